Background: an optimization exercise with open tools, aiming at small area, a short achievable clock period and few clock cycles per item. Do not read the settings as production practice. Where RTL was checked, it was by simulation tests only, not by an equivalence proof against the original. Order is by start time. A run may have started before the one above it ended, and the first run may already hold edits. The series may have gaps, and a smaller design here may also do less where the tests do not look. No functional check of the RTL was part of run 3. No activity file was given, so power comes from the tool's default toggle rates.

==> design.v <==
`timescale 1ns / 1ps
package chbd_pkg;
  localparam int NUM_LEN = 16;   
  localparam int LEN_IW  = 4;    
  typedef logic [2:0] opcode_t;
  localparam opcode_t OP_CLEAR  = 3'd0;
  localparam opcode_t OP_COUNT  = 3'd1;
  localparam opcode_t OP_SYMBOL = 3'd2;
  localparam opcode_t OP_FINISH = 3'd3;
  localparam opcode_t OP_DECODE = 3'd4;
  typedef logic [2:0] status_t;
  localparam status_t ST_OK       = 3'd0;
  localparam status_t ST_SYMBOL   = 3'd1;
  localparam status_t ST_INVALID  = 3'd2;
  localparam status_t ST_NOTBUILT = 3'd3;
  localparam status_t ST_OVERFULL = 3'd4;
  localparam status_t ST_MISMATCH = 3'd5;
  typedef struct packed {
    logic        we;
    logic [16:0] first;
    logic [8:0]  offset;
  } walk_wr_t;
  typedef struct packed {
    logic        done;
    status_t     status;
    logic [15:0] last;
    logic [4:0]  longest;
  } walk_fin_t;
endpackage
`timescale 1ns / 1ps
import chbd_pkg::*;
module chbd_build_walk #(
  parameter int MAX_CODE_LENGTH = 16,
  parameter int MAX_SYMBOLS     = 256
) (
  input  logic                         clk,
  input  logic                         rst,
  input  logic                         go,
  input  logic [8:0]                   total,
  input  logic [7:0]                   n,
  output logic [chbd_pkg::LEN_IW-1:0]  idx,
  output chbd_pkg::walk_wr_t           wr,
  output chbd_pkg::walk_fin_t          fin
);
  logic              active;
  logic [LEN_IW-1:0] k;
  logic [17:0]       code;
  logic [8:0]        used;
  logic [8:0]        tot;
  logic [15:0]       last;
  logic [4:0]        longest;
  logic [4:0]  len;
  logic [17:0] space;
  logic [8:0]  kv;
  logic [17:0] ko;
  logic [17:0] code_sum;
  logic [9:0]  used_sum;
  logic        fail;
  logic        last_len;
  logic [17:0] last_code_next;
  logic [4:0]  longest_next;
  always_comb begin
    len      = {1'b0, k} + 5'd1;
    space    = 18'd1 << len;
    kv       = (used < tot) ? (tot - used) : 9'd0;
    ko       = (code < space) ? (space - code) : 18'd0;
    code_sum = code + {10'd0, n};
    used_sum = {1'b0, used} + {2'd0, n};
    fail     = (kv < {1'b0, n}) || (ko < {10'd0, n});
    last_len = (k == LEN_IW'(MAX_CODE_LENGTH - 1));
    if (n != 8'd0) begin
      last_code_next = code_sum - 18'd1;
      longest_next   = len;
    end else begin
      last_code_next = {2'd0, last};
      longest_next   = longest;
    end
  end
  assign idx       = k;
  assign wr.we     = active;
  assign wr.first  = code[16:0];
  assign wr.offset = used;
  always_comb begin
    fin.done    = active && (fail || last_len);
    fin.last    = last_code_next[15:0];
    fin.longest = longest_next;
    priority if (fail) begin
      fin.status = ({9'd0, kv} <= ko) ? ST_MISMATCH : ST_OVERFULL;
    end else if (used_sum != {1'b0, tot}) begin
      fin.status = ST_MISMATCH;
    end else begin
      fin.status = ST_OK;
    end
  end
  always_ff @(posedge clk) begin
    if (rst) begin
      active <= 1'b0;
    end else if (go) begin
      active <= 1'b1;
    end else if (fin.done) begin
      active <= 1'b0;
    end
  end
  always_ff @(posedge clk) begin
    if (go) begin
      k       <= '0;
      code    <= '0;
      used    <= '0;
      last    <= '0;
      longest <= '0;
      tot     <= (total > 9'(MAX_SYMBOLS)) ? 9'(MAX_SYMBOLS + 1) : total;
    end else if (active) begin
      k       <= k + LEN_IW'(1);
      code    <= code_sum << 1;
      used    <= used_sum[8:0];
      last    <= last_code_next[15:0];
      longest <= longest_next;
    end
  end
endmodule
`timescale 1ns / 1ps
import chbd_pkg::*;
module canonical_huffman_bit_decoder #(
  parameter int MAX_CODE_LENGTH = 16,
  parameter int MAX_SYMBOLS     = 256
) (
  input  logic              clk,
  input  logic              rst,
  input  logic              start,
  output logic              busy,
  input  chbd_pkg::opcode_t opcode,
  input  logic [4:0]        level,
  input  logic [7:0]        count,
  input  logic [7:0]        symbol_index,
  input  logic [7:0]        symbol,
  input  logic [8:0]        value_total,
  input  logic              bit_req,
  output logic              done,
  output chbd_pkg::status_t status,
  output logic [7:0]        decoded_symbol,
  output logic [4:0]        code_length
);
  localparam int AW = (MAX_SYMBOLS > 1) ? $clog2(MAX_SYMBOLS) : 1;
  localparam logic [1:0] S_IDLE = 2'd0;
  localparam logic [1:0] S_WALK = 2'd1;
  localparam logic [1:0] S_RESP = 2'd2;
  logic [1:0] state;
  logic [1:0] state_next;
  logic [7:0]  counts    [NUM_LEN];
  logic [16:0] first_tab [NUM_LEN];
  logic [8:0]  offset_tab[NUM_LEN];
  logic [15:0] last_code;
  logic [4:0]  longest;
  logic        ready;
  logic [15:0] pcode;
  logic [4:0]  plen;
  logic [7:0] sym_ram[MAX_SYMBOLS];
  logic [7:0] sym_rd;
  chbd_pkg::status_t    rsp_status;
  logic [4:0] rsp_len;
  logic       rsp_sym;
  logic accept;
  assign accept = start && !busy;
  assign busy   = (state != S_IDLE);
  logic [LEN_IW-1:0] walk_idx;
  chbd_pkg::walk_wr_t          walk_wr;
  chbd_pkg::walk_fin_t         walk_fin;
  chbd_build_walk #(
    .MAX_CODE_LENGTH(MAX_CODE_LENGTH),
    .MAX_SYMBOLS    (MAX_SYMBOLS)
  ) u_walk (
    .clk  (clk),
    .rst  (rst),
    .go   (accept && (opcode == OP_FINISH)),
    .total(value_total),
    .n    (counts[walk_idx]),
    .idx  (walk_idx),
    .wr   (walk_wr),
    .fin  (walk_fin)
  );
  logic [4:0]        dl;
  logic [16:0]       dp;
  logic [4:0]        shamt;
  logic [16:0]       lim;
  logic [LEN_IW-1:0] dk;
  logic [16:0]       rel;
  logic [16:0]       pos;
  logic              bad_bit;
  logic              hit;
  logic              lvl_ok;
  logic [LEN_IW-1:0] lvl_idx;
  always_comb begin
    dl      = plen + 5'd1;
    dp      = {pcode, bit_req};
    shamt   = longest - dl;
    lim     = {1'b0, last_code} >> shamt;
    dk      = plen[LEN_IW-1:0];
    rel     = dp - first_tab[dk];
    pos     = {8'd0, offset_tab[dk]} + rel;
    bad_bit = (dl > longest) || (dp > lim);
    hit     = (dp >= first_tab[dk]) && (rel < {9'd0, counts[dk]});
    lvl_ok  = (level >= 5'd1) && (level <= 5'(MAX_CODE_LENGTH));
    lvl_idx = LEN_IW'(level - 5'd1);
  end
  always_ff @(posedge clk) begin
    if (accept && (opcode == OP_SYMBOL) && ({1'b0, symbol_index} < 9'(MAX_SYMBOLS))) begin
      sym_ram[symbol_index[AW-1:0]] <= symbol;
    end
    if (accept) begin
      sym_rd <= sym_ram[pos[AW-1:0]];
    end
  end
  always_comb begin
    state_next = state;
    unique case (state)
      S_IDLE: begin
        if (accept) state_next = (opcode == OP_FINISH) ? S_WALK : S_RESP;
      end
      S_WALK: begin
        if (walk_fin.done) state_next = S_RESP;
      end
      S_RESP: begin
        state_next = S_IDLE;
      end
      default: begin
        state_next = S_IDLE;
      end
    endcase
  end
  always_ff @(posedge clk) begin
    if (rst) begin
      state <= S_IDLE;
    end else begin
      state <= state_next;
    end
  end
  always_ff @(posedge clk) begin
    if (rst) begin
      for (int i = 0; i < NUM_LEN; i++) begin
        counts[i]     <= '0;
        first_tab[i]  <= '0;
        offset_tab[i] <= '0;
      end
      last_code <= '0;
      longest   <= '0;
      ready     <= 1'b0;
      pcode     <= '0;
      plen      <= '0;
    end else begin
      if (walk_wr.we) begin
        first_tab[walk_idx]  <= walk_wr.first;
        offset_tab[walk_idx] <= walk_wr.offset;
      end
      if (walk_fin.done) begin
        if (walk_fin.status == ST_OK) begin
          last_code <= walk_fin.last;
          longest   <= walk_fin.longest;
          ready     <= 1'b1;
          pcode     <= '0;
          plen      <= '0;
        end else begin
          ready <= 1'b0;
        end
      end
      if (accept) begin
        unique case (opcode)
          OP_CLEAR: begin
            for (int i = 0; i < NUM_LEN; i++) begin
              counts[i]     <= '0;
              first_tab[i]  <= '0;
              offset_tab[i] <= '0;
            end
            last_code <= '0;
            longest   <= '0;
            ready     <= 1'b0;
            pcode     <= '0;
            plen      <= '0;
          end
          OP_COUNT: begin
            ready <= 1'b0;
            pcode <= '0;
            plen  <= '0;
            if (lvl_ok) counts[lvl_idx] <= count;
          end
          OP_SYMBOL: begin
            ready <= 1'b0;
            pcode <= '0;
            plen  <= '0;
          end
          OP_DECODE: begin
            if (ready && !bad_bit) begin
              if (hit) begin
                pcode <= '0;
                plen  <= '0;
              end else begin
                pcode <= dp[15:0];
                plen  <= dl;
              end
            end
          end
          default: begin
          end
        endcase
      end
    end
  end
  always_ff @(posedge clk) begin
    if (accept) begin
      rsp_status <= ST_OK;
      rsp_len    <= '0;
      rsp_sym    <= 1'b0;
      if (opcode == OP_DECODE) begin
        priority if (!ready) begin
          rsp_status <= ST_NOTBUILT;
        end else if (bad_bit) begin
          rsp_status <= ST_INVALID;
        end else if (hit) begin
          rsp_status <= ST_SYMBOL;
          rsp_len    <= dl;
          rsp_sym    <= (pos < 17'(MAX_SYMBOLS));
        end else begin
          rsp_status <= ST_OK;
        end
      end
    end else if (walk_fin.done) begin
      rsp_status <= walk_fin.status;
    end
  end
  assign done           = (state == S_RESP);
  assign status         = done ? rsp_status : ST_OK;
  assign code_length    = done ? rsp_len : 5'd0;
  assign decoded_symbol = (done && rsp_sym) ? sym_rd : 8'd0;
endmodule
==> run.sh <==
#!/bin/bash
# synth_recipe.tcl (not shown) runs the flow's synth.tcl, then flattens the netlist and writes it again
# the make line also repeats each setting of config.mk as NAME=value (left out here)
make -C /OpenROAD-flow-scripts/flow DESIGN_CONFIG=/design/flow/config.mk WORK_HOME=/design/flow/orfs CLKGATE_MAP_FILE= SYNTH_SCRIPT=/design/flow/synth_recipe.tcl finish
==> config.mk <==
export PLATFORM = sky130hd
export DESIGN_NAME = canonical_huffman_bit_decoder
export DESIGN_NICKNAME = canonical_huffman_bit_decoder
export VERILOG_FILES = /design/flow/design.v
export SDC_FILE = /design/flow/constraint.sdc
export NUM_CORES = 4
export LEC_CHECK = 0
export CAP_MARGIN = 20
export CORE_MARGIN = 2
export CORE_UTILIZATION = 40
export SLEW_MARGIN = 20
==> constraint.sdc <==
create_clock -name core_clock -period 9.0 [get_ports {clk}]
set_input_delay 1.8000 -clock core_clock [delete_from_list [all_inputs] [get_ports {clk}]]
set_output_delay 1.8000 -clock core_clock [all_outputs]
set_load 0.01 [all_outputs]
==> flow_metrics.py, run 1 <==
metrics = {
    "status": {
        "status": "timing/DRC/antenna clean",
    },
    "sta": {
        "tightest_slew_ps": 1153,
        "fin_crit_ps": 8210,
        "period_share_pct": 91.22,
        "fmax_mhz": 121.8,
        "clock_skew_ps": 111.5,
        "finalHoldViolations": 0,
        "slew_headroom_pct": 22.92,
        "setup_viol": 0,
        "tns_ps": 0,
        "rsz0062_at_grt": "false",
        "finalMaxSlewViolations": 0,
    },
    "floorplanning": {
        "die_area_sq_mm": 0.2909,
        "io_pins": 63,
        "num_rows": 196,
        "core_area_sq_mm": 0.2852,
        "dieHeight_um": 539.3,
        "start_util_pct": 40.19,
        "die_w_um": 539.3,
    },
    "worst_setup_path": {
        "worst-r2r-setup-slack_ps": 790,
        "critPathKind": "reg2reg",
        "crit_arrival_ps": 8730,
        "path_cells": "buf_4 > buf_4 > mux4_2 > mux4_2 > inv_1 > ha_1 > xnor2_1 > ha_1 > a21o_1 > a221o_1 > a211oi_1 > o211ai_1 > a211oi_1 > nand3_1 > nor3_2 > nand4_1 > a221oi_2",
        "worstSetupStartpointType": "flip-flop",
        "cp.required_ps": 9520,
        "r2r_start": "plen[0]",
        "critPathMaxFanout": 30,
        "cp-startpoint": "plen[0]",
        "endpoint": "rsp_sym",
        "reg2reg_depth": 17,
        "crit_slowest_cell": "dfxtp_4",
        "cp-end-kind": "flip-flop",
        "slowest_delay_ps": 770,
        "rr_endpoint": "rsp_sym",
    },
    "pwr": {
        "power.leakage_uw": 0.04078,
        "p_total_uw": 31060,
        "powerDensity_mw_per_mm2": 240.5,
        "ir_drop_mv": 0.1671,
    },
    "clock_tree": {
        "cts_tree": "built",
        "root_buffer": "clkbuf_16",
        "clk_path_buf_depth": 4,
        "worstSkewPairLatency_ps": 920,
        "cts-htree-levels": 5,
        "post_cts_resize_count": 0,
        "cts_made_buffers": 290,
        "holdBufCountCts": 0,
        "cts.sink_count": 2703,
        "postCtsSetupBuffers": 0,
        "clk_pin_slew_ps": 60,
    },
    "min_path": {
        "hold_path_depth": 2,
        "min_path_type": "reg2reg",
    },
    "drt": {
        "drc": 0,
        "drtAntennaViolNets": 0,
        "vias_per_cell": 5.860,
        "drtPass1Iterations": 6,
        "drt_iter0_markers": 6656,
        "vias": 59880,
        "wirelength_um": 295800,
        "wl_per_cell_um": 28.95,
    },
    "global_routing": {
        "grt-ovfl-total": 0,
        "grt_pass1_vias": 60710,
        "grt_pass1_wl_um": 430900,
        "grt_max_degree": 174,
        "antenna_found_initial": 8,
        "grtUsageTotal_pct": 20.15,
    },
    "logic_synthesis": {
        "syn_nets": 6340,
        "synth_ff_type": "edfxtp_1",
        "syn_area_sq_mm": 0.1146,
        "synth_seq_cells": 2703,
        "synth_most_common_cell": "edfxtp_1",
        "synth_edf_count": 2602,
        "postSynth.asyncResetShare_pct": 0,
        "ys_warn_count": 2,
        "synthTopCellsByArea": "edfxtp_1 (68%), mux4_2 (17%), dfxtp_1 (1.8%)",
        "yosys.area.top_type_share_pct": 68.16,
        "syn_inst": 6161,
        "synth_commonest_cells": "edfxtp_1 (2602), mux4_2 (881), nor2_1 (460)",
        "syn_area_per_cell_sq_um": 18.61,
        "seq_area_frac_synth_pct": 69.92,
        "ys_types": 86,
        "synth_largest_area_cell": "edfxtp_1",
    },
    "job": {
        "maxCapViolCount": 0,
    },
    "placed_design": {
        "io_buffers": 62,
        "dpl.hpwl_um": 181900,
        "place_congestion": 0.8502,
        "dpl_cell_area_sq_mm": 0.1198,
    },
    "cells_and_area": {
        "syn_to_final_growth_pct": 12.65,
        "design_area_sq_mm": 0.1291,
        "layout-drive-gt1-share_pct": 23.35,
        "filler_cell_count": 23880,
        "fin_util_pct": 45.28,
        "layout.nets": 6412,
    },
}
## sequential cells by signal, indices dropped and copies added (netlist names), 5 cells and up, named ones only
| signal | flops |
|---|---|
| sym_ram | 2048 |
| first_tab | 256 |
| offset_tab | 144 |
| counts | 128 |
| u_walk.code | 17 |
| last_code | 16 |
| pcode | 16 |
| u_walk.last | 16 |
| u_walk.tot | 9 |
| u_walk.used | 9 |
| sym_rd | 8 |
| longest | 5 |
| plen | 5 |
| rsp_len | 5 |
| u_walk.longest | 5 |
## report_power, final
part           leakage, uW  switching, uW  internal [uW]
clock              0.00449           4920           6790
combinational       0.0113           3140           1980
sequential          0.0250            220          14000
total               0.0408           8280          22800
## final cells by class
cell class / instances / area [sq um] / area share, %
clock inverters: 167 / 1633 / 1.264
clock buffers: 345 / 7559 / 5.853
multi-input cells: 2945 / 32800 / 25.40
inverters: 111 / 416.7 / 0.3226
flip-flops and latches: 2703 / 80180 / 62.09
repair buffers: 182 / 1838 / 1.423
well taps: 3762 / 4707 / 3.645
diodes: 3 / 7.507 / 0.005813
## per-layer routing
layer	wire length, um	GRT usage [%]	part of all wire [%]	vias to the layer above
li1	-	-	-	25320
met4	7842	5.409	2.7	0
met2	144500	33.03	49	2262
met3	20150	3.204	6.8	416
met5	0	0	0	-
met1	123300	28.05	42	31880
## metrics by stage
| stage | worst slack (ps) | hold WS, ps | std cells |
|---|---|---|---|
| detailed placement | 502.8 | 471.5 | 9700 |
| global route | 272.3 | 497.0 | 10220 |
| floorplan | 2487 | 432.7 | 6161 |
| global placement | 370.3 | 467.3 | 9700 |
| CTS | 406.8 | 486.8 | 10210 |
| finish | 790.1 | 482.2 | 10220 |
## how the worst min path moves through the flow
stage / startpoint / end / slack, ps
floorplan: last_code[0] / last_code[0] / 430
global route: last_code[8] / last_code[8] / 500
finish: last_code[10] / last_code[10] / 480
CTS: u_walk.last[2] / u_walk.last[2] / 490
detailed placement: longest[0] / longest[0] / 470
global placement: longest[0] / longest[0] / 470
## worst max-delay path: cells and delay by family (launching register included)
family          cells  cell delay (ps)
compound gates      6             2660
xor+xnor            1              490
fa+ha+maj           2              630
buf+inv             3             1140
flops               1              770
mux                 2             1060
simple gates        3             1120
## kinds of logic after synthesis
group                      synth area share [%]
AOI/OAI and AO/OA                         2.180
muxes                                     17.96
adders and majority gates                 1.508
DFF                                       69.92
and+or+nand+nor                           6.035
buffers and inverters                     1.774
xor gates and xnor gates                 0.6221
## layout by cell type (no fill, tap or decap), drive strengths merged, types with 54 or more instances in the layout
cell type      instances
inv                  117
ha                   127
a21oi                119
and2                 184
clkbuf               345
edfxtp              2602
dfxtp                101
clkinv               129
nor3                 284
nor2                 461
mux4                 882
nor4                 106
clkdlybuf4s50         54
o21ai                 89
nand2                121
buf                  128
mux2i                 60
Testbench counts, summed over its fixed seeds: cycles 185,540, items 91,490.
==> inputs of run 2 (changes only) <==
==> design.v (replaced) <==
`timescale 1ns / 1ps
package chbd_pkg;
  localparam int NUM_LEN = 16;   
  localparam int LEN_IW  = 4;    
  typedef logic [2:0] opcode_t;
  localparam opcode_t OP_CLEAR  = 3'd0;
  localparam opcode_t OP_COUNT  = 3'd1;
  localparam opcode_t OP_SYMBOL = 3'd2;
  localparam opcode_t OP_FINISH = 3'd3;
  localparam opcode_t OP_DECODE = 3'd4;
  typedef logic [2:0] status_t;
  localparam status_t ST_OK       = 3'd0;
  localparam status_t ST_SYMBOL   = 3'd1;
  localparam status_t ST_INVALID  = 3'd2;
  localparam status_t ST_NOTBUILT = 3'd3;
  localparam status_t ST_OVERFULL = 3'd4;
  localparam status_t ST_MISMATCH = 3'd5;
endpackage
`timescale 1ns / 1ps
import chbd_pkg::*;
module chbd_build_walk (
  input  logic                  clk,
  input  logic                  rst,
  input  logic                  go_bg,      
  input  logic                  clr,        
  input  logic                  go_st,      
  input  logic [8:0]            total,      
  input  logic [7:0]            n,          
  output logic [3:0]            idx,
  output logic                  busy,       
  output logic                  st_done,    
  output chbd_pkg::status_t     st_status,
  output logic                  r_ofl,
  output logic [11:0]           r_sum,
  output logic [15:0]           r_last,
  output logic [4:0]            r_longest
);
  logic        active;
  logic        prime;      
  logic        st_mode;
  logic [3:0]  k;
  logic [7:0]  n_q;
  logic [16:0] code;
  logic [11:0] used;
  logic        ofl;
  logic [15:0] last;
  logic [4:0]  longest;
  logic [8:0]  tot;
  logic [4:0]  len;
  logic [16:0] space;
  logic [16:0] code_sum;
  logic [11:0] used_sum;
  logic        ofl_here;
  logic        kv_fail;
  logic [11:0] kv;
  logic [16:0] ko;
  logic        last_len;
  logic        step;
  always_comb begin
    len      = {1'b0, k} + 5'd1;
    space    = 17'd1 << len;
    code_sum = code + {9'd0, n_q};
    used_sum = used + {4'd0, n_q};
    ofl_here = (code_sum > space);
    kv_fail  = (used_sum > {3'd0, tot});
    kv       = {3'd0, tot} - used;
    ko       = space - code;
    last_len = (k == 4'd15);
    step     = active && !prime;
  end
  assign idx  = prime ? 4'd0 : k + 4'd1;
  assign busy = active;
  always_comb begin
    st_done   = step && st_mode && (kv_fail || ofl_here || last_len);
    st_status = ST_MISMATCH;
    if ((kv_fail || ofl_here) && ({5'd0, kv} > ko)) st_status = ST_OVERFULL;
  end
  always_ff @(posedge clk) begin
    if (rst) begin
      active    <= 1'b0;
      prime     <= 1'b0;
      st_mode   <= 1'b0;
      r_ofl     <= 1'b0;
      r_sum     <= '0;
      r_last    <= '0;
      r_longest <= '0;
    end else if (clr) begin
      active    <= 1'b0;
      prime     <= 1'b0;
      st_mode   <= 1'b0;
      r_ofl     <= 1'b0;
      r_sum     <= '0;
      r_last    <= '0;
      r_longest <= '0;
    end else if (go_bg || go_st) begin
      active  <= 1'b1;
      prime   <= 1'b1;
      st_mode <= go_st;
    end else if (active) begin
      prime <= 1'b0;
      if (step && last_len) begin
        active <= 1'b0;
        if (!st_mode) begin
          r_ofl     <= ofl || ofl_here;
          r_sum     <= used_sum;
          r_last    <= (n_q != 8'd0) ? 16'(code_sum - 17'd1) : last;
          r_longest <= (n_q != 8'd0) ? 5'd16 : longest;
        end
      end
      if (st_done) active <= 1'b0;
    end
  end
  always_ff @(posedge clk) begin
    if (go_bg || go_st) begin
      k       <= '0;
      code    <= '0;
      used    <= '0;
      ofl     <= 1'b0;
      last    <= '0;
      longest <= '0;
    end else if (step) begin
      k    <= k + 4'd1;
      code <= {code_sum[15:0], 1'b0};
      used <= used_sum;
      ofl  <= ofl || ofl_here;
      if (n_q != 8'd0) begin
        last    <= 16'(code_sum - 17'd1);
        longest <= len;
      end
    end
    if (go_st) tot <= total;
    n_q <= n;
  end
endmodule
`timescale 1ns / 1ps
import chbd_pkg::*;
module canonical_huffman_bit_decoder #(
  parameter int MAX_CODE_LENGTH = 16,
  parameter int MAX_SYMBOLS     = 256
) (
  input  logic              clk,
  input  logic              rst,
  input  logic              start,
  output logic              busy,
  input  chbd_pkg::opcode_t opcode,
  input  logic [4:0]        level,
  input  logic [7:0]        count,
  input  logic [7:0]        symbol_index,
  input  logic [7:0]        symbol,
  input  logic [8:0]        value_total,
  input  logic              bit_req,
  output logic              done,
  output chbd_pkg::status_t status,
  output logic [7:0]        decoded_symbol,
  output logic [4:0]        code_length
);
  logic [15:0] in_p;
  always_comb begin
    unique case (opcode)
      OP_COUNT:  in_p = {3'd0, level, count};
      OP_SYMBOL: in_p = {symbol_index, symbol};
      OP_FINISH: in_p = {7'd0, value_total};
      default:   in_p = {15'd0, bit_req};
    endcase
  end
  logic        s_v;
  logic [2:0]  s_op;
  logic [15:0] s_p;
  logic        a_v;
  logic [2:0]  a_op;
  logic [15:0] a_p;
  logic        a_hold;
  logic        accept;
  assign busy   = s_v;
  assign accept = start && !s_v;
  always_ff @(posedge clk) begin
    if (rst) begin
      s_v <= 1'b0;
      a_v <= 1'b0;
    end else if (a_hold) begin
      if (accept) s_v <= 1'b1;
    end else begin
      s_v <= 1'b0;
      a_v <= s_v || accept;
    end
  end
  always_ff @(posedge clk) begin
    if (a_hold) begin
      if (accept) begin
        s_op <= opcode;
        s_p  <= in_p;
      end
    end else if (s_v) begin
      a_op <= s_op;
      a_p  <= s_p;
    end else begin
      a_op <= opcode;
      a_p  <= in_p;
    end
  end
  logic [7:0]  counts [NUM_LEN];
  logic        ready;
  logic [4:0]  k;        
  logic [14:0] q;        
  logic        eq;       
  logic [8:0]  off;      
  logic [7:0]  r_cnt;    
  logic        r_lb;     
  logic        r_lv;     
  logic [7:0] sym_ram[MAX_SYMBOLS];
  logic        w_busy;
  logic        w_st_done;
  chbd_pkg::status_t     w_st_status;
  logic        w_ofl;
  logic [11:0] w_sum;
  logic [15:0] w_last;
  logic [4:0]  w_longest;
  logic [3:0]  w_idx;
  logic        w_go_bg;
  logic        w_go_st;
  logic        w_clr;
  logic [8:0]  tot;
  logic a_clear, a_count, a_symbol, a_finish, a_decode;
  always_comb begin
    a_clear  = a_v && (a_op == OP_CLEAR);
    a_count  = a_v && (a_op == OP_COUNT);
    a_symbol = a_v && (a_op == OP_SYMBOL);
    a_finish = a_v && (a_op == OP_FINISH);
    a_decode = a_v && (a_op == OP_DECODE);
  end
  assign tot = (a_p[8:0] > 9'd256) ? 9'd257 : a_p[8:0];
  logic fin_ok;
  logic fin_wait;     
  assign fin_ok = !w_ofl && (w_sum == {3'd0, tot});
  assign w_clr   = a_clear;
  assign w_go_bg = a_count;
  assign w_go_st = a_finish && !w_busy && !fin_ok && !fin_wait;
  always_ff @(posedge clk) begin
    if (rst) begin
      fin_wait <= 1'b0;
    end else if (w_go_st) begin
      fin_wait <= 1'b1;
    end else if (w_st_done) begin
      fin_wait <= 1'b0;
    end
  end
  logic fin_take;
  assign fin_take = a_finish && !w_busy && fin_ok || w_st_done;
  assign a_hold   = a_finish && !fin_take;
  chbd_build_walk u_walk (
    .clk       (clk),
    .rst       (rst),
    .go_bg     (w_go_bg),
    .clr       (w_clr),
    .go_st     (w_go_st),
    .total     (tot),
    .n         (counts[w_idx]),
    .idx       (w_idx),
    .busy      (w_busy),
    .st_done   (w_st_done),
    .st_status (w_st_status),
    .r_ofl     (w_ofl),
    .r_sum     (w_sum),
    .r_last    (w_last),
    .r_longest (w_longest)
  );
  logic        b;
  logic [15:0] rel;
  logic        hit;
  logic        inv;
  logic [15:0] q_sub;
  logic [4:0]  dl;
  logic [8:0]  pos;
  always_comb begin
    b     = a_p[0];
    dl    = k + 5'd1;
    rel   = {q, b};
    hit   = (q[14:7] == 8'd0) && ({q[6:0], b} < r_cnt);
    inv   = !r_lv || (eq && b && !r_lb);
    q_sub = rel - {8'd0, r_cnt};
    pos   = off + {1'b0, q[6:0], b};
  end
  logic [7:0] row1_cnt;
  logic       row1_lb;
  logic       row1_lv;
  logic [7:0] rown_cnt;
  logic       rown_lb;
  logic       rown_lv;
  logic [4:0] kn;
  logic [4:0] lb1_i;
  logic [4:0] lbn_i;
  always_comb begin
    row1_cnt = counts[0];
    lb1_i    = w_longest - 5'd1;
    row1_lb  = w_last[lb1_i[3:0]];
    row1_lv  = (w_longest != 5'd0);
    kn       = k + 5'd2;
    rown_cnt = (kn <= 5'd16) ? counts[4'(kn - 5'd1)] : 8'd0;
    lbn_i    = w_longest - kn;
    rown_lb  = w_last[lbn_i[3:0]];
    rown_lv  = (kn <= w_longest);
  end
  logic part_clr;
  assign part_clr = a_clear || a_count || a_symbol ||
                    (a_finish && fin_take && !w_st_done) ||
                    (a_decode && ready && !inv && hit);
  always_ff @(posedge clk) begin
    if (rst) begin
      for (int i = 0; i < NUM_LEN; i++) counts[i] <= '0;
      ready <= 1'b0;
    end else begin
      if (a_clear) begin
        for (int i = 0; i < NUM_LEN; i++) counts[i] <= '0;
      end
      if (a_count && (a_p[12:8] >= 5'd1) && (a_p[12:8] <= 5'd16)) begin
        counts[4'(a_p[12:8] - 5'd1)] <= a_p[7:0];
      end
      if (a_clear || a_count || a_symbol) ready <= 1'b0;
      if (fin_take) ready <= !w_st_done;
    end
  end
  always_ff @(posedge clk) begin
    if (rst || part_clr) begin
      k     <= '0;
      q     <= '0;
      eq    <= 1'b1;
      off   <= '0;
      r_cnt <= row1_cnt;
      r_lb  <= row1_lb;
      r_lv  <= row1_lv;
    end else if (a_decode && ready && !inv) begin
      k     <= dl;
      q     <= q_sub[14:0];
      eq    <= eq && (b == r_lb);
      off   <= off + {1'b0, r_cnt};
      r_cnt <= rown_cnt;
      r_lb  <= rown_lb;
      r_lv  <= rown_lv;
    end
  end
  always_ff @(posedge clk) begin
    if (a_symbol) sym_ram[a_p[15:8]] <= a_p[7:0];
  end
  logic        r1_v;
  chbd_pkg::status_t     r1_st;
  logic [4:0]  r1_len;
  logic        r1_sym;
  logic [7:0]  r1_pos;
  always_ff @(posedge clk) begin
    if (rst) begin
      r1_v <= 1'b0;
    end else begin
      r1_v <= a_v && !a_hold;
    end
  end
  always_ff @(posedge clk) begin
    r1_st  <= ST_OK;
    r1_len <= '0;
    r1_sym <= 1'b0;
    r1_pos <= pos[7:0];
    if (a_decode) begin
      if (!ready) begin
        r1_st <= ST_NOTBUILT;
      end else if (inv) begin
        r1_st <= ST_INVALID;
      end else if (hit) begin
        r1_st  <= ST_SYMBOL;
        r1_len <= dl;
        r1_sym <= !pos[8];
      end
    end
    if (w_st_done) r1_st <= w_st_status;
  end
  logic       r2_v;
  chbd_pkg::status_t    r2_st;
  logic [4:0] r2_len;
  logic [7:0] r2_sym;
  always_ff @(posedge clk) begin
    if (rst || !r1_v) begin
      r2_v   <= 1'b0;
      r2_st  <= ST_OK;
      r2_len <= '0;
      r2_sym <= '0;
    end else begin
      r2_v   <= 1'b1;
      r2_st  <= r1_st;
      r2_len <= r1_len;
      r2_sym <= r1_sym ? sym_ram[r1_pos] : 8'd0;
    end
  end
  assign done           = r2_v;
  assign status         = r2_st;
  assign code_length    = r2_len;
  assign decoded_symbol = r2_sym;
endmodule
==> run 2 against run 1 <==
Against the previous run: highest routed layer unchanged; combinational power decreased by 32%; first-iteration DRC count decreased by 24%; clock-buffer cell count decreased by 54; synthesized cell count decreased by 14%.
==> flow_metrics.py, run 2 <==
metrics = {
    "worst_setup_path": {
        "cp.required_ps": 9560,
        "worstSetupStartpointType": "flip-flop",
        "critPathMaxFanout": 33,
        "path_buf_inv": 5,
        "path_delay_family": "buffers and inverters",
        "path_cells": "buf_4 > clkinv_1 > ha_1 > nand2_1 > ha_1 > a21o_1 > a21oi_1 > nand2_1 > a211o_1 > o21ai_0 > o2111ai_1 > o311ai_2 > buf_4 > nand2_1 > buf_4 > nor3b_2 > buf_4",
        "critPathKind": "reg2reg",
        "path_common_cell": "buf_4",
        "slowest_delay_ps": 750,
        "crit_arrival_ps": 6690,
        "crit_slowest_cell": "clkinv_1",
        "cp-end-kind": "flip-flop",
    },
    "drt": {
        "drt_iter0_markers": 5050,
        "drtAntennaViolNets": 0,
        "wirelength_um": 241200,
        "drtPass1Iterations": 6,
        "vias": 50040,
        "vias_per_cell": 5.601,
        "drc": 0,
        "wl_per_cell_um": 27.00,
    },
    "global_routing": {
        "grt-ovfl-total": 0,
        "grt_pass1_vias": 50510,
        "grtUsageTotal_pct": 19.13,
        "grt_max_degree": 209,
        "grt_pass1_wl_um": 354000,
        "antenna_found_initial": 11,
    },
    "placed_design": {
        "place_inst": 8486,
        "dpl_worst_slack_ps": 2986,
        "dpl.hpwl_um": 147600,
        "place_congestion": 0.8202,
        "io_buffers": 62,
        "dpl_cell_area_sq_mm": 0.1036,
    },
    "sta": {
        "period_share_pct": 68.16,
        "tns_ps": 0,
        "slew_headroom_pct": 10.84,
        "finalMaxSlewViolations": 0,
        "clock_skew_ps": 92.28,
        "tightest_slew_ps": 1337,
        "finalHoldViolations": 0,
        "setup_viol": 0,
        "setup_ws_ps": 2866,
        "fin_crit_ps": 6134,
        "rsz0062_at_grt": "false",
        "fmax_mhz": 163.0,
    },
    "logic_synthesis": {
        "synth_most_common_cell": "edfxtp_1",
        "synthTopCellsByArea": "edfxtp_1 (68%), mux4_2 (16%), dfxtp_1 (3.4%)",
        "synth_compound_area_share_pct": 2.654,
        "ys_warn_count": 2,
        "synth_seq_cells": 2401,
        "synth_largest_area_cell": "edfxtp_1",
        "synthXorXnorAreaFrac_pct": 0.8920,
        "ys_types": 74,
        "postSynth.asyncResetShare_pct": 0,
        "seq_area_frac_synth_pct": 71.01,
        "synth_edf_count": 2233,
        "yosys.area_share.adder_pct": 1.663,
        "synth_commonest_cells": "edfxtp_1 (2233), mux4_2 (716), nor2_1 (407)",
        "synth_comb_area_leader": "multiplexers",
        "syn_area_sq_mm": 0.09917,
        "synth_ff_type": "edfxtp_1",
        "synthMuxAreaShare_pct": 17.06,
        "syn_nets": 5492,
        "yosys.area_share.simple_pct": 5.020,
        "yosys.area.top_type_share_pct": 67.61,
        "syn_area_per_cell_sq_um": 18.64,
        "syn_inst": 5320,
    },
    "cells_and_area": {
        "layout_common_cells": "edfxtp_1 (2233), mux4_2 (716), nor2_1 (404)",
        "design_area_sq_mm": 0.1112,
        "fin_util_pct": 45.16,
        "stdcell_count": 8934,
        "largest_reg_flops": 2048,
        "layout-drive-gt1-share_pct": 21.47,
        "syn_to_final_growth_pct": 12.10,
        "final_common_cell": "edfxtp_1",
        "filler_cell_count": 20810,
        "layout.nets": 5589,
    },
    "clock_tree": {
        "cts_made_buffers": 239,
        "root_buffer": "clkbuf_16",
        "clk_pin_slew_ps": 60,
        "post_cts_resize_count": 0,
        "cts.sink_count": 2401,
        "postCtsSetupBuffers": 0,
        "cts-htree-levels": 4,
        "cts_tree": "built",
        "clk_path_buf_depth": 3,
        "holdBufCountCts": 0,
        "worstSkewPairLatency_ps": 910,
    },
    "pwr": {
        "powerDensity_mw_per_mm2": 231.3,
        "ir_drop_mv": 0.2211,
        "power.leakage_uw": 0.03527,
    },
    "floorplanning": {
        "dieHeight_um": 501.9,
        "start_util_pct": 40.29,
        "die_area_sq_mm": 0.2519,
        "io_pins": 63,
        "core_area_sq_mm": 0.2462,
        "num_rows": 182,
        "die_w_um": 501.9,
    },
    "min_path": {
        "min_path_type": "reg2reg",
    },
    "job": {
        "maxCapViolCount": 0,
    },
    "status": {
        "status": "timing/DRC/antenna clean",
    },
}
run 2: cell count changes in the layout (fill, tap and decap cells not counted), moves of 24 or more:
cell,previous run,this run
nor3_1,281,49
nand2_1,104,268
mux2_2,9,34
and3_1,45,13
xnor2_1,43,67
and2_1,184,148
nor2_1,454,404
nand3_1,41,72
a21oi_1,117,143
edfxtp_1,2602,2233
mux4_2,881,716
clkbuf_16,294,240
nor4_1,103,10
dfxtp_1,93,162
run 2: final timing paths:
check | slack [ps] | cells after the start | start | end
setup / recovery | 2870 | 17 | u_walk.k[0] | s_p[14]
hold / removal | 430 | 1 | r1_len[4] | r2_len[4]
setup reg to reg | 2870 | 17 | u_walk.k[0] | s_p[14]
hold reg to reg | 430 | 1 | r1_len[4] | r2_len[4]
run 2: cell type report:
class / count / area, sq um / area share [%]
repair buffers: 155 / 1495 / 1.345
well taps: 3312 / 4144 / 3.728
diodes: 4 / 10.01 / 0.009004
flip-flops and latches: 2401 / 70440 / 63.36
multi-input cells: 2508 / 27130 / 24.40
clock inverters: 151 / 1340 / 1.205
inverters: 112 / 420.4 / 0.3782
clock buffers: 291 / 6197 / 5.575
run 2: power by group:
group	internal [uW]	leakage (uW)	total (uW)	switching (uW)
logic	1390	0.00942	3490	2100
registers	12500	0.0222	12600	159
clock network	5340	0.00367	9610	4280
total	19200	0.0353	25700	6540
run 2: through the flow:
stage	hold WS, ps	power, uW
2_1_floorplan	405.7	15360
3_3_place_gp	430.8	16270
3_5_place_dp	423.4	16330
4_1_cts	437.6	25900
5_1_grt	454.9	26710
6_report	432.7	25720
run 2: kinds of logic (layout without fill, tap and decap cells):
kind of cell	Yosys count	count (layout)
buffers and inverters	411	709
adders and majority gates	127	127
and+or+nand+nor	1081	1081
other	0	4
xor gates and xnor gates	101	101
muxes	791	791
DFF	2401	2401
AOI/OAI and AO/OA	408	408
run 2: layer usage:
metal	routed length (um)	GRT usage (%)	vias up	part of all wire [%]
met3	14310	2.672	298	5.9
met4	4757	4.413	0	2.0
met2	117900	31.03	1553	49
met1	104200	27.47	26620	43
li1	-	-	21570	-
met5	0	0	-	0
Testbench counts for the RTL of run 2, summed over its fixed seeds: cycles 92,140, items 91,490.
==> inputs of run 3 (changes only) <==
==> design.v (replaced) <==
`timescale 1ns / 1ps
package chbd_pkg;
  localparam int NUM_LEN = 16;   
  localparam int LEN_IW  = 4;    
  typedef logic [2:0] opcode_t;
  localparam opcode_t OP_CLEAR  = 3'd0;
  localparam opcode_t OP_COUNT  = 3'd1;
  localparam opcode_t OP_SYMBOL = 3'd2;
  localparam opcode_t OP_FINISH = 3'd3;
  localparam opcode_t OP_DECODE = 3'd4;
  typedef logic [2:0] status_t;
  localparam status_t ST_OK       = 3'd0;
  localparam status_t ST_SYMBOL   = 3'd1;
  localparam status_t ST_INVALID  = 3'd2;
  localparam status_t ST_NOTBUILT = 3'd3;
  localparam status_t ST_OVERFULL = 3'd4;
  localparam status_t ST_MISMATCH = 3'd5;
endpackage
`timescale 1ns / 1ps
import chbd_pkg::*;
module chbd_build_walk (
  input  logic                  clk,
  input  logic                  rst,
  input  logic                  go_bg,      
  input  logic                  clr,        
  input  logic                  go_st,      
  input  logic [8:0]            total,      
  input  logic [7:0]            n,          
  output logic [3:0]            idx,
  output logic                  busy,       
  output chbd_pkg::status_t     st_status,  
  output logic                  r_ofl,
  output logic [11:0]           r_sum,
  output logic [15:0]           r_free,     
  output logic [4:0]            r_longest
);
  logic        active;
  logic        prime;      
  logic        st_mode;
  logic [7:0]  n_q;        
  logic [3:0]  k;
  logic [16:0] f;
  logic [12:0] acc;
  logic [17:0] fd;
  logic [12:0] as;
  logic [17:0] af;
  logic        ofl_here;
  logic        kv_fail;
  logic        last_len;
  logic        nz;
  logic        step;
  always_comb begin
    fd       = {1'b0, f} - {10'd0, n_q};
    as       = acc + {5'd0, n_q};
    af       = {{5{acc[12]}}, acc} + {1'b0, f} + 18'd1;
    ofl_here = fd[17];
    kv_fail  = !as[12];
    last_len = (k == 4'd15);
    nz       = (n_q != 8'd0);
    step     = active && !prime;
  end
  assign idx  = prime ? 4'd0 : k + 4'd1;
  assign busy = active;
  always_ff @(posedge clk) begin
    if (rst || clr) begin
      active  <= 1'b0;
      prime   <= 1'b0;
      st_mode <= 1'b0;
    end else if (go_bg || go_st) begin
      active  <= 1'b1;
      prime   <= 1'b1;
      st_mode <= go_st;
    end else begin
      prime <= 1'b0;
      if (step && (last_len || (st_mode && (ofl_here || kv_fail)))) active <= 1'b0;
    end
  end
  always_ff @(posedge clk) begin
    if (step && st_mode) begin
      st_status <= ((ofl_here || kv_fail) && af[17]) ? ST_OVERFULL : ST_MISMATCH;
    end
  end
  always_ff @(posedge clk) begin
    if (go_bg || go_st) begin
      k   <= '0;
      f   <= 17'd2;
      acc <= go_st ? ~{4'd0, total} : 13'd0;
    end else if (step) begin
      k   <= k + 4'd1;
      f   <= {fd[15:0], 1'b0};
      acc <= as;
    end
    n_q <= n;
  end
  always_ff @(posedge clk) begin
    if (rst || clr) begin
      r_ofl     <= 1'b0;
      r_sum     <= '0;
      r_free    <= '0;
      r_longest <= '0;
    end else if (go_bg) begin
      r_ofl     <= 1'b0;
      r_free    <= '0;
      r_longest <= '0;
    end else if (step && !st_mode) begin
      r_ofl <= r_ofl || ofl_here;
      if (last_len) r_sum <= as[11:0];
      if (nz) begin
        r_free    <= fd[15:0];
        r_longest <= {1'b0, k} + 5'd1;
      end
    end
  end
endmodule
`timescale 1ns / 1ps
import chbd_pkg::*;
module canonical_huffman_bit_decoder #(
  parameter int MAX_CODE_LENGTH = 16,
  parameter int MAX_SYMBOLS     = 256
) (
  input  logic              clk,
  input  logic              rst,
  input  logic              start,
  output logic              busy,
  input  chbd_pkg::opcode_t opcode,
  input  logic [4:0]        level,
  input  logic [7:0]        count,
  input  logic [7:0]        symbol_index,
  input  logic [7:0]        symbol,
  input  logic [8:0]        value_total,
  input  logic              bit_req,
  output logic              done,
  output chbd_pkg::status_t status,
  output logic [7:0]        decoded_symbol,
  output logic [4:0]        code_length
);
  logic [8:0]  in_tot;
  logic [15:0] in_p;
  always_comb begin
    in_tot = (value_total > 9'd256) ? 9'd257 : value_total;
    unique case (opcode)
      OP_COUNT:  in_p = {3'd0, level, count};
      OP_SYMBOL: in_p = {symbol_index, symbol};
      OP_FINISH: in_p = {7'd0, in_tot};
      default:   in_p = {15'd0, bit_req};
    endcase
  end
  logic        a_v;
  logic [2:0]  a_op;
  logic [15:0] a_p;
  logic        a_b;        
  logic        a_hold;
  logic        accept;
  assign accept = start && !busy;
  logic rst_q;
  always_ff @(posedge clk) rst_q <= rst;
  always_ff @(posedge clk) begin
    if (rst) begin
      a_v <= 1'b0;
    end else if (!a_hold) begin
      a_v <= accept;
    end
  end
  always_ff @(posedge clk) begin
    if (!busy) begin
      a_op <= opcode;
      a_p  <= in_p;
      a_b  <= bit_req;
    end
  end
  logic [7:0]  counts [NUM_LEN];
  logic        ready;
  logic [4:0]  k;        
  logic [14:0] q;        
  logic        eq;       
  logic [8:0]  off;      
  logic [7:0]  r_cnt;    
  logic        r_lb;     
  logic        r_lv;     
  logic [8*MAX_SYMBOLS-1:0] sym_ram;    
  logic [7:0]               r1_pos;
  logic              w_busy;
  chbd_pkg::status_t w_st_status;
  logic              w_ofl;
  logic [11:0]       w_sum;
  logic [15:0]       w_free;
  logic [4:0]        w_longest;
  logic [3:0]        w_idx;
  logic              w_go_st;
  logic a_clear, a_count, a_symbol, a_finish, a_decode;
  always_comb begin
    a_clear  = a_v && (a_op == OP_CLEAR);
    a_count  = a_v && (a_op == OP_COUNT);
    a_symbol = a_v && (a_op == OP_SYMBOL);
    a_finish = a_v && (a_op == OP_FINISH);
    a_decode = a_v && (a_op == OP_DECODE);
  end
  logic [3:0] c_idx;
  logic [7:0] c_n;
  assign c_idx = w_busy ? w_idx : 4'(k + 5'd1);
  assign c_n   = counts[c_idx];
  logic fin_ok;
  logic fin_wait;     
  assign fin_ok  = !w_ofl && (w_sum == {3'd0, a_p[8:0]});
  assign w_go_st = a_finish && !w_busy && !fin_wait && !fin_ok;
  logic fin_take;
  logic fin_built;
  assign a_hold    = a_finish && (w_busy || (!fin_wait && !fin_ok));
  assign fin_take  = a_finish && !a_hold;
  assign fin_built = fin_take && !fin_wait;
  always_ff @(posedge clk) begin
    if (rst) begin
      fin_wait <= 1'b0;
    end else if (w_go_st) begin
      fin_wait <= 1'b1;
    end else if (fin_take) begin
      fin_wait <= 1'b0;
    end
  end
  logic in_fin_ok;
  assign in_fin_ok = !w_ofl && (w_sum == {3'd0, in_tot});
  always_ff @(posedge clk) begin
    if (rst) begin
      busy <= 1'b0;
    end else begin
      busy <= a_hold ||
              (accept && (opcode == OP_FINISH) &&
               (w_busy || a_count || a_clear || !in_fin_ok));
    end
  end
  chbd_build_walk u_walk (
    .clk       (clk),
    .rst       (rst_q),
    .go_bg     (a_count),
    .clr       (a_clear),
    .go_st     (w_go_st),
    .total     (a_p[8:0]),
    .n         (c_n),
    .idx       (w_idx),
    .busy      (w_busy),
    .st_status (w_st_status),
    .r_ofl     (w_ofl),
    .r_sum     (w_sum),
    .r_free    (w_free),
    .r_longest (w_longest)
  );
  logic        b;
  logic        hit;
  logic        inv;
  logic [15:0] q_sub;
  logic [4:0]  dl;
  logic [8:0]  pos;
  always_comb begin
    b     = a_b;
    dl    = k + 5'd1;
    hit   = (q[14:7] == 8'd0) && ({q[6:0], b} < r_cnt);
    inv   = !r_lv || (eq && b && !r_lb);
    q_sub = {q, b} - {8'd0, r_cnt};
    pos   = off + {1'b0, q[6:0], b};
  end
  logic [7:0] row1_cnt;
  logic       row1_lb;
  logic       row1_lv;
  logic [7:0] rown_cnt;
  logic       rown_lb;
  logic       rown_lv;
  logic [4:0] kn;
  logic [4:0] lb1_i;
  logic [4:0] lbn_i;
  always_comb begin
    row1_cnt = counts[0];
    lb1_i    = w_longest - 5'd1;
    row1_lb  = !w_free[lb1_i[3:0]];
    row1_lv  = (w_longest != 5'd0);
    kn       = k + 5'd2;
    rown_cnt = c_n;
    lbn_i    = w_longest - kn;
    rown_lb  = !w_free[lbn_i[3:0]];
    rown_lv  = (kn <= w_longest);
  end
  logic part_clr;
  assign part_clr = a_clear || a_count || a_symbol || fin_built ||
                    (a_decode && ready && !inv && hit);
  always_ff @(posedge clk) begin
    if (rst_q) begin
      for (int i = 0; i < NUM_LEN; i++) counts[i] <= '0;
      ready <= 1'b0;
    end else begin
      if (a_clear) begin
        for (int i = 0; i < NUM_LEN; i++) counts[i] <= '0;
      end
      if (a_count && (a_p[12:8] >= 5'd1) && (a_p[12:8] <= 5'd16)) begin
        counts[4'(a_p[12:8] - 5'd1)] <= a_p[7:0];
      end
      if (a_clear || a_count || a_symbol) ready <= 1'b0;
      if (fin_take) ready <= !fin_wait;
    end
  end
  always_ff @(posedge clk) begin
    if (rst_q || part_clr) begin
      k     <= '0;
      q     <= '0;
      eq    <= 1'b1;
      off   <= '0;
      r_cnt <= row1_cnt;
      r_lb  <= row1_lb;
      r_lv  <= row1_lv;
    end else if (a_decode && ready && !inv) begin
      k     <= dl;
      q     <= q_sub[14:0];
      eq    <= eq && (b == r_lb);
      off   <= off + {1'b0, r_cnt};
      r_cnt <= rown_cnt;
      r_lb  <= rown_lb;
      r_lv  <= rown_lv;
    end
  end
  always_ff @(posedge clk) begin
    for (int i = 0; i < MAX_SYMBOLS; i++) begin
      if (a_symbol && (a_p[15:8] == 8'(i))) sym_ram[8*i +: 8] <= a_p[7:0];
    end
  end
  logic [7:0] rd_data;
  assign rd_data = sym_ram[8*r1_pos +: 8];
  logic              r1_v;
  chbd_pkg::status_t r1_st;
  logic [4:0]        r1_len;
  logic              r1_sym;
  always_ff @(posedge clk) begin
    if (rst) begin
      r1_v <= 1'b0;
    end else begin
      r1_v <= a_v && !a_hold;
    end
  end
  always_ff @(posedge clk) begin
    r1_st  <= ST_OK;
    r1_len <= '0;
    r1_sym <= 1'b0;
    r1_pos <= pos[7:0];
    if (a_decode) begin
      if (!ready) begin
        r1_st <= ST_NOTBUILT;
      end else if (inv) begin
        r1_st <= ST_INVALID;
      end else if (hit) begin
        r1_st  <= ST_SYMBOL;
        r1_len <= dl;
        r1_sym <= !pos[8];
      end
    end
    if (a_finish && fin_wait) r1_st <= w_st_status;
  end
  logic              r2_v;
  chbd_pkg::status_t r2_st;
  logic [4:0]        r2_len;
  logic [7:0]        r2_sym;
  always_ff @(posedge clk) begin
    if (rst || !r1_v) begin
      r2_v   <= 1'b0;
      r2_st  <= ST_OK;
      r2_len <= '0;
      r2_sym <= '0;
    end else begin
      r2_v   <= 1'b1;
      r2_st  <= r1_st;
      r2_len <= r1_len;
      r2_sym <= r1_sym ? rd_data : 8'd0;
    end
  end
  assign done           = r2_v;
  assign status         = r2_st;
  assign code_length    = r2_len;
  assign decoded_symbol = r2_sym;
endmodule
==> flow/run.sh (new file) <==
#!/bin/bash
# The standard layout, with the timing repair aimed at a shorter period
# than the design's (a larger setup slack margin). The synthesis is the
# standard one, run unchanged; the SDC, floorplan and every other step are
# the standard flow's own. Each run's full output goes to a log file here; ORFS keeps
# each step's log under orfs/logs.
set -euo pipefail
MARGIN=5.7
bash standard.sh synth > synth.log 2>&1
bash standard.sh SETUP_SLACK_MARGIN=$MARGIN finish > layout.log 2>&1
==> standard.sh (new file) <==
#!/bin/bash
# synth_recipe.tcl (not shown) runs the flow's synth.tcl, then flattens the netlist and writes it again
# the make line also repeats each setting of config.mk as NAME=value (left out here)
make -C /OpenROAD-flow-scripts/flow DESIGN_CONFIG=/design/flow/config.mk WORK_HOME=/design/flow/orfs CLKGATE_MAP_FILE= SYNTH_SCRIPT=/design/flow/synth_recipe.tcl "${@:-finish}"
removed: run.sh
==> run 3 against run 2 <==
Against the previous run: sequential power is essentially flat; setup slack better by 2500 ps; highest routed layer unchanged; clock power decreased by 1%; clock skew is 39 ps lower; global-route usage up 0.66 points; register-to-register slack improved by 2500 ps; first-iteration DRC count grew 13%; synthesized area shrank 5.1%; maximum frequency grew 68%; largest power group unchanged; critical path depth fell by 14; final area decreased by 4.0%; still clean on timing, DRC and antenna; largest cell class unchanged; combinational power fell by 55%.
==> flow_metrics.py, run 3 <==
metrics = {
    "worst_setup_path": {
        "worstSetupStartpointType": "flip-flop",
        "slowest_delay_ps": 1010,
        "cp.required_ps": 9470,
        "crit_arrival_ps": 4110,
        "critPathKind": "reg2reg",
        "path_common_cell": "nor2_1",
        "r2r_start": "a_p[15]",
        "rr_endpoint": "sym_ram[398]",
        "cp-end-kind": "flip-flop",
        "critPathMaxFanout": 16,
        "worst-r2r-setup-slack_ps": 5360,
        "reg2reg_depth": 3,
        "path_cells": "nor2_1 > nand3_1 > nor2_1",
        "crit_slowest_cell": "nor2_1",
    },
    "floorplanning": {
        "die_area_sq_mm": 0.2391,
        "io_pins": 63,
        "core_area_sq_mm": 0.2345,
        "dieHeight_um": 489.0,
        "die_w_um": 489.0,
        "start_util_pct": 40.12,
        "num_rows": 178,
    },
    "drt": {
        "vias_per_cell": 5.693,
        "vias": 48620,
        "wirelength_um": 239100,
        "drt_iter0_markers": 5731,
        "wl_per_cell_um": 28.00,
        "drtAntennaViolNets": 0,
        "drtPass1Iterations": 6,
        "drc": 0,
    },
    "min_path": {
        "whs_endpoint": "r2_st[1]",
        "hold_start": "r1_st[1]",
        "hold_path_depth": 1,
        "min_path_type": "reg2reg",
    },
    "placed_design": {
        "dpl_cell_area_sq_mm": 0.09825,
        "dpl.hpwl_um": 145400,
        "io_buffers": 62,
        "place_congestion": 0.8369,
    },
    "cells_and_area": {
        "layout-drive-gt1-share_pct": 23.84,
        "syn_to_final_growth_pct": 13.44,
        "final_common_cell": "edfxtp_1",
        "design_area_sq_mm": 0.1067,
        "antenna_cells": 0,
        "layout_common_cells": "edfxtp_1 (2220), mux4_2 (544), nor2_1 (260)",
        "fin_util_pct": 45.51,
        "largest_reg_flops": 2048,
        "layout.nets": 5313,
    },
    "pwr": {
        "p_sw_share_pct": 22.63,
        "power_frac_comb_pct": 6.7,
        "p_total_uw": 23370,
        "seqPwrFrac_pct": 52.8,
        "p_int_uw": 18090,
        "powerDensity_mw_per_mm2": 219.0,
        "power.leakage_uw": 0.03283,
        "ir_drop_mv": 0.1943,
        "netSwitchingPower_uw": 5289,
        "power_frac_clock_pct": 40.5,
    },
    "sta": {
        "finalMaxSlewViolations": 0,
        "slew_headroom_pct": 17.29,
        "tightest_slew_ps": 1237,
        "finalHoldViolations": 0,
        "fin_crit_ps": 3644,
        "fmax_mhz": 274.4,
        "period_share_pct": 40.49,
        "setup_viol": 0,
        "tns_ps": 0,
        "rsz0062_at_grt": "true",
        "clock_skew_ps": 53.08,
    },
    "clock_tree": {
        "cts_made_buffers": 229,
        "cts.sink_count": 2355,
        "root_buffer": "clkbuf_16",
        "clk_pin_slew_ps": 60,
        "worstSkewPairLatency_ps": 890,
        "cts_tree": "built",
        "cts-htree-levels": 4,
        "holdBufCountCts": 0,
        "clk_path_buf_depth": 3,
    },
    "global_routing": {
        "grt_pass1_wl_um": 345000,
        "grtUsageTotal_pct": 19.79,
        "grt-ovfl-total": 0,
        "grt_pass1_vias": 48430,
        "grt_max_degree": 196,
        "antenna_found_initial": 4,
    },
    "logic_synthesis": {
        "seq_area_frac_synth_pct": 73.72,
        "syn_area_sq_mm": 0.09409,
        "synth_largest_area_cell": "edfxtp_1",
        "syn_area_per_cell_sq_um": 18.58,
        "synthTopCellsByArea": "edfxtp_1 (71%), mux4_2 (13%), dfxtp_1 (2.9%)",
        "synth_most_common_cell": "edfxtp_1",
        "syn_inst": 5064,
        "ys_warn_count": 2,
        "synth_commonest_cells": "edfxtp_1 (2220), mux4_2 (544), nor2_1 (450)",
        "ys_types": 72,
        "synth_ff_type": "edfxtp_1",
        "yosys.area.top_type_share_pct": 70.85,
        "postSynth.asyncResetShare_pct": 0,
        "syn_nets": 5183,
        "synth_seq_cells": 2355,
        "synth_edf_count": 2220,
    },
    "job": {
        "maxCapViolCount": 0,
    },
    "status": {
        "status": "timing/DRC/antenna clean",
    },
}
[run 3: through the flow]
step | std cells | hold slack, ps | setup slack [ps]
floorplan | 5064 | 405.7 | 3864
global placement | 8091 | 420.6 | 4587
detailed placement | 8092 | 419.9 | 4660
CTS | 8533 | 432.7 | 5453
global route | 8539 | 451.7 | 5293
finish | 8539 | 428.3 | 5356
[run 3: critical path: cells and delay by family (launching register included)]
| kind | cells | cell delay, ps |
|---|---|---|
| simple gates | 3 | 2570 |
| flops | 1 | 650 |
[run 3: how the worst max path moves through the flow]
stage	from	to	slack [ps]	depth (start not counted)
2_1_floorplan	a_p[2]	r_cnt[0]	3860	7
3_3_place_gp	r1_pos[4]	r2_sym[7]	4590	8
3_5_place_dp	rst	r2_sym[1]	4660	7
4_1_cts	a_op[2]	counts[11][3]	5450	7
5_1_grt	a_p[12]	sym_ram[1658]	5290	3
6_report	a_p[15]	sym_ram[398]	5360	3
[run 3: metal layers]
layer	share of wire, %	routed length, um	GRT usage [%]
met1	43	102100	28.47
met2	47	112900	30.84
met3	7.4	17680	3.568
met4	2.7	6461	5.927
met5	0	0	0
[run 3: cells by family after synthesis]
kind of cell	Yosys count	synth area share (%)
DFF	2355	73.72
buffers and inverters	339	1.693
adders and majority gates	74	1.032
AOI/OAI and AO/OA	542	3.706
muxes	640	14.07
xor gates and xnor gates	67	0.6237
and+or+nand+nor	1047	5.152
[run 3: repair_timing]
action	CTS	global route
pin swaps	3	0
setup buffers	14	2
resized for setup	213	150
gates cloned	1	1
setup endpoints to repair	1305	1775
[run 3: area by class of cell]
| class | count | area (sq um) |
|---|---|---|
| multi-input combinational | 2370 | 23970 |
| clock buffer | 278 | 5936 |
| sequential | 2355 | 69410 |
| clock inverter | 148 | 1439 |
| timing repair buffer | 168 | 1775 |
| tap | 3150 | 3941 |
| fill | 19740 | 127800 |
| inverter | 70 | 262.8 |
[run 3: power groups by stage]
stage,Sequential (uW),Clock [uW],Combinational [uW]
2_1_floorplan,12700,0,944
3_3_place_gp,12600,0,1500
3_5_place_dp,12600,0,1530
4_1_cts,12300,9610,1560
5_1_grt,12400,10000,1720
6_report,12300,9470,1560
==> inputs of run 4 (changes only) <==
--- a/design.v
+++ b/design.v
@@ -150,4 +150,7 @@
   logic [15:0] a_p;
   logic        a_b;        
+  logic        a_sym;      
+  logic [15:0] a_wa_hi;    
+  logic [15:0] a_wa_lo;
   logic        a_hold;
   logic        accept;
@@ -172,5 +175,5 @@
   logic        ready;
   logic [4:0]  k;        
-  logic [14:0] q;        
+  logic [8:0]  q;        
   logic        eq;       
   logic [8:0]  off;      
@@ -222,4 +225,17 @@
   always_ff @(posedge clk) begin
     if (rst) begin
+      a_sym <= 1'b0;
+    end else begin
+      a_sym <= accept && (opcode == OP_SYMBOL);
+    end
+  end
+  always_ff @(posedge clk) begin
+    for (int j = 0; j < 16; j++) begin
+      a_wa_hi[j] <= (symbol_index[7:4] == 4'(j));
+      a_wa_lo[j] <= (symbol_index[3:0] == 4'(j));
+    end
+  end
+  always_ff @(posedge clk) begin
+    if (rst) begin
       busy <= 1'b0;
     end else begin
@@ -248,5 +264,5 @@
   logic        hit;
   logic        inv;
-  logic [15:0] q_sub;
+  logic [9:0]  q_sub;
   logic [4:0]  dl;
   logic [8:0]  pos;
@@ -254,7 +270,7 @@
     b     = a_b;
     dl    = k + 5'd1;
-    hit   = (q[14:7] == 8'd0) && ({q[6:0], b} < r_cnt);
+    hit   = (q[8:7] == 2'd0) && ({q[6:0], b} < r_cnt);
     inv   = !r_lv || (eq && b && !r_lb);
-    q_sub = {q, b} - {8'd0, r_cnt};
+    q_sub = {q, b} - {2'd0, r_cnt};
     pos   = off + {1'b0, q[6:0], b};
   end
@@ -308,5 +324,5 @@
     end else if (a_decode && ready && !inv) begin
       k     <= dl;
-      q     <= q_sub[14:0];
+      q     <= q_sub[8:0];
       eq    <= eq && (b == r_lb);
       off   <= off + {1'b0, r_cnt};
@@ -318,5 +334,5 @@
   always_ff @(posedge clk) begin
     for (int i = 0; i < MAX_SYMBOLS; i++) begin
-      if (a_symbol && (a_p[15:8] == 8'(i))) sym_ram[8*i +: 8] <= a_p[7:0];
+      if (a_sym && a_wa_hi[i / 16] && a_wa_lo[i % 16]) sym_ram[8*i +: 8] <= a_p[7:0];
     end
   end
--- a/flow/run.sh
+++ b/flow/run.sh
@@ -6,5 +6,5 @@
 # each step's log under orfs/logs.
 set -euo pipefail
-MARGIN=5.7
+MARGIN=5.8
 bash standard.sh synth > synth.log 2>&1
 bash standard.sh SETUP_SLACK_MARGIN=$MARGIN finish > layout.log 2>&1
--- a/config.mk
+++ b/config.mk
@@ -9,3 +9,5 @@
 export CORE_MARGIN = 2
 export CORE_UTILIZATION = 40
+export CTS_CLUSTER_DIAMETER = 80
+export CTS_CLUSTER_SIZE = 24
 export SLEW_MARGIN = 20
==> run 4 against run 3 <==
Against the previous run: clock power shrank 34%; wire length grew 1.1%; sequential share of layout area grew 2.3 points; register-to-register slack gained 400 ps; final area shrank 2.8%; core utilization shrank 1.5 points; final cell count shrank 2.0%; clock skew shrank 3.9 ps; critical path type unchanged; still clean on timing, DRC and antenna; die area grew 1.0%; via count grew 0.16%; highest routed layer unchanged; largest cell class unchanged; synthesized cell count grew 0.38%.
==> flow_metrics.py, run 4 <==
metrics = {
    "sta": {
        "clock_skew_ps": 49.15,
        "finalHoldViolations": 0,
        "setup_viol": 0,
        "tns_ps": 0,
        "tightest_slew_ps": 1200,
        "fmax_mhz": 308.6,
        "finalMaxSlewViolations": 0,
        "setup_ws_ps": 5760,
        "fin_crit_ps": 3240,
        "period_share_pct": 36.00,
        "slew_headroom_pct": 20.01,
        "hold_ws_ps": 452.9,
        "rsz0062_at_grt": "true",
    },
    "logic_synthesis": {
        "postSynth.asyncResetShare_pct": 0,
        "seq_area_frac_synth_pct": 73.43,
        "syn_area_per_cell_sq_um": 18.71,
        "syn_inst": 5083,
        "syn_nets": 5202,
        "ys_types": 70,
        "synth_commonest_cells": "edfxtp_1 (2217), mux4_2 (544), and3_1 (261)",
        "synth_ff_type": "edfxtp_1",
        "ys_warn_count": 2,
        "synthTopCellsByArea": "edfxtp_1 (70%), mux4_2 (13%), dfxtp_1 (3.4%)",
        "synth_largest_area_cell": "edfxtp_1",
        "synth_seq_cells": 2379,
        "syn_area_sq_mm": 0.09508,
        "synth_most_common_cell": "edfxtp_1",
        "yosys.area.top_type_share_pct": 70.02,
        "synth_edf_count": 2217,
    },
    "global_routing": {
        "grt_max_degree": 193,
        "grtUsageTotal_pct": 19.61,
        "grt_pass1_vias": 47570,
        "grt-ovfl-total": 0,
        "antenna_found_initial": 20,
        "grt_pass1_wl_um": 346800,
    },
    "drt": {
        "wl_per_cell_um": 28.88,
        "wirelength_um": 241700,
        "vias_per_cell": 5.820,
        "drtPass1Iterations": 5,
        "vias": 48690,
        "drt_iter0_markers": 5864,
        "drtAntennaViolNets": 0,
        "drc": 0,
    },
    "clock_tree": {
        "cts_made_buffers": 120,
        "cts.sink_count": 2379,
        "clk_path_buf_depth": 3,
        "clk_pin_slew_ps": 100,
        "cts_tree": "built",
        "cts-htree-levels": 3,
        "holdBufCountCts": 0,
        "worstSkewPairLatency_ps": 820,
        "root_buffer": "clkbuf_16",
    },
    "worst_setup_path": {
        "cp.required_ps": 9750,
        "crit_slowest_cell": "a21oi_1",
        "worstSetupStartpointType": "flip-flop",
        "crit_arrival_ps": 3990,
        "critPathMaxFanout": 35,
        "cp-end-kind": "flip-flop",
        "path_common_cell": "a21oi_1",
        "slowest_delay_ps": 630,
        "path_cells": "buf_6 > nor2b_1 > buf_4 > nand2b_1 > o221ai_1 > a21oi_1 > a21oi_1 > a21oi_1 > nand3_1",
        "critPathKind": "reg2reg",
    },
    "placed_design": {
        "io_buffers": 62,
        "dpl.hpwl_um": 147700,
        "place_inst": 8101,
        "dpl_worst_slack_ps": 4444,
        "place_congestion": 0.8970,
    },
    "cells_and_area": {
        "stdcell_count": 8367,
        "layout_common_cells": "edfxtp_1 (2217), mux4_2 (544), and3_1 (261)",
        "filler_cell_count": 20120,
        "layout.nets": 5224,
        "fin_util_pct": 44.00,
        "final_common_cell": "edfxtp_1",
        "regArea_sq_mm": 0.06987,
        "multi_input_area_sq_mm": 0.02383,
        "layout-drive-gt1-share_pct": 18.06,
        "largest_reg_flops": 2048,
        "syn_to_final_growth_pct": 9.145,
    },
    "floorplanning": {
        "core_area_sq_mm": 0.2359,
        "dieHeight_um": 491.5,
        "die_w_um": 491.5,
        "die_area_sq_mm": 0.2416,
        "num_rows": 178,
        "io_pins": 63,
        "start_util_pct": 40.31,
    },
    "pwr": {
        "power.leakage_uw": 0.03364,
        "powerDensity_mw_per_mm2": 195.9,
        "ir_drop_mv": 0.1624,
    },
    "job": {
        "maxCapViolCount": 0,
    },
    "min_path": {
        "min_path_type": "reg2reg",
    },
    "status": {
        "status": "timing/DRC/antenna clean",
    },
}
==> run 4: cell types whose count changed after synthesis, sizes merged, moves of 4 or more <==
cell | before | now
and2 | 177 | 173
nand2 | 195 | 178
dfxtp | 135 | 162
nor2 | 450 | 207
nand3 | 71 | 55
and3 | 5 | 261
xor2 | 30 | 22
clkbuf | 143 | 168
xnor2 | 37 | 44
nor3 | 35 | 52
o21a | 7 | 3
a211oi | 84 | 79
==> run 4: final cells by class <==
class / count / area share, %
repair buffers: 192 / 2.001
multi-input cells: 2343 / 22.96
inverters: 69 / 0.2496
flip-flops and latches: 2379 / 67.33
well taps: 3150 / 3.798
clock inverters: 36 / 0.4738
diodes: 29 / 0.06993
clock buffers: 169 / 3.109
==> run 4: where the power goes <==
group	switching [uW]	total, uW	internal [uW]
Combinational	1010	1610	601
Sequential	149	12400	12300
Clock	3580	6270	2690
Total	4740	20300	15600
==> run 4: what timing repair did <==
item,CTS,global route
cloned,4,1
endpoints found under the hold margin,0,0
endpoints found under the setup margin,129,100
setup buffers,17,9
gates resized for setup,150,30
pin swaps,1,0
==> run 4: cells by family (layout without fill, tap and decap cells) <==
kind of cell	after synthesis	count (layout)	synth area share [%]
multiplexers	640	640	13.92
buffers and inverters	361	466	1.742
AND/OR/NAND/NOR	1041	1041	5.759
XOR/XNOR	66	66	0.6080
other	0	29	0
AO/OA/AOI/OAI	522	522	3.516
adder cells (fa/ha/maj)	74	74	1.021
flip-flops	2379	2379	73.43
==> run 4: worst max-delay path: cells and delay by family (launching register included) <==
family / cells / cell delay [ps]
AO/OA/AOI/OAI: 4 / 1430
flip-flops: 1 / 450
buffers and inverters: 2 / 660
AND/OR/NAND/NOR: 3 / 580
==> run 4: final timing paths <==
| check | slack, ps | cells after the start | endpoint | from |
|---|---|---|---|---|
| worst max-delay path | 5760 | 9 | r2_sym[1] | r1_pos[4] |
| worst min register to register | 450 | 1 | r2_len[3] | r1_len[3] |
| worst max register to register | 5760 | 9 | r2_sym[1] | r1_pos[4] |
| worst min-delay path | 450 | 1 | r2_len[3] | r1_len[3] |
==> run 4: layer usage <==
layer  vias to the layer above  share of wire [%]  global-route usage, %
met5                         -                  0                      0
met4                         0                2.4                  4.923
met3                       273                8.5                  4.118
met2                      1975                 47                  30.83
met1                     25890                 42                  27.95
li1                      20550                  -                      -
==> run 4: per-stage QoR <==
stage,area [sq um],total power (uW)
2_1_floorplan,95160,13780
3_3_place_gp,99200,14250
3_5_place_dp,99200,14280
4_1_cts,103500,20450
5_1_grt,103700,20990
6_report,103800,20330
Testbench counts for the RTL of run 4, summed over its fixed seeds: cycles 92,206, items 91,490.
==> inputs of run 5 (changes only) <==
--- a/flow/run.sh
+++ b/flow/run.sh
@@ -6,5 +6,5 @@
 # each step's log under orfs/logs.
 set -euo pipefail
-MARGIN=5.8
+MARGIN=6.0
 bash standard.sh synth > synth.log 2>&1
 bash standard.sh SETUP_SLACK_MARGIN=$MARGIN finish > layout.log 2>&1
--- a/config.mk
+++ b/config.mk
@@ -9,5 +9,5 @@
 export CORE_MARGIN = 2
 export CORE_UTILIZATION = 40
-export CTS_CLUSTER_DIAMETER = 80
-export CTS_CLUSTER_SIZE = 24
+export CTS_CLUSTER_DIAMETER = 100
+export CTS_CLUSTER_SIZE = 30
 export SLEW_MARGIN = 20
==> run 5 against run 4 <==
Against the previous run: still clean on timing, DRC and antenna; clock power decreased by 9.1%; worst hold slack improved by 22 ps; register-to-register slack improved by 300 ps; setup slack improved by 73 ps; wire length increased by 1.2%; clock-buffer cell count decreased by 33; combinational power about the same; die area unchanged; critical path type is now reg2out; critical endpoint is now decoded_symbol[0]; largest cell class unchanged.
==> flow_metrics.py, run 5 <==
metrics = {
    "sta": {
        "tns_ps": 0,
        "finalHoldViolations": 0,
        "tightest_slew_ps": 1164,
        "period_share_pct": 35.19,
        "clock_skew_ps": 93.30,
        "finalMaxSlewViolations": 0,
        "slew_headroom_pct": 22.42,
        "fin_crit_ps": 3167,
        "setup_ws_ps": 5833,
        "setup_viol": 0,
        "fmax_mhz": 315.7,
        "rsz0062_at_grt": "true",
    },
    "global_routing": {
        "grt_max_degree": 197,
        "grt_pass1_vias": 47950,
        "grt-ovfl-total": 0,
        "grt_pass1_wl_um": 349800,
        "grtUsageTotal_pct": 19.80,
        "antenna_found_initial": 17,
    },
    "clock_tree": {
        "clk_pin_slew_ps": 120,
        "worstSkewPairLatency_ps": 820,
        "cts-htree-levels": 3,
        "cts_made_buffers": 96,
        "root_buffer": "clkbuf_16",
        "holdBufCountCts": 0,
        "cts.sink_count": 2379,
        "cts_tree": "built",
        "clk_path_buf_depth": 3,
    },
    "worst_setup_path": {
        "cp.required_ps": 7200,
        "rr_endpoint": "r_cnt[0]",
        "worst-r2r-setup-slack_ps": 6060,
        "crit_slowest_cell": "dfxtp_4",
        "reg2reg_depth": 9,
        "endpoint": "decoded_symbol[0]",
        "path_buf_inv": 1,
        "path_cells": "buf_6",
        "path_delay_family": "flip-flops",
        "critPathKind": "reg2out",
        "cp.depth": 1,
        "r2r_start": "k[0]",
        "cp-end-kind": "output pin",
        "crit_arrival_ps": 1370,
        "worstSetupStartpointType": "flip-flop",
        "cp-startpoint": "r2_sym[0]",
        "slowest_delay_ps": 420,
        "critPathMaxFanout": 1,
    },
    "logic_synthesis": {
        "synthXorXnorAreaFrac_pct": 0.6080,
        "ys_types": 70,
        "synth_seq_cells": 2379,
        "synthTopCellsByArea": "edfxtp_1 (70%), mux4_2 (13%), dfxtp_1 (3.4%)",
        "syn_nets": 5202,
        "seq_area_frac_synth_pct": 73.43,
        "synth_most_common_cell": "edfxtp_1",
        "syn_area_per_cell_sq_um": 18.71,
        "postSynth.asyncResetShare_pct": 0,
        "synth_comb_area_leader": "multiplexers",
        "syn_inst": 5083,
        "synth_edf_count": 2217,
        "syn_area_sq_mm": 0.09508,
        "synthMuxAreaShare_pct": 13.92,
        "synth_compound_area_share_pct": 3.516,
        "synth_largest_area_cell": "edfxtp_1",
        "ys_warn_count": 2,
        "synth_commonest_cells": "edfxtp_1 (2217), mux4_2 (544), and3_1 (261)",
        "synth_ff_type": "edfxtp_1",
        "yosys.area_share.simple_pct": 5.759,
        "yosys.area.top_type_share_pct": 70.02,
        "yosys.area_share.adder_pct": 1.021,
    },
    "floorplanning": {
        "start_util_pct": 40.31,
        "die_area_sq_mm": 0.2416,
        "core_area_sq_mm": 0.2359,
        "die_w_um": 491.5,
        "num_rows": 178,
        "dieHeight_um": 491.5,
        "io_pins": 63,
    },
    "cells_and_area": {
        "layout-drive-gt1-share_pct": 18.72,
        "design_area_sq_mm": 0.1036,
        "syn_to_final_growth_pct": 8.954,
        "layout_common_cells": "edfxtp_1 (2217), mux4_2 (544), and3_1 (261)",
        "stdcell_count": 8319,
        "largest_reg_flops": 2048,
        "layout.nets": 5212,
        "filler_cell_count": 20200,
        "final_common_cell": "edfxtp_1",
    },
    "placed_design": {
        "io_buffers": 62,
        "place_congestion": 0.8768,
        "place_inst": 8087,
        "dpl_cell_area_sq_mm": 0.09916,
        "dpl_worst_slack_ps": 4429,
        "dpl.hpwl_um": 147500,
    },
    "job": {
        "maxCapViolCount": 0,
    },
    "drt": {
        "drc": 0,
        "vias_per_cell": 5.814,
        "vias": 48370,
        "wirelength_um": 244600,
        "drtAntennaViolNets": 0,
        "drt_iter0_markers": 5746,
        "drtPass1Iterations": 5,
        "wl_per_cell_um": 29.41,
    },
    "status": {
        "status": "timing/DRC/antenna clean",
    },
    "min_path": {
        "min_path_type": "reg2reg",
    },
    "pwr": {
        "powerDensity_mw_per_mm2": 191.0,
        "power.leakage_uw": 0.03348,
        "ir_drop_mv": 0.1657,
    },
}
## run 5: power breakdown
part	internal (uW)	switching, uW
combinational	618	1020
sequential	12300	148
clock	2230	3470
total	15100	4640
## run 5: logic make-up (layout without fill, tap and decap cells)
group           count (synthesis)  in the layout
flops                        2379           2379
buf+inv                       361            436
other cells                     0              9
fa+ha+maj                      74             74
xor+xnor                       66             66
simple gates                 1041           1043
compound gates                522            522
mux                           640            640
## run 5: repair_timing
item | 4_1_cts | 5_1_grt
resized for setup | 182 | 57
pin swaps | 3 | 6
setup buffers | 26 | 16
setup endpoints to repair | 234 | 239
gates cloned | 11 | 5
## run 5: worst min path at each step
| stage | slack (ps) | start | end | cells after the start |
|---|---|---|---|---|
| 3_5_place_dp | 460 | u_walk.r_free[7] | u_walk.r_free[7] | 2 |
| 4_1_cts | 480 | u_walk.r_free[7] | u_walk.r_free[7] | 2 |
| 5_1_grt | 510 | u_walk.r_free[3] | u_walk.r_free[3] | 2 |
| 6_report | 480 | u_walk.r_free[7] | u_walk.r_free[7] | 2 |
| 2_1_floorplan | 410 | r1_len[0] | r2_len[0] | 1 |
| 3_3_place_gp | 460 | u_walk.r_free[6] | u_walk.r_free[6] | 2 |
## run 5: area by class of cell
class	instances	area, sq um	share of cell area, %
clock buffers	136	2636	2.545
well taps	3150	3941	3.805
diodes	9	22.52	0.02174
inverters	69	262.8	0.2536
multi-input cells	2345	24010	23.18
clock inverters	29	469.2	0.4529
repair buffers	202	2360	2.278
flip-flops and latches	2379	69890	67.47
## run 5: through the flow
step | hold WS, ps | total power, uW | util, %
after CTS | 480.5 | 19880 | 43.74
after global placement | 458.5 | 14240 | 42.04
after global routing | 511.5 | 20420 | 43.91
after floorplan | 405.7 | 13780 | -
after detailed placement | 463.6 | 14270 | 42.04
final | 475.2 | 19790 | 43.92
## run 5: routing by layer
| layer | track usage [%] | share of wire [%] | routed length, um |
|---|---|---|---|
| met1 | 27.96 | 42 | 102800 |
| met2 | 31.81 | 48 | 117500 |
| met3 | 3.003 | 6.9 | 16940 |
| met4 | 6.026 | 3.0 | 7392 |
| met5 | 0 | 0 | 0 |
==> inputs of run 6 (changes only) <==
--- a/design.v
+++ b/design.v
@@ -44,5 +44,4 @@
   logic [17:0] fd;
   logic [12:0] as;
-  logic [17:0] af;
   logic        ofl_here;
   logic        kv_fail;
@@ -53,5 +52,4 @@
     fd       = {1'b0, f} - {10'd0, n_q};
     as       = acc + {5'd0, n_q};
-    af       = {{5{acc[12]}}, acc} + {1'b0, f} + 18'd1;
     ofl_here = fd[17];
     kv_fail  = !as[12];
@@ -78,5 +76,6 @@
   always_ff @(posedge clk) begin
     if (step && st_mode) begin
-      st_status <= ((ofl_here || kv_fail) && af[17]) ? ST_OVERFULL : ST_MISMATCH;
+      st_status <= ((ofl_here || kv_fail) && (f[16:10] == 7'd0) && (~acc[9:0] > f[9:0]))
+                   ? ST_OVERFULL : ST_MISMATCH;
     end
   end
@@ -150,7 +149,7 @@
   logic [15:0] a_p;
   logic        a_b;        
-  logic        a_sym;      
-  logic [15:0] a_wa_hi;    
-  logic [15:0] a_wa_lo;
+  logic        a_sym_n;    
+  logic [15:0] a_wa_hi_n;  
+  logic [15:0] a_wa_lo_n;
   logic        a_hold;
   logic        accept;
@@ -225,13 +224,13 @@
   always_ff @(posedge clk) begin
     if (rst) begin
-      a_sym <= 1'b0;
+      a_sym_n <= 1'b1;
     end else begin
-      a_sym <= accept && (opcode == OP_SYMBOL);
+      a_sym_n <= !(accept && (opcode == OP_SYMBOL));
     end
   end
   always_ff @(posedge clk) begin
     for (int j = 0; j < 16; j++) begin
-      a_wa_hi[j] <= (symbol_index[7:4] == 4'(j));
-      a_wa_lo[j] <= (symbol_index[3:0] == 4'(j));
+      a_wa_hi_n[j] <= (symbol_index[7:4] != 4'(j));
+      a_wa_lo_n[j] <= (symbol_index[3:0] != 4'(j));
     end
   end
@@ -334,5 +333,5 @@
   always_ff @(posedge clk) begin
     for (int i = 0; i < MAX_SYMBOLS; i++) begin
-      if (a_sym && a_wa_hi[i / 16] && a_wa_lo[i % 16]) sym_ram[8*i +: 8] <= a_p[7:0];
+      if (!(a_sym_n || a_wa_hi_n[i / 16] || a_wa_lo_n[i % 16])) sym_ram[8*i +: 8] <= a_p[7:0];
     end
   end
@@ -385,7 +384,24 @@
     end
   end
-  assign done           = r2_v;
-  assign status         = r2_st;
-  assign code_length    = r2_len;
-  assign decoded_symbol = r2_sym;
+  logic              r3_v;
+  chbd_pkg::status_t r3_st;
+  logic [4:0]        r3_len;
+  logic [7:0]        r3_sym;
+  always_ff @(posedge clk) begin
+    if (rst) begin
+      r3_v   <= 1'b0;
+      r3_st  <= ST_OK;
+      r3_len <= '0;
+      r3_sym <= '0;
+    end else begin
+      r3_v   <= r2_v;
+      r3_st  <= r2_st;
+      r3_len <= r2_len;
+      r3_sym <= r2_sym;
+    end
+  end
+  assign done           = r3_v;
+  assign status         = r3_st;
+  assign code_length    = r3_len;
+  assign decoded_symbol = r3_sym;
 endmodule
==> run 6 against run 5 <==
Against the previous run: flip-flop and latch count up 17; final cell count increased by 0.58%; sequential power is essentially flat; synthesized area is 0.11% lower; register-to-register slack lost 90 ps; wire length fell by 0.96%; critical endpoint is now decoded_symbol[7]; highest routed layer is now met5.
==> flow_metrics.py, run 6 <==
metrics = {
    "status": {
        "status": "timing/DRC/antenna clean",
    },
    "drt": {
        "wl_per_cell_um": 28.96,
        "drt_iter0_markers": 5884,
        "drtAntennaViolNets": 0,
        "wirelength_um": 242300,
        "vias": 47870,
        "drtPass1Iterations": 7,
        "drc": 0,
        "vias_per_cell": 5.721,
    },
    "cells_and_area": {
        "layout_common_cells": "edfxtp_1 (2217), mux4_2 (544), nor2_1 (449)",
        "largest_reg_flops": 2048,
        "syn_to_final_growth_pct": 8.731,
        "layout-drive-gt1-share_pct": 18.88,
        "stdcell_count": 8367,
        "fin_util_pct": 43.83,
        "layout.nets": 5254,
        "final_common_cell": "edfxtp_1",
    },
    "logic_synthesis": {
        "postSynth.asyncResetShare_pct": 0,
        "synth_seq_cells": 2396,
        "syn_area_sq_mm": 0.09498,
        "synth_ff_type": "edfxtp_1",
        "ys_warn_count": 2,
        "syn_area_per_cell_sq_um": 18.48,
        "syn_inst": 5139,
        "ys_types": 73,
        "synth_edf_count": 2217,
        "synth_commonest_cells": "edfxtp_1 (2217), mux4_2 (544), nor2_1 (457)",
        "syn_nets": 5251,
        "synth_largest_area_cell": "edfxtp_1",
        "synth_most_common_cell": "edfxtp_1",
        "yosys.area.top_type_share_pct": 70.09,
        "seq_area_frac_synth_pct": 73.87,
        "synthTopCellsByArea": "edfxtp_1 (70%), mux4_2 (13%), dfxtp_1 (3.8%)",
    },
    "pwr": {
        "p_sw_share_pct": 23.13,
        "ir_drop_mv": 0.1594,
        "power.leakage_uw": 0.03193,
        "netSwitchingPower_uw": 4542,
        "p_total_uw": 19640,
        "p_int_uw": 15090,
        "seqPwrFrac_pct": 63.6,
        "powerDensity_mw_per_mm2": 190.1,
        "power_frac_comb_pct": 8.2,
        "power_frac_clock_pct": 28.2,
    },
    "floorplanning": {
        "io_pins": 63,
        "dieHeight_um": 491.3,
        "start_util_pct": 40.31,
        "core_area_sq_mm": 0.2356,
        "die_w_um": 491.3,
        "die_area_sq_mm": 0.2414,
        "num_rows": 178,
    },
    "placed_design": {
        "place_congestion": 0.8698,
        "place_inst": 8143,
        "dpl.hpwl_um": 147500,
        "io_buffers": 62,
    },
    "clock_tree": {
        "clk_pin_slew_ps": 120,
        "cts.sink_count": 2396,
        "cts-htree-levels": 3,
        "holdBufCountCts": 0,
        "cts_made_buffers": 93,
        "clk_path_buf_depth": 3,
        "root_buffer": "clkbuf_16",
        "cts_tree": "built",
        "worstSkewPairLatency_ps": 840,
    },
    "sta": {
        "period_share_pct": 34.98,
        "clock_skew_ps": 95.22,
        "fin_crit_ps": 3148,
        "tns_ps": 0,
        "rsz0062_at_grt": "true",
        "finalHoldViolations": 0,
        "slew_headroom_pct": 19.97,
        "tightest_slew_ps": 1200,
        "setup_viol": 0,
        "fmax_mhz": 317.7,
        "finalMaxSlewViolations": 0,
    },
    "job": {
        "maxCapViolCount": 0,
    },
    "min_path": {
        "min_path_type": "reg2reg",
    },
    "worst_setup_path": {
        "path_cells": "buf_6",
        "cp-end-kind": "output pin",
        "crit_slowest_cell": "dfxtp_4",
        "path_buf_inv": 1,
        "worst-r2r-setup-slack_ps": 5970,
        "critPathMaxFanout": 1,
        "crit_arrival_ps": 1350,
        "critPathKind": "reg2out",
        "cp.required_ps": 7200,
        "path_delay_family": "flip-flops",
        "worstSetupStartpointType": "flip-flop",
        "slowest_delay_ps": 380,
    },
    "global_routing": {
        "grt_pass1_vias": 46770,
        "grt_pass1_wl_um": 345300,
        "antenna_found_initial": 12,
        "grtUsageTotal_pct": 19.62,
        "grt_max_degree": 194,
        "grt-ovfl-total": 0,
    },
}
==> run 6: stage by stage <==
step	setup slack (ps)	hold slack, ps	instance area, sq um
global route	5839	465.9	103300
finish	5852	443.3	103300
global placement	4544	423.5	98980
CTS	5803	448.9	102900
detailed placement	4465	421.9	98980
floorplan	3823	405.7	95040
==> run 6: timing repair <==
action / CTS / global route
resized for setup: 199 / 61
pin swaps: 6 / 6
setup endpoints to repair: 281 / 206
setup buffers: 33 / 11
endpoints found under the hold margin: 0 / 0
gates cloned: 8 / 2
==> run 6: cell families after synthesis <==
kind of cell | synth area share (%)
flops | 73.87
simple gates | 5.304
mux | 13.92
compound gates | 3.469
buf+inv | 1.897
xor+xnor | 0.6178
fa+ha+maj | 0.9300
==> run 6: worst paths after layout <==
kind,depth (start not counted),to,start
hold / removal,1,r2_len[4],r1_len[4]
hold reg to reg,1,r2_len[4],r1_len[4]
setup reg to reg,10,r2_sym[2],r1_pos[3]
setup / recovery,1,decoded_symbol[7],r3_sym[7]
==> run 6: metal layers <==
layer / track usage, % / routed length [um] / vias to the layer above
met1: 28.41 / 103400 / 25520
met2: 30.87 / 114500 / 1730
met4: 5.741 / 7070 / 2
li1: - / - / 20330
met3: 2.913 / 17210 / 290
met5: 0 / 19 / -
==> run 6: power groups by stage <==
| stage | registers (uW) | logic, uW | clock network [uW] |
|---|---|---|---|
| floorplan | 12900 | 958 | 0 |
| global placement | 12700 | 1510 | 0 |
| detailed placement | 12800 | 1540 | 0 |
| CTS | 12500 | 1590 | 5630 |
| global route | 12500 | 1760 | 5960 |
| finish | 12500 | 1610 | 5530 |
==> run 6: layout make-up <==
cell class / instances / area, sq um
Sequential cell: 2396 / 70220
Clock buffer: 145 / 2585
Antenna cell: 6 / 15.01
Inverter: 85 / 319.1
Tap cell: 3150 / 3941
Multi-Input combinational cell: 2359 / 23480
Timing Repair Buffer: 207 / 2389
Clock inverter: 19 / 325.3
Fill cell: 20380 / 132400
Testbench counts for the RTL of run 6, summed over its fixed seeds: cycles 92,214, items 91,490.
==> inputs of run 7 (changes only) <==
--- a/config.mk
+++ b/config.mk
@@ -8,5 +8,5 @@
 export CAP_MARGIN = 20
 export CORE_MARGIN = 2
-export CORE_UTILIZATION = 40
+export CORE_UTILIZATION = 50
 export CTS_CLUSTER_DIAMETER = 100
 export CTS_CLUSTER_SIZE = 30
==> run 7 against run 6 <==
Against the previous run: critical endpoint is now decoded_symbol[0]; via count rose by 1.5%; largest cell class unchanged; global-route usage up 5.5 points; first-iteration DRC count increased by 4.3%; highest routed layer unchanged; final area down 0.66%.
==> flow_metrics.py, run 7 <==
metrics = {
    "cells_and_area": {
        "layout.nets": 5270,
        "layout_common_cells": "edfxtp_1 (2217), mux4_2 (544), nor2_1 (454)",
        "layout-drive-gt1-share_pct": 18.82,
        "largest_reg_flops": 2048,
        "final_common_cell": "edfxtp_1",
        "syn_to_final_growth_pct": 8.013,
        "fin_util_pct": 54.51,
    },
    "floorplanning": {
        "dieHeight_um": 439.8,
        "die_w_um": 439.8,
        "num_rows": 159,
        "core_area_sq_mm": 0.1882,
        "start_util_pct": 50.47,
        "io_pins": 63,
        "die_area_sq_mm": 0.1935,
    },
    "drt": {
        "vias": 48560,
        "drtAntennaViolNets": 0,
        "drc": 0,
        "vias_per_cell": 6.278,
        "drt_iter0_markers": 6139,
        "drtPass1Iterations": 6,
        "wirelength_um": 243900,
        "wl_per_cell_um": 31.52,
    },
    "global_routing": {
        "use_met1_pct": 37.97,
        "gr-usage-met3_pct": 3.687,
        "grtUsageTotal_pct": 25.15,
        "grt_pass1_wl_um": 347000,
        "antenna_found_initial": 7,
        "grt-ovfl-total": 0,
        "grt_pass1_vias": 47440,
        "grt_max_degree": 197,
        "grt.busiest_layer": "met2",
        "grtUsageMet2_pct": 38.53,
    },
    "logic_synthesis": {
        "synth_seq_cells": 2396,
        "syn_nets": 5251,
        "ys_warn_count": 2,
        "synth_most_common_cell": "edfxtp_1",
        "postSynth.asyncResetShare_pct": 0,
        "syn_inst": 5139,
        "ys_types": 73,
        "synthTopCellsByArea": "edfxtp_1 (70%), mux4_2 (13%), dfxtp_1 (3.8%)",
        "synth_edf_count": 2217,
        "synth_largest_area_cell": "edfxtp_1",
        "seq_area_frac_synth_pct": 73.87,
        "yosys.area.top_type_share_pct": 70.09,
        "syn_area_per_cell_sq_um": 18.48,
        "synth_ff_type": "edfxtp_1",
        "synth_commonest_cells": "edfxtp_1 (2217), mux4_2 (544), nor2_1 (457)",
        "syn_area_sq_mm": 0.09498,
    },
    "worst_setup_path": {
        "path_cells": "buf_6",
        "worstSetupStartpointType": "flip-flop",
        "critPathMaxFanout": 1,
        "cp-end-kind": "output pin",
        "critPathKind": "reg2out",
        "slowest_delay_ps": 380,
        "path_buf_inv": 1,
        "cp.required_ps": 7200,
        "worst-r2r-setup-slack_ps": 6060,
        "crit_slowest_cell": "dfxtp_2",
        "path_delay_family": "flip-flops",
        "crit_arrival_ps": 1270,
    },
    "sta": {
        "fin_crit_ps": 3069,
        "tightest_slew_ps": 1175,
        "finalHoldViolations": 0,
        "fmax_mhz": 325.8,
        "period_share_pct": 34.10,
        "finalMaxSlewViolations": 0,
        "slew_headroom_pct": 21.38,
        "rsz0062_at_grt": "true",
        "clock_skew_ps": 41.69,
        "setup_viol": 0,
        "tns_ps": 0,
    },
    "pwr": {
        "power.leakage_uw": 0.03200,
        "powerDensity_mw_per_mm2": 190.5,
        "power_frac_clock_pct": 27.6,
        "p_sw_share_pct": 23.23,
        "seqPwrFrac_pct": 63.9,
        "netSwitchingPower_uw": 4541,
        "ir_drop_mv": 0.1672,
        "p_int_uw": 15000,
        "power_frac_comb_pct": 8.5,
    },
    "clock_tree": {
        "cts_made_buffers": 92,
        "clk_pin_slew_ps": 120,
        "holdBufCountCts": 0,
        "cts.sink_count": 2396,
        "root_buffer": "clkbuf_16",
        "cts_tree": "built",
        "worstSkewPairLatency_ps": 800,
        "clk_path_buf_depth": 3,
        "cts-htree-levels": 3,
    },
    "min_path": {
        "min_path_type": "reg2reg",
    },
    "placed_design": {
        "io_buffers": 62,
        "place_congestion": 0.9003,
        "dpl.hpwl_um": 145600,
    },
    "job": {
        "maxCapViolCount": 0,
    },
    "status": {
        "status": "timing/DRC/antenna clean",
    },
}
-- run 7: cell counts after synthesis --
No cell type changed its count.
-- run 7: metrics by stage --
| step | total power, uW | hold WS [ps] | cell area, sq um | std cells | setup slack [ps] |
|---|---|---|---|---|---|
| floorplan | 13820 | 405.7 | 95040 | 5139 | 3823 |
| global route | 20140 | 470.1 | 102600 | 7735 | 5824 |
| global placement | 14280 | 427.7 | 98170 | 7488 | 4152 |
| CTS | 19620 | 458.0 | 102200 | 7705 | 5855 |
| finish | 19550 | 453.2 | 102600 | 7736 | 5931 |
| detailed placement | 14310 | 435.3 | 98240 | 7493 | 4087 |
-- run 7: path summary, 6_finish.rpt --
check / start / cells after the start / end
setup / recovery: r3_sym[0] / 1 / decoded_symbol[0]
hold reg to reg: r2_len[1] / 1 / r3_len[1]
setup reg to reg: r1_pos[6] / 10 / r2_sym[1]
hold / removal: r2_len[1] / 1 / r3_len[1]
-- run 7: area by class of cell --
type / instances / area, sq um
inverters: 85 / 322.8
flip-flops and latches: 2396 / 70200
diodes: 17 / 42.54
clock buffers: 143 / 2494
fillers: 14710 / 85610
clock inverters: 17 / 246.5
repair buffers: 224 / 2694
well taps: 2495 / 3122
multi-input cells: 2359 / 23470
-- run 7: power by group through the flow --
stage	Combinational [uW]	Sequential [uW]	Clock, uW
floorplan	958	12900	0
global placement	1520	12800	0
detailed placement	1550	12800	0
CTS	1640	12500	5490
global route	1810	12500	5820
finish	1660	12500	5390
-- run 7: what timing repair did --
item                       in CTS  in global routing
gates resized for setup       211                 50
setup buffers                  40                 11
gates cloned                   12                  2
setup endpoints to repair     544                327
pin swaps                       4                  5
-- run 7: kinds of logic after synthesis --
kind of cell               share of synthesized area, %
DFF                                               73.87
and+or+nand+nor                                   5.304
buffers and inverters                             1.897
adders and majority gates                        0.9300
xor gates and xnor gates                         0.6178
muxes                                             13.92
AOI/OAI and AO/OA                                 3.469
-- run 7: metal layers --
metal  part of all wire, %  vias to the layer above
met3                   7.7                      264
met4                   2.7                        2
met5                0.0053                        -
met1                    43                    26020
li1                      -                    20390
met2                    47                     1889
==> inputs of run 8 (changes only) <==
--- a/flow/run.sh
+++ b/flow/run.sh
@@ -6,5 +6,5 @@
 # each step's log under orfs/logs.
 set -euo pipefail
-MARGIN=6.0
+MARGIN=5.9
 bash standard.sh synth > synth.log 2>&1
 bash standard.sh SETUP_SLACK_MARGIN=$MARGIN finish > layout.log 2>&1
--- a/config.mk
+++ b/config.mk
@@ -8,5 +8,5 @@
 export CAP_MARGIN = 20
 export CORE_MARGIN = 2
-export CORE_UTILIZATION = 50
+export CORE_UTILIZATION = 40
 export CTS_CLUSTER_DIAMETER = 100
 export CTS_CLUSTER_SIZE = 30
==> run 8 against run 7 <==
Against the previous run: sequential power is essentially flat; core utilization down 11 points; clock skew is 4.5 ps higher; die area rose by 25%; critical path depth did not move; power increased by 0.54%; still clean; largest cell class unchanged; clock power is 3% higher.
==> flow_metrics.py, run 8 <==
metrics = {
    "logic_synthesis": {
        "synthMuxAreaShare_pct": 13.92,
        "syn_inst": 5139,
        "yosys.area_share.simple_pct": 5.304,
        "syn_area_per_cell_sq_um": 18.48,
        "yosys.area.top_type_share_pct": 70.09,
        "syn_nets": 5251,
        "synth_compound_area_share_pct": 3.469,
        "synth_seq_cells": 2396,
        "synthTopCellsByArea": "edfxtp_1 (70%), mux4_2 (13%), dfxtp_1 (3.8%)",
        "synth_edf_count": 2217,
        "postSynth.asyncResetShare_pct": 0,
        "syn_area_sq_mm": 0.09498,
        "synth_commonest_cells": "edfxtp_1 (2217), mux4_2 (544), nor2_1 (457)",
        "synthXorXnorAreaFrac_pct": 0.6178,
        "synth_comb_area_leader": "multiplexers",
        "synth_most_common_cell": "edfxtp_1",
        "synth_ff_type": "edfxtp_1",
        "synth_largest_area_cell": "edfxtp_1",
        "seq_area_frac_synth_pct": 73.87,
        "ys_warn_count": 2,
        "ys_types": 73,
        "yosys.area_share.adder_pct": 0.9300,
    },
    "drt": {
        "vias": 47860,
        "drtAntennaViolNets": 0,
        "drc": 0,
        "wl_per_cell_um": 28.70,
        "drtPass1Iterations": 14,
        "drt_iter0_markers": 5386,
        "vias_per_cell": 5.739,
        "wirelength_um": 239400,
    },
    "sta": {
        "fin_crit_ps": 3076,
        "setup_ws_ps": 5924,
        "tns_ps": 0,
        "tightest_slew_ps": 1182,
        "rsz0062_at_grt": "true",
        "clock_skew_ps": 46.22,
        "finalMaxSlewViolations": 0,
        "finalHoldViolations": 0,
        "period_share_pct": 34.18,
        "slew_headroom_pct": 21.19,
        "hold_ws_ps": 438.0,
        "fmax_mhz": 325.1,
        "setup_viol": 0,
    },
    "cells_and_area": {
        "filler_cell_count": 20540,
        "final_common_cell": "edfxtp_1",
        "layout.nets": 5239,
        "layout_common_cells": "edfxtp_1 (2217), mux4_2 (544), nor2_1 (450)",
        "syn_to_final_growth_pct": 8.359,
        "layout-drive-gt1-share_pct": 17.95,
        "largest_reg_flops": 2048,
    },
    "status": {
        "status": "timing/DRC/antenna clean",
    },
    "clock_tree": {
        "cts.sink_count": 2396,
        "cts_tree": "built",
        "root_buffer": "clkbuf_16",
        "holdBufCountCts": 0,
        "clk_pin_slew_ps": 120,
        "worstSkewPairLatency_ps": 800,
        "clk_path_buf_depth": 3,
        "cts-htree-levels": 3,
        "cts_made_buffers": 95,
    },
    "floorplanning": {
        "start_util_pct": 40.31,
        "core_area_sq_mm": 0.2356,
        "num_rows": 178,
        "die_area_sq_mm": 0.2414,
        "die_w_um": 491.3,
        "io_pins": 63,
        "dieHeight_um": 491.3,
    },
    "placed_design": {
        "io_buffers": 62,
        "dpl_worst_slack_ps": 4889,
        "dpl.hpwl_um": 143700,
        "place_congestion": 0.8632,
    },
    "worst_setup_path": {
        "path_cells": "buf_6",
        "crit_slowest_cell": "dfxtp_2",
        "crit_arrival_ps": 1280,
        "critPathKind": "reg2out",
        "cp-end-kind": "output pin",
        "slowest_delay_ps": 370,
        "path_buf_inv": 1,
        "path_delay_family": "flip-flops",
        "critPathMaxFanout": 2,
        "worstSetupStartpointType": "flip-flop",
        "cp.required_ps": 7200,
    },
    "global_routing": {
        "grt-ovfl-total": 0,
        "grtUsageTotal_pct": 19.29,
        "grt_pass1_wl_um": 341100,
        "grt_max_degree": 227,
        "grt_pass1_vias": 47200,
        "antenna_found_initial": 8,
    },
    "pwr": {
        "ir_drop_mv": 0.1628,
        "power.leakage_uw": 0.03180,
        "p_total_uw": 19650,
        "powerDensity_mw_per_mm2": 190.9,
    },
    "min_path": {
        "min_path_type": "reg2reg",
    },
    "job": {
        "maxCapViolCount": 0,
    },
}
## run 8: layout make-up
| type | instances | area, sq um | share of cell area, % |
|---|---|---|---|
| Tap cell | 3150 | 3941 | 3.829 |
| Timing Repair Buffer | 190 | 2216 | 2.153 |
| Clock inverter | 20 | 264.0 | 0.2565 |
| Antenna cell | 2 | 5.005 | 0.004863 |
| Inverter | 85 | 319.1 | 0.3100 |
| Multi-Input combinational cell | 2359 | 23340 | 22.68 |
| Clock buffer | 137 | 2641 | 2.566 |
| Sequential cell | 2396 | 70190 | 68.20 |
## run 8: through the flow
stage                     instance area [sq um]  utilization (%)  cells
after global placement                    98880            41.96   8128
after global routing                     102900            43.68   8337
after detailed placement                  98910            41.98   8130
after floorplan                           95020                -   5139
final                                    102900            43.68   8339
after CTS                                102400            43.46   8312
## run 8: what timing repair did
item / 4_1_cts / 5_1_grt
setup endpoints to repair: 380 / 237
pin swaps: 2 / 3
setup buffers: 20 / 17
resized for setup: 146 / 38
gates cloned: 5 / 7
## run 8: metal layers
layer  track usage (%)  share of wire (%)  vias up
li1                  -                  -    20300
met3             2.947                6.6      307
met4             5.846                3.4        0
met5                 0                  0        -
met2             31.64                 49     1698
met1             26.63                 41    25550
## run 8: kinds of logic (layout without fill, tap and decap cells)
| kind of cell | count (synthesis) | in the layout |
|---|---|---|
| flops | 2396 | 2396 |
| simple gates | 1073 | 1074 |
| mux | 638 | 638 |
| compound gates | 513 | 513 |
| buf+inv | 385 | 432 |
| fa+ha+maj | 67 | 67 |
| xor+xnor | 67 | 67 |
| other cells | 0 | 2 |
## run 8: power breakdown
part	leakage, uW	total, uW	internal [uW]	switching [uW]
Sequential	0.0223	12500	12400	135
Combinational	0.00807	1590	588	1000
Clock	0.00140	5550	2140	3410
Total	0.0318	19700	15100	4550
## run 8: worst paths after layout
| path | slack [ps] | cells past startpoint | to | startpoint |
|---|---|---|---|---|
| max | 5920 | 1 | busy | busy |
| min reg2reg | 440 | 1 | r2_st[2] | r1_st[2] |
| max reg2reg | 5960 | 8 | r2_sym[6] | r1_pos[4] |
| min | 440 | 1 | r2_st[2] | r1_st[2] |
==> inputs of run 9 (changes only) <==
--- a/flow/run.sh
+++ b/flow/run.sh
@@ -6,5 +6,5 @@
 # each step's log under orfs/logs.
 set -euo pipefail
-MARGIN=5.9
+MARGIN=6.0
 bash standard.sh synth > synth.log 2>&1
 bash standard.sh SETUP_SLACK_MARGIN=$MARGIN finish > layout.log 2>&1
--- a/config.mk
+++ b/config.mk
@@ -11,3 +11,4 @@
 export CTS_CLUSTER_DIAMETER = 100
 export CTS_CLUSTER_SIZE = 30
+export PLACE_DENSITY = 0.72
 export SLEW_MARGIN = 20
==> run 9 against run 8 <==
Against the previous run: still clean; combinational power about the same; global-route usage down 0.69 points; core utilization up 0.25 points; die area unchanged; worst hold slack better by 8.7 ps; sequential share of layout area down 0.38 points; clock skew up 5.8 ps; first-iteration DRC count up 23%; non-clock buffer count up 21; largest power group unchanged.
==> flow_metrics.py, run 9 <==
metrics = {
    "status": {
        "status": "timing/DRC/antenna clean",
    },
    "cells_and_area": {
        "layout.nets": 5257,
        "largest_reg_flops": 2048,
        "antenna_cells": 0,
        "syn_to_final_growth_pct": 8.974,
        "layout_common_cells": "edfxtp_1 (2217), mux4_2 (544), nor2_1 (455)",
        "final_common_cell": "edfxtp_1",
        "design_area_sq_mm": 0.1035,
        "layout-drive-gt1-share_pct": 18.58,
    },
    "worst_setup_path": {
        "path_buf_inv": 1,
        "crit_slowest_cell": "dfxtp_4",
        "cp-end-kind": "output pin",
        "critPathKind": "reg2out",
        "path_delay_family": "flip-flops",
        "slowest_delay_ps": 380,
        "critPathMaxFanout": 1,
        "r2r_start": "r1_pos[0]",
        "crit_arrival_ps": 1270,
        "cp.required_ps": 7200,
        "worstSetupStartpointType": "flip-flop",
        "path_cells": "buf_6",
        "cp-startpoint": "r3_v",
    },
    "drt": {
        "drc": 0,
        "drtAntennaViolNets": 0,
        "drt_iter0_markers": 6617,
        "wirelength_um": 230100,
        "drtPass1Iterations": 5,
        "vias": 48800,
        "vias_per_cell": 5.836,
        "wl_per_cell_um": 27.52,
    },
    "logic_synthesis": {
        "ys_warn_count": 2,
        "synth_ff_type": "edfxtp_1",
        "syn_area_sq_mm": 0.09498,
        "postSynth.asyncResetShare_pct": 0,
        "synth_largest_area_cell": "edfxtp_1",
        "synthTopCellsByArea": "edfxtp_1 (70%), mux4_2 (13%), dfxtp_1 (3.8%)",
        "syn_nets": 5251,
        "syn_area_per_cell_sq_um": 18.48,
        "synth_commonest_cells": "edfxtp_1 (2217), mux4_2 (544), nor2_1 (457)",
        "seq_area_frac_synth_pct": 73.87,
        "yosys.area.top_type_share_pct": 70.09,
        "syn_inst": 5139,
        "synth_seq_cells": 2396,
        "ys_types": 73,
        "synth_edf_count": 2217,
        "synth_most_common_cell": "edfxtp_1",
    },
    "pwr": {
        "powerDensity_mw_per_mm2": 188.4,
        "power.leakage_uw": 0.03207,
        "ir_drop_mv": 0.1453,
    },
    "global_routing": {
        "grt-ovfl-total": 0,
        "grt_max_degree": 204,
        "antenna_found_initial": 4,
        "grt_pass1_vias": 48440,
        "grtUsageTotal_pct": 18.59,
        "grt_pass1_wl_um": 333800,
    },
    "floorplanning": {
        "io_pins": 63,
        "die_area_sq_mm": 0.2414,
        "dieHeight_um": 491.3,
        "core_area_sq_mm": 0.2356,
        "start_util_pct": 40.31,
        "die_w_um": 491.3,
        "num_rows": 178,
    },
    "clock_tree": {
        "clk_pin_slew_ps": 110,
        "clk_path_buf_depth": 3,
        "holdBufCountCts": 0,
        "root_buffer": "clkbuf_16",
        "cts-htree-levels": 3,
        "cts_made_buffers": 92,
        "cts.sink_count": 2396,
        "cts_tree": "built",
        "worstSkewPairLatency_ps": 810,
    },
    "min_path": {
        "hold_start": "r1_st[0]",
        "min_path_type": "reg2reg",
    },
    "placed_design": {
        "dpl.hpwl_um": 135000,
        "place_congestion": 0.8863,
        "dpl_cell_area_sq_mm": 0.09887,
        "io_buffers": 62,
    },
    "sta": {
        "slew_headroom_pct": 17.92,
        "fin_crit_ps": 3067,
        "setup_viol": 0,
        "clock_skew_ps": 52.07,
        "fmax_mhz": 326.1,
        "rsz0062_at_grt": "true",
        "finalHoldViolations": 0,
        "finalMaxSlewViolations": 0,
        "tightest_slew_ps": 1231,
        "tns_ps": 0,
        "period_share_pct": 34.07,
    },
    "job": {
        "maxCapViolCount": 0,
    },
}
-- run 9: cell counts after synthesis --
No cell type changed its count.
-- run 9: final cells by class --
type | count | area [sq um]
multi-input cells | 2359 | 23490
inverters | 85 | 322.8
flip-flops and latches | 2396 | 70200
fillers | 19950 | 132100
clock buffers | 150 | 2564
well taps | 3150 | 3941
repair buffers | 211 | 2750
clock inverters | 10 | 236.5
-- run 9: cell families after synthesis --
group / count (synthesis) / synth area share [%]
flops: 2396 / 73.87
fa+ha+maj: 67 / 0.9300
simple gates: 1073 / 5.304
mux: 638 / 13.92
buf+inv: 385 / 1.897
compound gates: 513 / 3.469
xor+xnor: 67 / 0.6178
-- run 9: per-layer routing --
metal	vias to the layer above	global-route usage (%)	wire [um]
li1	20320	-	-
met1	25550	25.39	89220
met2	2574	29.72	109700
met3	352	3.881	22700
met4	0	6.316	8501
met5	-	0	0
-- run 9: stage by stage --
step	hold slack (ps)	util, %	std cells	power (uW)	setup WS [ps]
after floorplan	405.7	-	5139	13820	3823
after global placement	411.1	41.96	8124	14200	3994
after detailed placement	418.1	41.96	8124	14260	4242
after CTS	446.5	43.65	8330	19510	5884
after global routing	460.5	43.93	8361	20070	5875
final	446.7	43.93	8361	19500	5933
-- run 9: timing repair --
action,CTS,global route
cloned,17,4
setup buffers,29,25
resized for setup,199,61
pin swaps,10,6
setup endpoints to repair,217,138
-- run 9: where the power goes --
part	internal, uW	switching, uW	total (uW)
Sequential	12400	123	12500
Combinational	621	1000	1620
Clock	2040	3340	5380
Total	15000	4470	19500
-- run 9: worst paths after layout --
path / end / slack, ps / cells past startpoint
worst min-delay path: r2_st[0] / 450 / 1
worst max register to register: r2_sym[3] / 5940 / 9
worst max-delay path: done / 5930 / 1
worst min register to register: r2_st[0] / 450 / 1
-- run 9: worst register-to-register path, delay by kind of cell (launching register included) --
| kind | cells | cell delay, ps |
|---|---|---|
| mux | 2 | 860 |
| buf+inv | 4 | 780 |
| compound gates | 1 | 460 |
| simple gates | 2 | 460 |
| flops | 1 | 400 |

-- static timing again, ports no longer ideal --
The flow's constraints put no driver on any port. The routed layouts listed below were extracted and timed again, unchanged, in two steps.
Step 1, drivers: a clkbuf_16 drives clk and a buf_2 each remaining input, both assumed.
Step 2 times the ports against the registers' clock, not the clock port: input delays grow and output delays shrink by t, the midpoint of the rising clock arrivals with the driver on.
Three values: ideal, step 1, step 2; two values: the first two.
| run | t (ns) | setup WS [ns] | latest minus earliest clock arrival (ns) | cell pins on the clock port's net |
|---|---|---|---|---|
| run 1 | 0.966 | 0.790 / 0.790 / 0.790 | 0.121 / 0.120 | 1 |
| run 2 | 0.952 | 2.866 / 2.866 / 2.866 | 0.095 / 0.095 | 1 |
| run 3 | 0.959 | 5.356 / 5.356 / 5.046 | 0.059 / 0.059 | 1 |
| run 4 | 0.890 | 5.760 / 5.734 / 5.042 | 0.054 / 0.054 | 1 |
| run 5 | 0.867 | 5.833 / 5.745 / 5.275 | 0.099 / 0.099 | 1 |
| run 6 | 0.881 | 5.852 / 5.763 / 5.165 | 0.098 / 0.097 | 1 |
| run 7 | 0.865 | 5.931 / 5.846 / 5.184 | 0.057 / 0.057 | 1 |
| run 8 | 0.865 | 5.924 / 5.833 / 5.183 | 0.050 / 0.049 | 1 |
| run 9 | 0.866 | 5.933 / 5.847 / 5.252 | 0.068 / 0.068 | 1 |
After both steps every run listed still meets setup and hold. For run 7, which loses most, drivers alone change the setup slack by -0.085 ns; drivers and shift together by -0.747 ns.
